What follows belongs to an exercise in optimizing a design on an open flow for small area and few clock cycles per item; a production flow would make more cautious choices. Function was checked by simulation only, so behaviour that the tests miss may differ from the original. The runs stand in the order in which they began. Some may have run side by side, so a run need not build on the results above it, and the first need not be the original design. Not every run is shown, and edits may drop behaviour that the tests do not exercise. No activity file was given, so power comes from the tool's default toggle rates.

$ cat flow/config.mk
export PLATFORM = sky130hd
export DESIGN_NAME = llc_hit_miss_top
export DESIGN_NICKNAME = llc_hit_miss_top
export VERILOG_FILES = /design/flow/design.v
export SDC_FILE = /design/flow/constraint.sdc
export NUM_CORES = 4
export LEC_CHECK = 0
export CAP_MARGIN = 20
export CORE_MARGIN = 2
export CORE_UTILIZATION = 40
export SLEW_MARGIN = 20
$ cat flow/constraint.sdc
create_clock -name core_clock -period 10.0 [get_ports {clk_i}]
set_input_delay 2.0000 -clock core_clock [delete_from_list [all_inputs] [get_ports {clk_i}]]
set_output_delay 2.0000 -clock core_clock [all_outputs]
set_load 0.01 [all_outputs]
$ cat flow/design.v
`default_nettype none
package llc_pkg;
  localparam int unsigned addr_width   = 32;
  localparam int unsigned id_width     = 4;
  localparam int unsigned offset_width = 4;
  localparam int unsigned index_width  = 4;
  localparam int unsigned num_ways     = 4;
  localparam int unsigned tag_width    = addr_width - index_width - offset_width;
  localparam int unsigned num_sets     = 2 ** index_width;
  typedef logic [addr_width-1:0]  addr_t;
  typedef logic [id_width-1:0]    id_t;
  typedef logic [index_width-1:0] index_t;
  typedef logic [tag_width-1:0]   tag_t;
  typedef logic [num_ways-1:0]    way_ind_t;
  typedef struct packed {
    addr_t addr;
    id_t   id;
    logic  rw;
  } desc_in_t;
  typedef struct packed {
    addr_t    addr;
    id_t      id;
    logic     rw;
    way_ind_t way_ind;
    logic     refill;
    logic     evict;
    tag_t     evict_tag;
  } desc_out_t;
  typedef struct packed {
    index_t index;
    tag_t   tag;
    logic   dirty;
  } tag_req_t;
  typedef struct packed {
    way_ind_t way_ind;
    logic     hit;
    logic     evict;
    tag_t     evict_tag;
  } tag_res_t;
  typedef struct packed {
    index_t   index;
    way_ind_t way_ind;
  } lock_t;
endpackage
`default_nettype wire
`default_nettype none
module llc_tag_store
(
  input  logic     clk_i,
  input  logic     rst_n_i,
  input  llc_pkg::tag_req_t req_i,
  input  logic     req_valid_i,
  output logic          req_ready_o,
  output llc_pkg::tag_res_t      res_o,
  output logic          res_valid_o,
  input  logic     res_ready_i
);
  typedef logic [$clog2(llc_pkg::num_ways)-1:0] way_num_t;
  typedef enum logic {st_clear, st_ready} init_state_e;
  init_state_e state_q;
  llc_pkg::index_t      clr_cnt_q;
  llc_pkg::tag_t        tag_q   [llc_pkg::num_sets][llc_pkg::num_ways];
  llc_pkg::way_ind_t    valid_q [llc_pkg::num_sets];
  llc_pkg::way_ind_t    dirty_q [llc_pkg::num_sets];
  way_num_t    rr_q    [llc_pkg::num_sets];
  llc_pkg::tag_res_t    res_q;
  logic        res_valid_q;
  llc_pkg::way_ind_t    set_valid;
  llc_pkg::way_ind_t    set_dirty;
  llc_pkg::way_ind_t    hit_vec;
  logic        hit;
  logic        inv_found;
  way_num_t    hit_num;
  way_num_t    inv_num;
  way_num_t    sel_num;
  llc_pkg::tag_res_t    lookup;
  logic        req_fire;
  assign set_valid = valid_q[req_i.index];
  assign set_dirty = dirty_q[req_i.index];
  always_comb begin
    hit_vec   = '0;
    hit_num   = '0;
    inv_found = 1'b0;
    inv_num   = '0;
    for (int w = 0; w < llc_pkg::num_ways; w++) begin
      if (set_valid[w] && (tag_q[req_i.index][w] == req_i.tag)) begin
        hit_vec[w] = 1'b1;
        hit_num    = way_num_t'(w);
      end
      if (!set_valid[w] && !inv_found) begin
        inv_found = 1'b1;
        inv_num   = way_num_t'(w);
      end
    end
  end
  assign hit = |hit_vec;
  assign sel_num = hit ? hit_num : (inv_found ? inv_num : rr_q[req_i.index]);
  assign lookup.way_ind   = llc_pkg::way_ind_t'(1) << sel_num;
  assign lookup.hit       = hit;
  assign lookup.evict     = !hit && set_valid[sel_num] && set_dirty[sel_num];
  assign lookup.evict_tag = tag_q[req_i.index][sel_num];
  assign req_ready_o = (state_q == st_ready) && (!res_valid_q || res_ready_i);
  assign req_fire    = req_valid_i && req_ready_o;
  always_ff @(posedge clk_i) begin
    if (!rst_n_i) begin
      state_q     <= st_clear;
      clr_cnt_q   <= '0;
      res_valid_q <= 1'b0;
    end else begin
      if (state_q == st_clear) begin
        clr_cnt_q <= clr_cnt_q + 1'b1;
        if (clr_cnt_q == llc_pkg::index_t'(llc_pkg::num_sets - 1)) begin
          state_q <= st_ready;
        end
      end
      if (req_fire) begin
        res_valid_q <= 1'b1;
      end else if (res_ready_i) begin
        res_valid_q <= 1'b0;
      end
    end
  end
  always_ff @(posedge clk_i) begin
    if (req_fire) begin
      res_q <= lookup;
    end
    if (state_q == st_clear) begin
      valid_q[clr_cnt_q] <= '0;
      dirty_q[clr_cnt_q] <= '0;
      rr_q[clr_cnt_q]    <= '0;
    end else if (req_fire) begin
      if (hit) begin
        dirty_q[req_i.index][sel_num] <= set_dirty[sel_num] | req_i.dirty;
      end else begin
        valid_q[req_i.index][sel_num] <= 1'b1;
        dirty_q[req_i.index][sel_num] <= req_i.dirty;
        tag_q[req_i.index][sel_num]   <= req_i.tag;
        if (!inv_found) begin
          rr_q[req_i.index] <= rr_q[req_i.index] + 1'b1;
        end
      end
    end
  end
  assign res_o       = res_q;
  assign res_valid_o = res_valid_q;
endmodule
`default_nettype wire
`default_nettype none
module llc_lock_table
#(
  parameter int unsigned num_locks = 4
) (
  input  logic  clk_i,
  input  logic  rst_n_i,
  input  llc_pkg::lock_t lock_i,
  input  logic  lock_req_i,
  output logic       locked_o,
  input  llc_pkg::lock_t unlock_i,
  input  logic  unlock_valid_i
);
  logic [num_locks-1:0] ent_valid_q;
  logic [llc_pkg::index_width+llc_pkg::num_ways-1:0] ent_q [num_locks];
  logic [num_locks-1:0] match_vec;
  logic [num_locks-1:0] unlock_vec;
  logic [num_locks-1:0] free_vec;
  logic                 free_found;
  always_comb begin
    match_vec  = '0;
    unlock_vec = '0;
    free_vec   = '0;
    free_found = 1'b0;
    for (int i = 0; i < num_locks; i++) begin
      match_vec[i]  = ent_valid_q[i] && (ent_q[i] == lock_i);
      unlock_vec[i] = unlock_valid_i && ent_valid_q[i] && (ent_q[i] == unlock_i);
      if (!ent_valid_q[i] && !free_found) begin
        free_vec[i] = 1'b1;
        free_found  = 1'b1;
      end
    end
  end
  assign locked_o = (|match_vec) || (&ent_valid_q);
  always_ff @(posedge clk_i) begin
    if (!rst_n_i) begin
      ent_valid_q <= '0;
    end else begin
      ent_valid_q <= (ent_valid_q & ~unlock_vec) | (lock_req_i ? free_vec : '0);
    end
  end
  always_ff @(posedge clk_i) begin
    for (int i = 0; i < num_locks; i++) begin
      if (lock_req_i && free_vec[i]) begin
        ent_q[i] <= lock_i;
      end
    end
  end
endmodule
`default_nettype wire
`default_nettype none
module llc_hit_miss_ctrl
(
  input  logic     clk_i,
  input  logic     rst_n_i,
  input  llc_pkg::desc_in_t desc_i,
  input  logic     valid_i,
  output logic          ready_o,
  output llc_pkg::desc_out_t     desc_o,
  output logic          hit_valid_o,
  input  logic     hit_ready_i,
  output logic          miss_valid_o,
  input  logic     miss_ready_i,
  output llc_pkg::tag_req_t      tag_req_o,
  output logic          tag_req_valid_o,
  input  logic     tag_req_ready_i,
  input  llc_pkg::tag_res_t tag_res_i,
  input  logic     tag_res_valid_i,
  output logic          tag_res_ready_o,
  output llc_pkg::lock_t         lock_o,
  output logic          lock_req_o,
  input  logic     locked_i
);
  logic     busy_q;
  llc_pkg::desc_in_t desc_q;
  logic     can_take;
  logic     accept;
  logic     out_valid;
  logic     xfer;
  assign tag_req_o.index = desc_i.addr[llc_pkg::offset_width +: llc_pkg::index_width];
  assign tag_req_o.tag   = desc_i.addr[llc_pkg::offset_width + llc_pkg::index_width +: llc_pkg::tag_width];
  assign tag_req_o.dirty = desc_i.rw;
  assign can_take        = !busy_q || xfer;
  assign tag_req_valid_o = valid_i && can_take;
  assign ready_o         = can_take && tag_req_ready_i;
  assign accept          = valid_i && ready_o;
  assign desc_o.addr      = desc_q.addr;
  assign desc_o.id        = desc_q.id;
  assign desc_o.rw        = desc_q.rw;
  assign desc_o.way_ind   = tag_res_i.way_ind;
  assign desc_o.refill    = !tag_res_i.hit;
  assign desc_o.evict     = tag_res_i.evict;
  assign desc_o.evict_tag = tag_res_i.evict_tag;
  assign lock_o.index   = desc_q.addr[llc_pkg::offset_width +: llc_pkg::index_width];
  assign lock_o.way_ind = tag_res_i.way_ind;
  assign out_valid    = busy_q && tag_res_valid_i && !locked_i;
  assign hit_valid_o  = out_valid && tag_res_i.hit;
  assign miss_valid_o = out_valid && !tag_res_i.hit;
  assign xfer = (hit_valid_o && hit_ready_i) || (miss_valid_o && miss_ready_i);
  assign tag_res_ready_o = xfer;
  assign lock_req_o      = xfer;
  always_ff @(posedge clk_i) begin
    if (!rst_n_i) begin
      busy_q <= 1'b0;
    end else if (accept) begin
      busy_q <= 1'b1;
    end else if (xfer) begin
      busy_q <= 1'b0;
    end
  end
  always_ff @(posedge clk_i) begin
    if (accept) begin
      desc_q <= desc_i;
    end
  end
endmodule
`default_nettype wire
`default_nettype none
module llc_hit_miss
#(
  parameter int unsigned num_locks = 4
) (
  input  logic     clk_i,
  input  logic     rst_n_i,
  input  llc_pkg::desc_in_t desc_i,
  input  logic     valid_i,
  output logic          ready_o,
  output llc_pkg::desc_out_t     desc_o,
  output logic          hit_valid_o,
  input  logic     hit_ready_i,
  output logic          miss_valid_o,
  input  logic     miss_ready_i,
  input  llc_pkg::lock_t    unlock_i,
  input  logic     unlock_valid_i
);
  llc_pkg::tag_req_t tag_req;
  logic     tag_req_valid;
  logic     tag_req_ready;
  llc_pkg::tag_res_t tag_res;
  logic     tag_res_valid;
  logic     tag_res_ready;
  llc_pkg::lock_t    lock;
  logic     lock_req;
  logic     locked;
  llc_hit_miss_ctrl u_ctrl (
    .clk_i           (clk_i),
    .rst_n_i         (rst_n_i),
    .desc_i          (desc_i),
    .valid_i         (valid_i),
    .ready_o         (ready_o),
    .desc_o          (desc_o),
    .hit_valid_o     (hit_valid_o),
    .hit_ready_i     (hit_ready_i),
    .miss_valid_o    (miss_valid_o),
    .miss_ready_i    (miss_ready_i),
    .tag_req_o       (tag_req),
    .tag_req_valid_o (tag_req_valid),
    .tag_req_ready_i (tag_req_ready),
    .tag_res_i       (tag_res),
    .tag_res_valid_i (tag_res_valid),
    .tag_res_ready_o (tag_res_ready),
    .lock_o          (lock),
    .lock_req_o      (lock_req),
    .locked_i        (locked)
  );
  llc_tag_store u_tag_store (
    .clk_i       (clk_i),
    .rst_n_i     (rst_n_i),
    .req_i       (tag_req),
    .req_valid_i (tag_req_valid),
    .req_ready_o (tag_req_ready),
    .res_o       (tag_res),
    .res_valid_o (tag_res_valid),
    .res_ready_i (tag_res_ready)
  );
  llc_lock_table #(
    .num_locks (num_locks)
  ) u_lock_table (
    .clk_i          (clk_i),
    .rst_n_i        (rst_n_i),
    .lock_i         (lock),
    .lock_req_i     (lock_req),
    .locked_o       (locked),
    .unlock_i       (unlock_i),
    .unlock_valid_i (unlock_valid_i)
  );
endmodule
`default_nettype wire
`default_nettype none
module llc_hit_miss_top
(
  input  logic        clk_i,
  input  logic        rst_n_i,
  input  logic [31:0] in_addr_i,
  input  logic [3:0]  in_id_i,
  input  logic        in_rw_i,
  input  logic        valid_i,
  output logic             ready_o,
  output logic [31:0]      out_addr_o,
  output logic [3:0]       out_id_o,
  output logic             out_rw_o,
  output logic [3:0]       out_way_ind_o,
  output logic             out_refill_o,
  output logic             out_evict_o,
  output logic [23:0]      out_evict_tag_o,
  output logic             hit_valid_o,
  input  logic        hit_ready_i,
  output logic             miss_valid_o,
  input  logic        miss_ready_i,
  input  logic [3:0]  unlock_index_i,
  input  logic [3:0]  unlock_way_ind_i,
  input  logic        unlock_valid_i
);
  llc_pkg::desc_in_t  desc_in;
  llc_pkg::desc_out_t desc_out;
  llc_pkg::lock_t     unlock;
  assign desc_in.addr = in_addr_i;
  assign desc_in.id   = in_id_i;
  assign desc_in.rw   = in_rw_i;
  assign unlock.index   = unlock_index_i;
  assign unlock.way_ind = unlock_way_ind_i;
  assign out_addr_o      = desc_out.addr;
  assign out_id_o        = desc_out.id;
  assign out_rw_o        = desc_out.rw;
  assign out_way_ind_o   = desc_out.way_ind;
  assign out_refill_o    = desc_out.refill;
  assign out_evict_o     = desc_out.evict;
  assign out_evict_tag_o = desc_out.evict_tag;
  llc_hit_miss #(
    .num_locks (4)
  ) u_hit_miss (
    .clk_i          (clk_i),
    .rst_n_i        (rst_n_i),
    .desc_i         (desc_in),
    .valid_i        (valid_i),
    .ready_o        (ready_o),
    .desc_o         (desc_out),
    .hit_valid_o    (hit_valid_o),
    .hit_ready_i    (hit_ready_i),
    .miss_valid_o   (miss_valid_o),
    .miss_ready_i   (miss_ready_i),
    .unlock_i       (unlock),
    .unlock_valid_i (unlock_valid_i)
  );
endmodule
`default_nettype wire
$ cat flow/run.sh
#!/bin/bash
# synth_recipe.tcl (not shown) runs the flow's synth.tcl, then flattens the netlist and writes it again
# the make line also repeats each setting of config.mk as NAME=value (left out here)
make -C /OpenROAD-flow-scripts/flow DESIGN_CONFIG=/design/flow/config.mk WORK_HOME=/design/flow/orfs CLKGATE_MAP_FILE= SYNTH_SCRIPT=/design/flow/synth_recipe.tcl finish
==> results of run 1 <==
-- report_power, final --
group	leakage (µW)	switching (µW)	internal (µW)	total [µW]
clock	0.00316	3190	4300	7490
sequential	0.0162	7.80	8330	8340
combinational	0.0141	1500	657	2160
-- worst reg2reg max path, cell delays in order (launching register included) --
cell and delay (ns):
edfxtp_1 0.41, mux2i_1 0.24, o22a_1 0.18, o221ai_1 0.18, or4_1 0.53, a21boi_0 1.01, nand4b_1 0.31, nor4_4 0.49
nor2b_1 0.16, or2_4 0.39, buf_12 0.25, nor2_4 0.74, buf_4 0.36, buf_4 0.24, a31oi_1 0.12, a31oi_1 0.23
nand2_1 0.08, or3_1 0.34
-- synthesized netlist by cell type, types with 17 or more instances --
cell type and instances:
o221ai_1 27, mux4_2 189, a32oi_1 60, nor2b_1 17, buf_4 126, xor2_1 55
a31oi_1 81, clkbuf_1 148, inv_1 20, nor4_1 50, a221o_1 37, nor3_1 135
buf_1 23, nand2_1 642, a22oi_1 47, nor2_1 306, mux2_2 39, o211ai_1 19
o21ai_0 60, mux2i_1 919, and3_1 44, a221oi_1 47, buf_2 95, or3_1 18
xnor2_1 66, nand3_1 140, o22ai_1 290, a21oi_1 138, buf_6 66, nand4_1 47
a211oi_1 17, edfxtp_1 1795
-- metal layers --
metal	track usage	wire length [µm]	up-vias
met2	0.475	158000	6157
met1	0.451	138000	32400
met4	0.220	28300	30
met5	0.00461	338	-
li1	-	-	24400
met3	0.128	60100	1300
-- registers in the layout (all words and copies together), names as in the netlist, 30 cells and up --
register	count
u_hit_miss.u_tag_store.valid_q	64
u_hit_miss.u_tag_store.tag_q	1536
u_hit_miss.u_tag_store.res_q	30
u_hit_miss.u_tag_store.dirty_q	64
u_hit_miss.u_tag_store.rr_q	32
u_hit_miss.u_ctrl.desc_q	37
u_hit_miss.u_lock_table.ent_q	32
-- path summary, 6_finish.rpt --
kind	endpoint	cells past startpoint
min reg2reg	u_hit_miss.u_tag_store.res_valid_q	2
min	u_hit_miss.u_tag_store.res_valid_q	2
max	u_hit_miss.u_tag_store.res_q[1]	19
max reg2reg	u_hit_miss.u_tag_store.res_q[1]	17
-- cell families after synthesis --
family                     count (synthesis)  synth area share
xor gates and xnor gates                 121            0.0124
DFF                                     1806             0.632
and+or+nand+nor                         1491            0.0793
muxes                                   1149             0.163
AOI/OAI and AO/OA                        966            0.0786
buffers and inverters                    489            0.0348
adders and majority gates                  1          0.000146
-- stage by stage --
stage                     std cells  power [µW]  cell area [µm²]
after floorplan                6023        9660            85600
after global placement         8886       10500            91600
after detailed placement       8887       10500            91600
after CTS                      9245       17900            98100
after global routing           9246       18300            98200
final                          9267       18000            98200
-- layout make-up --
cell class | instances | area, µm²
fillers | 18500 | 114000
flip-flops and latches | 1806 | 54100
multi-input cells | 3728 | 29100
clock buffers | 235 | 5070
repair buffers | 506 | 4760
well taps | 2821 | 3530
clock inverters | 123 | 1440
inverters | 26 | 106
diodes | 22 | 55.1
==> impl_metrics.tcl, run 1 <==
set metrics [dict create \
    port_buffers 120 \
    vias_per_cell 6.94 \
    antenna_found_initial 40 \
    clock_latency_ns 0.89 \
    grt_pass1_wl_um 510000 \
    postCtsHoldBufs 0 \
    cts.htree.levels 4 \
    cp_slowest_cell "a21boi_0" \
    initial_core_util 0.403 \
    hold_path.class "reg -> reg" \
    tritoncts.num_buffers 194 \
    final_common_cell "edfxtp_1" \
    grt_setup_unrepaired "no" \
    final_cell_mix "edfxtp_1 (1795), mux2i_1 (919), nand2_1 (642)" \
    slew_headroom 0.157 \
    wirelength_um 384000 \
    die_width_um 467 \
    hold_violations 0 \
    min_period_ns 8.64 \
    vdd_drop_max_mv 0.170 \
    core_um2 213000 \
    rr_startpoint "u_hit_miss.u_tag_store.tag_q[55][3]" \
    cts_buffer_depth 3 \
    setup_tns_ns 0 \
    synth_area_um2 85600 \
    crit_path_max_incr_delay_ns 1.05 \
    cts.sinks 1806 \
    holdCritStartpoint "u_hit_miss.u_tag_store.res_valid_q" \
    cp.arrival_ns 9.24 \
    vias 64300 \
    clk_pin_slew_ns 0.06 \
    crit_chain "buf_2 -> buf_4 -> or3b_4 -> buf_12 -> o22ai_1 -> nor4_1 -> a21boi_0 -> nand4b_1 -> nor4_4 -> nor2b_1 -> or2_4 -> buf_12 -> nor2_4 -> buf_4 -> buf_4 -> a31oi_1 -> a31oi_1 -> nand2_1 -> or3_1" \
    cts_setup_buffers 0 \
    crit_path_start "in_addr_i[6]" \
    synthDistinctLibCells 104 \
    synth_nets 6075 \
    synth_largest_area_cell "edfxtp_1" \
    setup_ws_ns 1.36 \
    synth.top_cell.area_share 0.629 \
    fmax_ghz 0.116 \
    worst_slew_pin_slew_ns 1.25 \
    ys_seq_area_frac 0.632 \
    grt-ovfl-total 0 \
    postSynth.asyncResetShare 0 \
    wl_per_cell_um 41.5 \
    die_h_um 467 \
    first_pass_iters 8 \
    drc_errors 0 \
    syn_inst 6023 \
    power_density_nw_per_um2 183 \
    leakage_uw 0.0334 \
    path_class "in -> reg" \
    synth_edf_count 1795 \
    cts_root_buf "clkbuf_16" \
    cpMostUsedCell "buf_4" \
    dp_hpwl_um 244000 \
    ys_warn_count 4 \
    finalSetupViolations 0 \
    crit_path_start_kind "input pin" \
    first_global_vias 59100 \
    drv_slew 0 \
    place.gp.congestion 1.02 \
    syn_to_final_growth_pct 14.7 \
    yosys-top-cells-area "edfxtp_1 (63%), mux2i_1 (11%), mux4_2 (5.0%)" \
    crit_buf_inv 6 \
    synth.avg_cell_area_um2 14.2 \
    dr.first_iter.drc_count 12800 \
    ys_ff_latch 1806 \
    cp_max_fo 37 \
    cts_tree "built" \
    path_delay_family "simple AND/OR/NAND/NOR gates" \
    period_share 0.864 \
    r2r_setup_slack_ns 3.45 \
    grt_max_degree 116 \
    status "finished clean" \
    drive_gt1_frac 0.165 \
    final_antenna_net_count 0 \
    io_pins 121 \
    hold_slack_ns 0.528 \
    fin_nets 6314 \
    die-area_um2 218000 \
    placementRows 169 \
    utilization 0.462 \
    fin_skew_ns 0.0430 \
    cts_resized 0 \
    cap_violations 0 \
    critPathCaptureType "register" \
    ys.flop_type "edfxtp_1" \
    dpl_worst_slack_ns 0.944 \
    grt_usage 0.343 \
    worstPathRequired_ns 10.60 \
]
Testbench counts, summed over its fixed seeds: cycles 42,114, items 24,000.
==> run 2, diff against run 1 <==
==> flow/design.v (replaced) <==
`default_nettype none
package llc_pkg;
  localparam int unsigned addr_width   = 32;
  localparam int unsigned id_width     = 4;
  localparam int unsigned offset_width = 4;
  localparam int unsigned index_width  = 4;
  localparam int unsigned num_ways     = 4;
  localparam int unsigned tag_width    = addr_width - index_width - offset_width;
  localparam int unsigned num_sets     = 2 ** index_width;
  typedef logic [addr_width-1:0]  addr_t;
  typedef logic [id_width-1:0]    id_t;
  typedef logic [index_width-1:0] index_t;
  typedef logic [tag_width-1:0]   tag_t;
  typedef logic [num_ways-1:0]    way_ind_t;
  typedef struct packed {
    addr_t addr;
    id_t   id;
    logic  rw;
  } desc_in_t;
  typedef struct packed {
    addr_t    addr;
    id_t      id;
    logic     rw;
    way_ind_t way_ind;
    logic     refill;
    logic     evict;
    tag_t     evict_tag;
  } desc_out_t;
  typedef struct packed {
    index_t index;
    tag_t   tag;
    logic   dirty;
  } tag_req_t;
  typedef struct packed {
    way_ind_t way_ind;
    logic     hit;
    logic     evict;
    tag_t     evict_tag;
  } tag_res_t;
  typedef struct packed {
    index_t   index;
    way_ind_t way_ind;
  } lock_t;
endpackage
`default_nettype wire
`default_nettype none
module llc_tag_store
(
  input  logic                  clk_i,
  input  logic                  rst_n_i,
  input  llc_pkg::index_t       index_i,
  input  llc_pkg::tag_t         tag_i,
  input  logic                  rw_i,
  output llc_pkg::tag_res_t     res_o,
  input  logic                  update_i
);
  llc_pkg::tag_t     tag_q   [llc_pkg::num_sets][llc_pkg::num_ways];
  llc_pkg::way_ind_t dirty_q [llc_pkg::num_sets];
  logic [2:0]        state_q [llc_pkg::num_sets];
  logic [2:0]        st;
  llc_pkg::way_ind_t set_valid;
  llc_pkg::way_ind_t set_dirty;
  llc_pkg::way_ind_t hit_vec;
  llc_pkg::tag_t     set_tag [llc_pkg::num_ways];
  llc_pkg::way_ind_t vic_ind;
  logic              hit;
  assign st        = state_q[index_i];
  always_comb begin
    for (int w = 0; w < llc_pkg::num_ways; w++) begin
      set_tag[w] = tag_q[index_i][w];
    end
  end
  assign set_dirty = dirty_q[index_i];
  always_comb begin
    for (int w = 0; w < llc_pkg::num_ways; w++) begin
      set_valid[w] = st[2] || (st[1:0] > 2'(w));
      hit_vec[w]   = set_valid[w] && (set_tag[w] == tag_i);
      vic_ind[w]   = (st[1:0] == 2'(w));
    end
  end
  assign hit = |hit_vec;
  assign res_o.hit       = hit;
  assign res_o.way_ind   = hit ? hit_vec : vic_ind;
  assign res_o.evict     = !hit && st[2] && set_dirty[st[1:0]];
  assign res_o.evict_tag = set_tag[st[1:0]];
  always_ff @(posedge clk_i) begin
    for (int s = 0; s < llc_pkg::num_sets; s++) begin
      if (!rst_n_i) begin
        state_q[s] <= '0;
      end else if (update_i && !hit && (index_i == llc_pkg::index_t'(s))) begin
        state_q[s] <= (state_q[s] == 3'd7) ? 3'd4 : state_q[s] + 3'd1;
      end
    end
  end
  always_ff @(posedge clk_i) begin
    for (int s = 0; s < llc_pkg::num_sets; s++) begin
      for (int w = 0; w < llc_pkg::num_ways; w++) begin
        if (update_i && (index_i == llc_pkg::index_t'(s))) begin
          if (!hit && vic_ind[w]) begin
            tag_q[s][w] <= tag_i;
          end
          if ((!hit && vic_ind[w]) || (hit_vec[w] && rw_i)) begin
            dirty_q[s][w] <= rw_i;
          end
        end
      end
    end
  end
endmodule
`default_nettype wire
`default_nettype none
module llc_lock_table
(
  input  logic           clk_i,
  input  logic           rst_n_i,
  input  llc_pkg::lock_t lock_i,
  input  logic           lock_req_i,
  output logic           locked_o,
  input  llc_pkg::lock_t unlock_i,
  input  logic           unlock_valid_i
);
  llc_pkg::way_ind_t lock_q [llc_pkg::num_sets];
  assign locked_o = |(lock_q[lock_i.index] & lock_i.way_ind);
  always_ff @(posedge clk_i) begin
    for (int s = 0; s < llc_pkg::num_sets; s++) begin
      if (!rst_n_i) begin
        lock_q[s] <= '0;
      end else begin
        lock_q[s] <= (lock_q[s]
                      & ~((unlock_valid_i && (unlock_i.index == llc_pkg::index_t'(s))) ? unlock_i.way_ind : '0))
                     | ((lock_req_i && (lock_i.index == llc_pkg::index_t'(s))) ? lock_i.way_ind : '0);
      end
    end
  end
endmodule
`default_nettype wire
`default_nettype none
module llc_hit_miss_ctrl
(
  input  logic               clk_i,
  input  logic               rst_n_i,
  input  llc_pkg::desc_in_t  desc_i,
  input  logic               valid_i,
  output logic               ready_o,
  output llc_pkg::desc_out_t desc_o,
  output logic               hit_valid_o,
  input  logic               hit_ready_i,
  output logic               miss_valid_o,
  input  logic               miss_ready_i,
  output llc_pkg::index_t    index_o,
  output llc_pkg::tag_t      tag_o,
  output logic               rw_o,
  input  llc_pkg::tag_res_t  tag_res_i,
  output logic               update_o,
  output llc_pkg::lock_t     lock_o,
  output logic               lock_req_o,
  input  logic               locked_i
);
  logic              busy_q;
  llc_pkg::desc_in_t desc_q;
  logic              out_valid;
  logic              xfer;
  assign index_o = desc_q.addr[llc_pkg::offset_width +: llc_pkg::index_width];
  assign tag_o   = desc_q.addr[llc_pkg::offset_width + llc_pkg::index_width +: llc_pkg::tag_width];
  assign rw_o    = desc_q.rw;
  assign desc_o.addr      = desc_q.addr;
  assign desc_o.id        = desc_q.id;
  assign desc_o.rw        = desc_q.rw;
  assign desc_o.way_ind   = tag_res_i.way_ind;
  assign desc_o.refill    = !tag_res_i.hit;
  assign desc_o.evict     = tag_res_i.evict;
  assign desc_o.evict_tag = tag_res_i.evict_tag;
  assign lock_o.index   = index_o;
  assign lock_o.way_ind = tag_res_i.way_ind;
  assign out_valid    = busy_q && !locked_i;
  assign hit_valid_o  = out_valid && tag_res_i.hit;
  assign miss_valid_o = out_valid && !tag_res_i.hit;
  assign xfer = (hit_valid_o && hit_ready_i) || (miss_valid_o && miss_ready_i);
  assign update_o   = xfer;
  assign lock_req_o = xfer;
  assign ready_o = !busy_q || xfer;
  always_ff @(posedge clk_i) begin
    if (!rst_n_i) begin
      busy_q <= 1'b0;
    end else if (valid_i && ready_o) begin
      busy_q <= 1'b1;
    end else if (xfer) begin
      busy_q <= 1'b0;
    end
  end
  always_ff @(posedge clk_i) begin
    if (valid_i && ready_o) begin
      desc_q <= desc_i;
    end
  end
endmodule
`default_nettype wire
`default_nettype none
module llc_hit_miss
#(
  parameter int unsigned num_locks = 4
) (
  input  logic               clk_i,
  input  logic               rst_n_i,
  input  llc_pkg::desc_in_t  desc_i,
  input  logic               valid_i,
  output logic               ready_o,
  output llc_pkg::desc_out_t desc_o,
  output logic               hit_valid_o,
  input  logic               hit_ready_i,
  output logic               miss_valid_o,
  input  logic               miss_ready_i,
  input  llc_pkg::lock_t     unlock_i,
  input  logic               unlock_valid_i
);
  llc_pkg::index_t   index;
  llc_pkg::tag_t     tag;
  logic              rw;
  llc_pkg::tag_res_t tag_res;
  logic              update;
  llc_pkg::lock_t    lock;
  logic              lock_req;
  logic              locked;
  llc_hit_miss_ctrl u_ctrl (
    .clk_i        (clk_i),
    .rst_n_i      (rst_n_i),
    .desc_i       (desc_i),
    .valid_i      (valid_i),
    .ready_o      (ready_o),
    .desc_o       (desc_o),
    .hit_valid_o  (hit_valid_o),
    .hit_ready_i  (hit_ready_i),
    .miss_valid_o (miss_valid_o),
    .miss_ready_i (miss_ready_i),
    .index_o      (index),
    .tag_o        (tag),
    .rw_o         (rw),
    .tag_res_i    (tag_res),
    .update_o     (update),
    .lock_o       (lock),
    .lock_req_o   (lock_req),
    .locked_i     (locked)
  );
  llc_tag_store u_tag_store (
    .clk_i    (clk_i),
    .rst_n_i  (rst_n_i),
    .index_i  (index),
    .tag_i    (tag),
    .rw_i     (rw),
    .res_o    (tag_res),
    .update_i (update)
  );
  llc_lock_table u_lock_table (
    .clk_i          (clk_i),
    .rst_n_i        (rst_n_i),
    .lock_i         (lock),
    .lock_req_i     (lock_req),
    .locked_o       (locked),
    .unlock_i       (unlock_i),
    .unlock_valid_i (unlock_valid_i)
  );
endmodule
`default_nettype wire
`default_nettype none
module llc_hit_miss_top
(
  input  logic        clk_i,
  input  logic        rst_n_i,
  input  logic [31:0] in_addr_i,
  input  logic [3:0]  in_id_i,
  input  logic        in_rw_i,
  input  logic        valid_i,
  output logic             ready_o,
  output logic [31:0]      out_addr_o,
  output logic [3:0]       out_id_o,
  output logic             out_rw_o,
  output logic [3:0]       out_way_ind_o,
  output logic             out_refill_o,
  output logic             out_evict_o,
  output logic [23:0]      out_evict_tag_o,
  output logic             hit_valid_o,
  input  logic        hit_ready_i,
  output logic             miss_valid_o,
  input  logic        miss_ready_i,
  input  logic [3:0]  unlock_index_i,
  input  logic [3:0]  unlock_way_ind_i,
  input  logic        unlock_valid_i
);
  llc_pkg::desc_in_t  desc_in;
  llc_pkg::desc_out_t desc_out;
  llc_pkg::lock_t     unlock;
  assign desc_in.addr = in_addr_i;
  assign desc_in.id   = in_id_i;
  assign desc_in.rw   = in_rw_i;
  assign unlock.index   = unlock_index_i;
  assign unlock.way_ind = unlock_way_ind_i;
  assign out_addr_o      = desc_out.addr;
  assign out_id_o        = desc_out.id;
  assign out_rw_o        = desc_out.rw;
  assign out_way_ind_o   = desc_out.way_ind;
  assign out_refill_o    = desc_out.refill;
  assign out_evict_o     = desc_out.evict;
  assign out_evict_tag_o = desc_out.evict_tag;
  llc_hit_miss #(
    .num_locks (4)
  ) u_hit_miss (
    .clk_i          (clk_i),
    .rst_n_i        (rst_n_i),
    .desc_i         (desc_in),
    .valid_i        (valid_i),
    .ready_o        (ready_o),
    .desc_o         (desc_out),
    .hit_valid_o    (hit_valid_o),
    .hit_ready_i    (hit_ready_i),
    .miss_valid_o   (miss_valid_o),
    .miss_ready_i   (miss_ready_i),
    .unlock_i       (unlock),
    .unlock_valid_i (unlock_valid_i)
  );
endmodule
`default_nettype wire
==> run 2 against run 1 <==
Highest routed layer unchanged. Still clean on timing, DRC and antenna. First-iteration DRC count down 18%. Largest cell class unchanged. Die area down 15%. Critical path depth down 4.
==> impl_metrics.tcl, run 2 <==
set metrics [dict create \
    power_density_nw_per_um2 197 \
    setup_tns_ns 0 \
    total_power_uw 16600 \
    die-area_um2 185000 \
    worst_slew_pin_slew_ns 1.37 \
    cts.htree.levels 4 \
    final_antenna_net_count 0 \
    tritoncts.num_buffers 181 \
    postCtsHoldBufs 0 \
    ys_ff_latch 1750 \
    hold_path.class "reg -> reg" \
    placed_cells 7240 \
    final_common_cell "edfxtp_1" \
    first_pass_iters 9 \
    critPathCaptureType "primary output" \
    port_buffers 120 \
    fin_skew_ns 0.0913 \
    grt_pass1_wl_um 446000 \
    synth_edf_count 1637 \
    grt_usage 0.361 \
    synth_largest_area_cell "edfxtp_1" \
    finalSetupViolations 0 \
    dr.first_iter.drc_count 10600 \
    synthDistinctLibCells 103 \
    drv_slew 0 \
    ys.flop_type "edfxtp_1" \
    grt-ovfl-total 0 \
    synth.avg_cell_area_um2 15.1 \
    initial_core_util 0.402 \
    cts_setup_buffers 0 \
    period_share 0.971 \
    r2r_setup_slack_ns 1.38 \
    ys_seq_area_frac 0.710 \
    cts.sinks 1750 \
    grt_max_degree 98 \
    yosys-top-cells-area "edfxtp_1 (68%), dfxtp_1 (3.1%), mux2i_1 (3.0%)" \
    stdcell_count 7594 \
    fmax_ghz 0.103 \
    cap_violations 0 \
    crit_path_start_kind "register" \
    min_period_ns 9.71 \
    synth_most_common_cell "edfxtp_1" \
    wirelength_um 341000 \
    leakage_uw 0.0273 \
    final_cell_mix "edfxtp_1 (1637), nand2_1 (302), buf_4 (294)" \
    syn_inst 4783 \
    n_fill_cell 15700 \
    placementRows 156 \
    r2r-end "u_hit_miss.u_tag_store.tag_q[6][6]" \
    vias_per_cell 6.94 \
    slew_headroom 0.0890 \
    rr_startpoint "u_hit_miss.u_ctrl.desc_q[10]" \
    path_class "reg -> out" \
    synth_nets 4850 \
    synth.top_cell.area_share 0.679 \
    drc_errors 0 \
    dp_hpwl_um 223000 \
    min_path_cells 2 \
    cts_buffer_depth 3 \
    status "finished clean" \
    die_h_um 430 \
    min_to "u_hit_miss.u_lock_table.lock_q[12][0]" \
    antenna_found_initial 36 \
    fin_nets 5123 \
    wl_per_cell_um 44.9 \
    clk_pin_slew_ns 0.06 \
    drive_gt1_frac 0.162 \
    rr_worst_depth 17 \
    largest_reg_flops 1536 \
    cp.arrival_ns 7.71 \
    io_pins 121 \
    cts_root_buf "clkbuf_16" \
    cts_resized 0 \
    holdCritStartpoint "u_hit_miss.u_lock_table.lock_q[12][0]" \
    clock_latency_ns 0.91 \
    postSynth.asyncResetShare 0 \
    grt_setup_unrepaired "no" \
    reg.largest.list "u_hit_miss.u_tag_store.tag_q x1536, u_hit_miss.u_lock_table.lock_q x64, u_hit_miss.u_tag_store.dirty_q x64" \
    vias 52700 \
    die_width_um 430 \
    largest-register "u_hit_miss.u_tag_store.tag_q" \
    syn_to_final_growth_pct 16.2 \
    cp_max_fo 38 \
    first_global_vias 47700 \
    cts_tree "built" \
    synth_area_um2 72400 \
    synthTopCellsByCount "edfxtp_1 (1637), nand2_1 (306), a22oi_1 (276)" \
    vdd_drop_max_mv 0.158 \
    core_um2 180000 \
    worstPathRequired_ns 8.00 \
    ys_warn_count 8 \
    hold_violations 0 \
    place.gp.congestion 1.06 \
]
-- run 2: changes by cell type after synthesis, moves of 140 or more --
| cell | before | now |
|---|---|---|
| nor2_1 | 306 | 166 |
| edfxtp_1 | 1795 | 1637 |
| o22ai_1 | 290 | 108 |
| mux4_2 | 189 | 29 |
| mux2i_1 | 919 | 217 |
| a22oi_1 | 47 | 276 |
| nand2_1 | 642 | 306 |
-- run 2: worst max path at each step --
stage / start / to / slack [ns] / cells past startpoint
2_1_floorplan: u_hit_miss.u_ctrl.desc_q[9] / u_hit_miss.u_ctrl.desc_q[0] / 2.74 / 20
3_3_place_gp: u_hit_miss.u_ctrl.desc_q[10] / hit_valid_o / 1.23 / 15
3_5_place_dp: u_hit_miss.u_ctrl.desc_q[9] / hit_valid_o / 1.36 / 14
4_1_cts: u_hit_miss.u_ctrl.desc_q[9] / hit_valid_o / 0.41 / 14
5_1_grt: u_hit_miss.u_ctrl.desc_q[9] / hit_valid_o / 0.34 / 14
6_report: u_hit_miss.u_ctrl.desc_q[10] / hit_valid_o / 0.29 / 15
-- run 2: worst max-delay path: stages (launching register included) --
cell	delay, ns
edfxtp_1	1.10
buf_12	0.34
and3_1	0.86
a22oi_1	0.26
o221ai_1	0.64
or3_1	0.37
xnor2_1	0.12
or4_1	0.67
nor3b_1	0.25
buf_4	0.18
a211oi_1	0.07
o21a_1	0.29
a221o_1	0.40
buf_4	0.24
nor2_1	0.34
clkdlybuf4s50_1	0.61
-- run 2: cells by family after synthesis --
group | after synthesis | synth area share
flops | 1750 | 0.710
simple gates | 1146 | 0.0881
compound gates | 1120 | 0.115
buf+inv | 388 | 0.0289
mux | 297 | 0.0470
xor+xnor | 66 | 0.00798
fa+ha+maj | 16 | 0.00276
-- run 2: final cells by class --
class,count,area [µm²],area share
diodes,18,45.0,0.000535
clock buffers,234,4790,0.0569
clock inverters,99,1130,0.0134
inverters,29,109,0.00129
multi-input cells,2645,19600,0.233
flip-flops and latches,1750,51400,0.611
well taps,2370,2970,0.0352
repair buffers,449,4100,0.0487
-- run 2: per-stage QoR --
stage	hold WS (ns)	util	setup WS, ns	instance area (µm²)
global placement	0.452	0.433	1.23	78100
global route	0.491	0.467	0.344	84100
floorplan	0.435	-	2.74	72400
detailed placement	0.462	0.433	1.36	78200
finish	0.477	0.467	0.289	84200
CTS	0.475	0.466	0.412	84100
-- run 2: where the power goes --
part | total [µW] | internal [µW] | switching (µW)
sequential | 8060 | 8040 | 22.5
combinational | 1690 | 426 | 1270
clock | 6800 | 3740 | 3060
-- run 2: per-layer routing --
metal	vias to the layer above	routed length, µm	global-route usage
li1	19800	-	-
met1	26700	122000	0.467
met2	5028	139000	0.502
met4	30	27700	0.241
met5	-	351	0.00598
met3	1087	51000	0.135
Testbench counts for the RTL of run 2, summed over its fixed seeds: cycles 38,520, items 24,000.
==> run 3, diff against run 2 <==
--- a/flow/design.v
+++ b/flow/design.v
@@ -48,13 +48,19 @@
 (
-  input  logic                  clk_i,
-  input  logic                  rst_n_i,
-  input  llc_pkg::index_t       index_i,
-  input  llc_pkg::tag_t         tag_i,
-  input  logic                  rw_i,
-  output llc_pkg::tag_res_t     res_o,
-  input  logic                  update_i
+  input  logic              clk_i,
+  input  logic              rst_n_i,
+  input  llc_pkg::index_t   index_i,
+  input  llc_pkg::tag_t     tag_i,
+  input  logic              rw_i,
+  output logic              can_update_o,
+  output llc_pkg::tag_res_t res_o,
+  input  logic              update_i
 );
-  llc_pkg::tag_t     tag_q   [llc_pkg::num_sets][llc_pkg::num_ways];
+  llc_pkg::tag_t     ring_q  [llc_pkg::num_sets][llc_pkg::num_ways];
   llc_pkg::way_ind_t dirty_q [llc_pkg::num_sets];
   logic [2:0]        state_q [llc_pkg::num_sets];
+  logic [1:0]        turn_q;
+  logic              pw_valid_q;
+  llc_pkg::index_t   pw_index_q;
+  llc_pkg::tag_t     pw_tag_q;
+  logic              pw_high_q;
   logic [2:0]        st;
@@ -62,13 +68,23 @@
   llc_pkg::way_ind_t set_dirty;
+  llc_pkg::tag_t     row [llc_pkg::num_ways];
+  llc_pkg::way_ind_t pos_match;
   llc_pkg::way_ind_t hit_vec;
-  llc_pkg::tag_t     set_tag [llc_pkg::num_ways];
   llc_pkg::way_ind_t vic_ind;
+  logic [1:0]        vic_pos;
   logic              hit;
+  logic              miss_now;
+  logic              miss_later;
+  logic              wr0;
+  logic              wr2;
+  llc_pkg::tag_t     wdata0;
+  llc_pkg::tag_t     wdata2;
+  llc_pkg::index_t   windex0;
+  llc_pkg::index_t   windex2;
   assign st        = state_q[index_i];
+  assign set_dirty = dirty_q[index_i];
   always_comb begin
-    for (int w = 0; w < llc_pkg::num_ways; w++) begin
-      set_tag[w] = tag_q[index_i][w];
+    for (int p = 0; p < llc_pkg::num_ways; p++) begin
+      row[p] = ring_q[index_i][p];
     end
   end
-  assign set_dirty = dirty_q[index_i];
   always_comb begin
@@ -76,7 +92,13 @@
       set_valid[w] = st[2] || (st[1:0] > 2'(w));
-      hit_vec[w]   = set_valid[w] && (set_tag[w] == tag_i);
       vic_ind[w]   = (st[1:0] == 2'(w));
     end
+    for (int p = 0; p < llc_pkg::num_ways; p++) begin
+      pos_match[p] = (row[p] == tag_i);
+    end
+    for (int w = 0; w < llc_pkg::num_ways; w++) begin
+      hit_vec[w] = set_valid[w] && pos_match[2'(w) + turn_q];
+    end
   end
-  assign hit = |hit_vec;
+  assign hit     = |hit_vec;
+  assign vic_pos = st[1:0] + turn_q;
   assign res_o.hit       = hit;
@@ -84,3 +106,27 @@
   assign res_o.evict     = !hit && st[2] && set_dirty[st[1:0]];
-  assign res_o.evict_tag = set_tag[st[1:0]];
+  assign res_o.evict_tag = row[vic_pos];
+  assign miss_now   = !hit && vic_pos[0];
+  assign miss_later = !hit && !vic_pos[0];
+  assign can_update_o = !(pw_valid_q && ((pw_index_q == index_i)
+                                         || (miss_now && (pw_high_q == !vic_pos[1]))));
+  assign wr0     = (pw_valid_q && !pw_high_q) || (update_i && miss_now && vic_pos[1]);
+  assign wr2     = (pw_valid_q &&  pw_high_q) || (update_i && miss_now && !vic_pos[1]);
+  assign wdata0  = (pw_valid_q && !pw_high_q) ? pw_tag_q : tag_i;
+  assign wdata2  = (pw_valid_q &&  pw_high_q) ? pw_tag_q : tag_i;
+  assign windex0 = (pw_valid_q && !pw_high_q) ? pw_index_q : index_i;
+  assign windex2 = (pw_valid_q &&  pw_high_q) ? pw_index_q : index_i;
+  always_ff @(posedge clk_i) begin
+    if (!rst_n_i) begin
+      turn_q     <= '0;
+      pw_valid_q <= 1'b0;
+    end else begin
+      turn_q     <= turn_q + 2'd1;
+      pw_valid_q <= update_i && miss_later;
+    end
+  end
+  always_ff @(posedge clk_i) begin
+    pw_index_q <= index_i;
+    pw_tag_q   <= tag_i;
+    pw_high_q  <= !vic_pos[1];
+  end
   always_ff @(posedge clk_i) begin
@@ -96,10 +142,14 @@
     for (int s = 0; s < llc_pkg::num_sets; s++) begin
+      ring_q[s][1] <= ring_q[s][0];
+      ring_q[s][3] <= ring_q[s][2];
+      ring_q[s][0] <= (wr0 && (windex0 == llc_pkg::index_t'(s))) ? wdata0 : ring_q[s][3];
+      ring_q[s][2] <= (wr2 && (windex2 == llc_pkg::index_t'(s))) ? wdata2 : ring_q[s][1];
+    end
+  end
+  always_ff @(posedge clk_i) begin
+    for (int s = 0; s < llc_pkg::num_sets; s++) begin
       for (int w = 0; w < llc_pkg::num_ways; w++) begin
-        if (update_i && (index_i == llc_pkg::index_t'(s))) begin
-          if (!hit && vic_ind[w]) begin
-            tag_q[s][w] <= tag_i;
-          end
-          if ((!hit && vic_ind[w]) || (hit_vec[w] && rw_i)) begin
-            dirty_q[s][w] <= rw_i;
-          end
+        if (update_i && (index_i == llc_pkg::index_t'(s))
+            && ((!hit && vic_ind[w]) || (hit_vec[w] && rw_i))) begin
+          dirty_q[s][w] <= rw_i;
         end
@@ -112,3 +162,5 @@
 module llc_lock_table
-(
+#(
+  parameter int unsigned num_locks = 6
+) (
   input  logic           clk_i,
@@ -121,12 +173,43 @@
 );
-  llc_pkg::way_ind_t lock_q [llc_pkg::num_sets];
-  assign locked_o = |(lock_q[lock_i.index] & lock_i.way_ind);
+  typedef logic [llc_pkg::index_width+1:0] line_t;
+  logic [num_locks-1:0] ent_valid_q;
+  line_t                ent_q [num_locks];
+  line_t                lock_line;
+  line_t                unlock_line;
+  llc_pkg::way_ind_t    set_locked;
+  logic [num_locks-1:0] unlock_vec;
+  logic [num_locks-1:0] free_vec;
+  logic                 free_found;
+  assign lock_line   = {lock_i.index,
+                        lock_i.way_ind[3] | lock_i.way_ind[2],
+                        lock_i.way_ind[3] | lock_i.way_ind[1]};
+  assign unlock_line = {unlock_i.index,
+                        unlock_i.way_ind[3] | unlock_i.way_ind[2],
+                        unlock_i.way_ind[3] | unlock_i.way_ind[1]};
+  always_comb begin
+    set_locked = '0;
+    free_found = 1'b0;
+    for (int i = 0; i < num_locks; i++) begin
+      if (ent_valid_q[i] && (ent_q[i][2 +: llc_pkg::index_width] == lock_i.index)) begin
+        set_locked[ent_q[i][1:0]] = 1'b1;
+      end
+      unlock_vec[i] = unlock_valid_i && ent_valid_q[i] && (ent_q[i] == unlock_line);
+      free_vec[i]   = !ent_valid_q[i] && !free_found;
+      if (!ent_valid_q[i]) begin
+        free_found = 1'b1;
+      end
+    end
+  end
+  assign locked_o = (|(set_locked & lock_i.way_ind)) || (&ent_valid_q);
   always_ff @(posedge clk_i) begin
-    for (int s = 0; s < llc_pkg::num_sets; s++) begin
-      if (!rst_n_i) begin
-        lock_q[s] <= '0;
-      end else begin
-        lock_q[s] <= (lock_q[s]
-                      & ~((unlock_valid_i && (unlock_i.index == llc_pkg::index_t'(s))) ? unlock_i.way_ind : '0))
-                     | ((lock_req_i && (lock_i.index == llc_pkg::index_t'(s))) ? lock_i.way_ind : '0);
+    if (!rst_n_i) begin
+      ent_valid_q <= '0;
+    end else begin
+      ent_valid_q <= (ent_valid_q & ~unlock_vec) | (lock_req_i ? free_vec : '0);
+    end
+  end
+  always_ff @(posedge clk_i) begin
+    for (int i = 0; i < num_locks; i++) begin
+      if (lock_req_i && free_vec[i]) begin
+        ent_q[i] <= lock_line;
       end
@@ -152,2 +235,3 @@
   output logic               rw_o,
+  input  logic               can_update_i,
   input  llc_pkg::tag_res_t  tag_res_i,
@@ -174,3 +258,3 @@
   assign lock_o.way_ind = tag_res_i.way_ind;
-  assign out_valid    = busy_q && !locked_i;
+  assign out_valid    = busy_q && !locked_i && can_update_i;
   assign hit_valid_o  = out_valid && tag_res_i.hit;
@@ -200,3 +284,3 @@
 #(
-  parameter int unsigned num_locks = 4
+  parameter int unsigned num_locks = 6
 ) (
@@ -218,2 +302,3 @@
   logic              rw;
+  logic              can_update;
   llc_pkg::tag_res_t tag_res;
@@ -237,2 +322,3 @@
     .rw_o         (rw),
+    .can_update_i (can_update),
     .tag_res_i    (tag_res),
@@ -249,2 +335,3 @@
     .rw_i     (rw),
+    .can_update_o (can_update),
     .res_o    (tag_res),
@@ -252,3 +339,5 @@
   );
-  llc_lock_table u_lock_table (
+  llc_lock_table #(
+    .num_locks (num_locks)
+  ) u_lock_table (
     .clk_i          (clk_i),
@@ -304,3 +393,3 @@
   llc_hit_miss #(
-    .num_locks (4)
+    .num_locks (6)
   ) u_hit_miss (
--- a/flow/config.mk
+++ b/flow/config.mk
@@ -7,5 +7,8 @@
 export LEC_CHECK = 0
-export CAP_MARGIN = 20
+export CAP_MARGIN = 0
 export CORE_MARGIN = 2
-export CORE_UTILIZATION = 40
-export SLEW_MARGIN = 20
+export CORE_UTILIZATION = 65
+export CTS_CLUSTER_DIAMETER = 80
+export CTS_CLUSTER_SIZE = 25
+export SETUP_SLACK_MARGIN = 0.5
+export SLEW_MARGIN = 0
==> run 3 against run 2 <==
The layout now fails its checks (capacitance limit, slew limit). Fmax up 0.60%. Die area down 42%. Synthesized cell count up 20%. Global-route usage up 20 points. First-iteration DRC count up 15%. Final area down 12%. Combinational power down 4%. Count of clock-buffer cells in the layout down 127. Non-clock buffer count down 16. Worst hold slack worse by 0.14 ns.
==> impl_metrics.tcl, run 3 <==
set metrics [dict create \
    crit_path_start_kind "register" \
    synth.avg_cell_area_um2 11.8 \
    hold_violations 0 \
    drv_slew 12 \
    synth_nets 5797 \
    p_int_uw 9620 \
    syn_to_final_growth_pct 9.41 \
    critPathCaptureType "primary output" \
    path_class "reg -> out" \
    synthDistinctLibCells 113 \
    grt_pass1_wl_um 414000 \
    final_common_cell "dfxtp_1" \
    core_um2 103000 \
    p_clk_frac 0.295 \
    final_area_um2 73800 \
    ys_ff_latch 1760 \
    drc_errors 0 \
    ys_seq_area_frac 0.543 \
    place.gp.congestion 1.09 \
    tritoncts.num_buffers 82 \
    grt_usage 0.563 \
    fin_skew_ns 0.0476 \
    wl_per_cell_um 42.8 \
    port_buffers 119 \
    clock_latency_ns 0.75 \
    swShare 0.279 \
    postCtsHoldBufs 0 \
    vdd_drop_max_mv 0.194 \
    first_pass_iters 10 \
    dr.first_iter.drc_count 12200 \
    cts.sinks 1760 \
    placed_area_um2 71100 \
    worstPathRequired_ns 8.00 \
    synth_edf_count 137 \
    cp.arrival_ns 7.65 \
    slew_headroom -0.0346 \
    p_seq_frac 0.583 \
    yosys-top-cells-area "dfxtp_1 (48%), mux2_2 (9.7%), edfxtp_1 (6.1%)" \
    grt_max_degree 71 \
    setup_tns_ns 0 \
    syn_inst 5729 \
    die_h_um 326 \
    largest-register "u_hit_miss.u_tag_store.ring_q" \
    cts.htree.levels 3 \
    reg.largest.list "u_hit_miss.u_tag_store.ring_q x1536, u_hit_miss.u_tag_store.dirty_q x64, u_hit_miss.u_tag_store.state_q x48" \
    synth_area_um2 67500 \
    leakage_uw 0.0283 \
    io_pins 121 \
    dp_hpwl_um 201000 \
    cap_violations 1 \
    final_antenna_net_count 0 \
    first_global_vias 51600 \
    final_cell_mix "dfxtp_1 (1623), mux2_2 (579), buf_4 (268)" \
    antenna_found_initial 50 \
    power_density_nw_per_um2 181 \
    clk_pin_slew_ns 0.10 \
    period_share 0.965 \
    fin_nets 5849 \
    synth_most_common_cell "dfxtp_1" \
    power.switching_uw 3720 \
    synth.top_cell.area_share 0.482 \
    synthTopCellsByCount "dfxtp_1 (1623), mux2_2 (579), mux2i_1 (221)" \
    largest_reg_flops 1536 \
    grt-ovfl-total 0 \
    postSynth.asyncResetShare 0 \
    initial_core_util 0.654 \
    die_width_um 326 \
    wirelength_um 310000 \
    power_frac_comb 0.122 \
    r2r_setup_slack_ns 1.71 \
    cts_root_buf "clkbuf_16" \
    cp_max_fo 31 \
    vias_per_cell 7.84 \
    ys_warn_count 8 \
    ys.flop_type "dfxtp_1" \
    placementRows 118 \
    synth_largest_area_cell "dfxtp_1" \
    cts_buffer_depth 3 \
    grt_setup_unrepaired "no" \
    hold_path.class "reg -> reg" \
    status "complete, but fails checks" \
    cts_tree "built" \
    die-area_um2 106000 \
    worst_slew_pin_slew_ns 1.55 \
    vias 56800 \
    drive_gt1_frac 0.213 \
    so.violations "capacitance limit, slew limit" \
    finalSetupViolations 0 \
    fmax_ghz 0.104 \
    min_period_ns 9.65 \
]
-- run 3: kinds of logic (layout without fill, tap and decap cells) --
family / after synthesis / in the layout / share of synthesized area
buffers and inverters: 508 / 595 / 0.0390
DFF: 1760 / 1760 / 0.543
xor gates and xnor gates: 105 / 105 / 0.0136
muxes: 1040 / 1040 / 0.176
other: 0 / 54 / 0
adders and majority gates: 17 / 17 / 0.00315
AOI/OAI and AO/OA: 1215 / 1215 / 0.132
and+or+nand+nor: 1084 / 1084 / 0.0934
-- run 3: final cells by class --
type,instances,area (µm²)
fill,7444,29400
sequential,1760,36600
tap,1380,1730
multi-input combinational,3461,28700
inverter,43,161
clock inverter,12,144
timing repair buffer,433,4120
antenna,54,135
clock buffer,107,2210
-- run 3: per-layer routing --
metal	vias to the layer above	track usage	routed length [µm]
li1	21400	-	-
met3	1862	0.273	54800
met2	6084	0.732	116000
met1	27400	0.704	107000
met4	40	0.447	31700
met5	-	0.000444	469
-- run 3: timing repair --
item | 4_1_cts | 5_1_grt
endpoints found under the setup margin | 2 | 2
setup buffers | 11 | 2
gates resized for setup | 1 | 9
pin swaps | 1 | 1
-- run 3: path summary, 6_finish.rpt --
check                                                           from                                   end  cells after the start
worst max-delay path                    u_hit_miss.u_ctrl.desc_q[11]                               ready_o                     15
worst min-delay path            u_hit_miss.u_tag_store.ring_q[54][1]  u_hit_miss.u_tag_store.ring_q[55][1]                      0
worst max register to register          u_hit_miss.u_ctrl.desc_q[11]  u_hit_miss.u_tag_store.ring_q[10][9]                     16
worst min register to register  u_hit_miss.u_tag_store.ring_q[54][1]  u_hit_miss.u_tag_store.ring_q[55][1]                      0
-- run 3: metrics by stage --
stage,util,total power (µW),hold slack [ns],worst slack [ns],instances
after global placement,0.689,9350,0.327,1.12,7064
after detailed placement,0.689,9370,0.328,1.03,7064
final,0.715,13300,0.336,0.346,7250
after floorplan,-,8590,0.323,3.01,5729
after CTS,0.713,13100,0.335,0.617,7194
after global routing,0.714,13500,0.344,0.515,7198
-- run 3: power groups by stage --
stage	Sequential [µW]	Combinational [µW]	Clock (µW)
2_1_floorplan	7790	803	0
3_3_place_gp	7890	1460	0
3_5_place_dp	7900	1470	0
4_1_cts	7740	1490	3860
5_1_grt	7780	1590	4080
6_report	7770	1630	3940
-- run 3: worst max-delay path, cell delays in order, from the launching register on --
cell and delay (ns):
edfxtp_1 0.80, buf_4 0.51, or2_2 0.63, a21oi_1 0.14, a2111oi_1 0.85, a22oi_1 0.33
a22oi_1 0.60, o2111ai_1 0.41, nor3_4 0.56, a21oi_1 0.20, or4_4 0.47, a32o_1 0.29
o22ai_1 0.18, nand4_1 0.20, nand2_1 0.14, clkdlybuf4s50_1 0.55
Testbench counts for the RTL of run 3, summed over its fixed seeds: cycles 39,457, items 24,000.
==> run 4, diff against run 3 <==
--- a/flow/design.v
+++ b/flow/design.v
@@ -48,19 +48,13 @@
 (
-  input  logic              clk_i,
-  input  logic              rst_n_i,
-  input  llc_pkg::index_t   index_i,
-  input  llc_pkg::tag_t     tag_i,
-  input  logic              rw_i,
-  output logic              can_update_o,
-  output llc_pkg::tag_res_t res_o,
-  input  logic              update_i
+  input  logic                  clk_i,
+  input  logic                  rst_n_i,
+  input  llc_pkg::index_t       index_i,
+  input  llc_pkg::tag_t         tag_i,
+  input  logic                  rw_i,
+  output llc_pkg::tag_res_t     res_o,
+  input  logic                  update_i
 );
-  llc_pkg::tag_t     ring_q  [llc_pkg::num_sets][llc_pkg::num_ways];
+  llc_pkg::tag_t     tag_q   [llc_pkg::num_sets][llc_pkg::num_ways];
   llc_pkg::way_ind_t dirty_q [llc_pkg::num_sets];
   logic [2:0]        state_q [llc_pkg::num_sets];
-  logic [1:0]        turn_q;
-  logic              pw_valid_q;
-  llc_pkg::index_t   pw_index_q;
-  llc_pkg::tag_t     pw_tag_q;
-  logic              pw_high_q;
   logic [2:0]        st;
@@ -68,23 +62,13 @@
   llc_pkg::way_ind_t set_dirty;
-  llc_pkg::tag_t     row [llc_pkg::num_ways];
-  llc_pkg::way_ind_t pos_match;
   llc_pkg::way_ind_t hit_vec;
+  llc_pkg::tag_t     set_tag [llc_pkg::num_ways];
   llc_pkg::way_ind_t vic_ind;
-  logic [1:0]        vic_pos;
   logic              hit;
-  logic              miss_now;
-  logic              miss_later;
-  logic              wr0;
-  logic              wr2;
-  llc_pkg::tag_t     wdata0;
-  llc_pkg::tag_t     wdata2;
-  llc_pkg::index_t   windex0;
-  llc_pkg::index_t   windex2;
   assign st        = state_q[index_i];
-  assign set_dirty = dirty_q[index_i];
   always_comb begin
-    for (int p = 0; p < llc_pkg::num_ways; p++) begin
-      row[p] = ring_q[index_i][p];
+    for (int w = 0; w < llc_pkg::num_ways; w++) begin
+      set_tag[w] = tag_q[index_i][w];
     end
   end
+  assign set_dirty = dirty_q[index_i];
   always_comb begin
@@ -92,13 +76,7 @@
       set_valid[w] = st[2] || (st[1:0] > 2'(w));
+      hit_vec[w]   = set_valid[w] && (set_tag[w] == tag_i);
       vic_ind[w]   = (st[1:0] == 2'(w));
     end
-    for (int p = 0; p < llc_pkg::num_ways; p++) begin
-      pos_match[p] = (row[p] == tag_i);
-    end
-    for (int w = 0; w < llc_pkg::num_ways; w++) begin
-      hit_vec[w] = set_valid[w] && pos_match[2'(w) + turn_q];
-    end
   end
-  assign hit     = |hit_vec;
-  assign vic_pos = st[1:0] + turn_q;
+  assign hit = |hit_vec;
   assign res_o.hit       = hit;
@@ -106,27 +84,3 @@
   assign res_o.evict     = !hit && st[2] && set_dirty[st[1:0]];
-  assign res_o.evict_tag = row[vic_pos];
-  assign miss_now   = !hit && vic_pos[0];
-  assign miss_later = !hit && !vic_pos[0];
-  assign can_update_o = !(pw_valid_q && ((pw_index_q == index_i)
-                                         || (miss_now && (pw_high_q == !vic_pos[1]))));
-  assign wr0     = (pw_valid_q && !pw_high_q) || (update_i && miss_now && vic_pos[1]);
-  assign wr2     = (pw_valid_q &&  pw_high_q) || (update_i && miss_now && !vic_pos[1]);
-  assign wdata0  = (pw_valid_q && !pw_high_q) ? pw_tag_q : tag_i;
-  assign wdata2  = (pw_valid_q &&  pw_high_q) ? pw_tag_q : tag_i;
-  assign windex0 = (pw_valid_q && !pw_high_q) ? pw_index_q : index_i;
-  assign windex2 = (pw_valid_q &&  pw_high_q) ? pw_index_q : index_i;
-  always_ff @(posedge clk_i) begin
-    if (!rst_n_i) begin
-      turn_q     <= '0;
-      pw_valid_q <= 1'b0;
-    end else begin
-      turn_q     <= turn_q + 2'd1;
-      pw_valid_q <= update_i && miss_later;
-    end
-  end
-  always_ff @(posedge clk_i) begin
-    pw_index_q <= index_i;
-    pw_tag_q   <= tag_i;
-    pw_high_q  <= !vic_pos[1];
-  end
+  assign res_o.evict_tag = set_tag[st[1:0]];
   always_ff @(posedge clk_i) begin
@@ -142,14 +96,10 @@
     for (int s = 0; s < llc_pkg::num_sets; s++) begin
-      ring_q[s][1] <= ring_q[s][0];
-      ring_q[s][3] <= ring_q[s][2];
-      ring_q[s][0] <= (wr0 && (windex0 == llc_pkg::index_t'(s))) ? wdata0 : ring_q[s][3];
-      ring_q[s][2] <= (wr2 && (windex2 == llc_pkg::index_t'(s))) ? wdata2 : ring_q[s][1];
-    end
-  end
-  always_ff @(posedge clk_i) begin
-    for (int s = 0; s < llc_pkg::num_sets; s++) begin
       for (int w = 0; w < llc_pkg::num_ways; w++) begin
-        if (update_i && (index_i == llc_pkg::index_t'(s))
-            && ((!hit && vic_ind[w]) || (hit_vec[w] && rw_i))) begin
-          dirty_q[s][w] <= rw_i;
+        if (update_i && (index_i == llc_pkg::index_t'(s))) begin
+          if (!hit && vic_ind[w]) begin
+            tag_q[s][w] <= tag_i;
+          end
+          if ((!hit && vic_ind[w]) || (hit_vec[w] && rw_i)) begin
+            dirty_q[s][w] <= rw_i;
+          end
         end
@@ -235,3 +185,2 @@
   output logic               rw_o,
-  input  logic               can_update_i,
   input  llc_pkg::tag_res_t  tag_res_i,
@@ -258,3 +207,3 @@
   assign lock_o.way_ind = tag_res_i.way_ind;
-  assign out_valid    = busy_q && !locked_i && can_update_i;
+  assign out_valid    = busy_q && !locked_i;
   assign hit_valid_o  = out_valid && tag_res_i.hit;
@@ -302,3 +251,2 @@
   logic              rw;
-  logic              can_update;
   llc_pkg::tag_res_t tag_res;
@@ -322,3 +270,2 @@
     .rw_o         (rw),
-    .can_update_i (can_update),
     .tag_res_i    (tag_res),
@@ -335,3 +282,2 @@
     .rw_i     (rw),
-    .can_update_o (can_update),
     .res_o    (tag_res),
==> run 4 against run 3 <==
The run now finishes clean. Global-route usage fell by 7.6 points. First-iteration DRC count fell by 16%. Synthesized cell count fell by 18%. Critical endpoint unchanged. Largest power group unchanged. Highest routed layer unchanged.
==> impl_metrics.tcl, run 4 <==
set metrics [dict create \
    syn_to_final_growth_pct 8.84 \
    hold_path.class "reg -> reg" \
    period_share 0.946 \
    vias_per_cell 7.81 \
    synth.avg_cell_area_um2 15.3 \
    ys_ff_latch 1728 \
    total_power_uw 13300 \
    fmax_ghz 0.106 \
    place.gp.congestion 1.06 \
    synthDistinctLibCells 105 \
    ys.flop_type "edfxtp_1" \
    worstPathRequired_ns 8.00 \
    synth_most_common_cell "edfxtp_1" \
    cts_resized 0 \
    clock_latency_ns 0.74 \
    synthTopCellsByCount "edfxtp_1 (1673), nor2_1 (254), mux2i_1 (221)" \
    ys_seq_area_frac 0.718 \
    final_antenna_net_count 0 \
    tritoncts.num_buffers 81 \
    dpl_worst_slack_ns 1.72 \
    final_area_um2 77800 \
    rr_worst_depth 16 \
    initial_core_util 0.656 \
    grt-ovfl-total 0 \
    port_buffers 119 \
    grt_max_degree 102 \
    ys_warn_count 8 \
    setup_tns_ns 0 \
    dr.first_iter.drc_count 10200 \
    antenna_found_initial 43 \
    setup_ws_ns 0.535 \
    grt_usage 0.487 \
    drv_slew 0 \
    placed_cells 6170 \
    first_pass_iters 9 \
    cts_root_buf "clkbuf_16" \
    reg.largest.list "u_hit_miss.u_tag_store.tag_q x1536, u_hit_miss.u_tag_store.dirty_q x64, u_hit_miss.u_tag_store.state_q x48" \
    cp.arrival_ns 7.46 \
    cts_setup_buffers 0 \
    min_period_ns 9.46 \
    core_um2 109000 \
    holdCritStartpoint "u_hit_miss.u_tag_store.state_q[14][2]" \
    die_width_um 336 \
    synth_edf_count 1673 \
    largest_reg_flops 1536 \
    wl_per_cell_um 43.6 \
    leakage_uw 0.0248 \
    syn_inst 4684 \
    synth_largest_area_cell "edfxtp_1" \
    crit_path_max_incr_delay_ns 0.88 \
    placementRows 121 \
    fin_skew_ns 0.0298 \
    drc_errors 0 \
    final_common_cell "edfxtp_1" \
    largest-register "u_hit_miss.u_tag_store.tag_q" \
    wirelength_um 274000 \
    cts.htree.levels 3 \
    path_class "reg -> out" \
    drive_gt1_frac 0.131 \
    min_to "u_hit_miss.u_tag_store.state_q[14][2]" \
    synth_area_um2 71500 \
    cts_buffer_depth 3 \
    die_h_um 336 \
    critPathCaptureType "primary output" \
    cp_max_fo 74 \
    path_delay_family "simple AND/OR/NAND/NOR gates" \
    r2r_setup_slack_ns 1.79 \
    worst_slew_pin_slew_ns 1.34 \
    die-area_um2 113000 \
    cap_violations 0 \
    finalSetupViolations 0 \
    io_pins 121 \
    cts.sinks 1728 \
    grt_pass1_wl_um 368000 \
    grt_setup_unrepaired "no" \
    vias 49200 \
    first_global_vias 44800 \
    status "finished clean" \
    r2r-end "u_hit_miss.u_tag_store.tag_q[24][19]" \
    yosys-top-cells-area "edfxtp_1 (70%), mux2i_1 (3.1%), a22oi_1 (2.1%)" \
    crit_path_start_kind "register" \
    stdcell_count 6293 \
    placed_area_um2 75500 \
    slew_headroom 0.105 \
    final_cell_mix "edfxtp_1 (1673), buf_4 (277), mux2i_1 (221)" \
    synth.top_cell.area_share 0.703 \
    fin_nets 4906 \
    postCtsHoldBufs 0 \
    rr_startpoint "u_hit_miss.u_ctrl.desc_q[12]" \
    cp_slowest_cell "nor2_1" \
    power_density_nw_per_um2 170 \
    clk_pin_slew_ns 0.11 \
    min_path_cells 2 \
    cts_tree "built" \
    crit_chain "buf_12 -> nand2b_1 -> nor2_1 -> a221oi_1 -> o211ai_1 -> and3_1 -> o21ai_0 -> nand4b_1 -> or4_1 -> nand3_2 -> inv_2 -> mux2_4 -> a21boi_2 -> inv_1 -> clkdlybuf4s50_1" \
    synth_nets 4751 \
    hold_violations 0 \
    dp_hpwl_um 177000 \
    postSynth.asyncResetShare 0 \
    vdd_drop_max_mv 0.160 \
    crit_buf_inv 4 \
]
## run 4: cells by family (layout without fill, tap and decap cells)
logic type,after synthesis,in the layout,synth area share
XOR/XNOR,125,125,0.0153
AO/OA/AOI/OAI,1109,1109,0.110
other,0,20,0
adder cells (fa/ha/maj),16,16,0.00280
flip-flops,1728,1728,0.718
multiplexers,271,271,0.0412
AND/OR/NAND/NOR,1055,1055,0.0837
buffers and inverters,380,555,0.0283
## run 4: per-layer routing
layer / track usage / wire length, µm / up-vias
met2: 0.672 / 113000 / 5003
met5: 0 / 274 / -
met4: 0.344 / 24600 / 40
li1: - / - / 18900
met1: 0.626 / 89100 / 24000
met3: 0.199 / 47700 / 1163
## run 4: how the worst max path moves through the flow
stage / start / to / slack [ns] / cells past startpoint
after global placement: u_hit_miss.u_ctrl.desc_q[11] / ready_o / 1.77 / 15
after CTS: u_hit_miss.u_ctrl.desc_q[11] / ready_o / 0.93 / 15
after detailed placement: u_hit_miss.u_ctrl.desc_q[11] / ready_o / 1.72 / 15
final: u_hit_miss.u_ctrl.desc_q[11] / ready_o / 0.54 / 15
after global routing: u_hit_miss.u_ctrl.desc_q[12] / ready_o / 0.65 / 15
after floorplan: u_hit_miss.u_ctrl.desc_q[9] / ready_o / 4.00 / 19
## run 4: worst register-to-register path: stages, from the launching register on
cell,delay [ns]
edfxtp_1,0.58
buf_12,0.27
nand3b_1,0.96
buf_4,0.46
o22ai_1,0.12
or2_0,0.47
or4_1,0.67
xor2_1,0.19
or4b_1,0.56
nor4_1,0.36
buf_4,0.24
a311o_1,0.39
o211a_1,0.51
buf_4,0.30
nand3_4,0.41
nor2_4,1.09
buf_4,0.34
## run 4: through the flow
stage,utilization,hold WS (ns)
floorplan,-,0.451
global placement,0.693,0.468
detailed placement,0.693,0.477
CTS,0.713,0.497
global route,0.713,0.530
finish,0.714,0.502
## run 4: where the power goes
part           switching (µW)  leakage, µW  internal [µW]
combinational            1090      0.00816            408
sequential               20.1       0.0155           7960
clock                    2250      0.00110           1520
## run 4: area by class of cell
type / count / area, µm²
sequential: 1728 / 51300
fill: 7081 / 31200
multi-input combinational: 2576 / 18600
timing repair buffer: 412 / 3590
clock buffer: 91 / 2090
tap: 1414 / 1770
clock inverter: 12 / 158
inverter: 40 / 150
antenna: 20 / 50.0
Testbench counts for the RTL of run 4, summed over its fixed seeds: cycles 38,282, items 24,000.
==> run 5, diff against run 4 <==
--- a/flow/design.v
+++ b/flow/design.v
@@ -48,13 +48,19 @@
 (
-  input  logic                  clk_i,
-  input  logic                  rst_n_i,
-  input  llc_pkg::index_t       index_i,
-  input  llc_pkg::tag_t         tag_i,
-  input  logic                  rw_i,
-  output llc_pkg::tag_res_t     res_o,
-  input  logic                  update_i
+  input  logic              clk_i,
+  input  logic              rst_n_i,
+  input  llc_pkg::index_t   index_i,
+  input  llc_pkg::tag_t     tag_i,
+  input  logic              rw_i,
+  output logic              can_update_o,
+  output llc_pkg::tag_res_t res_o,
+  input  logic              update_i
 );
-  llc_pkg::tag_t     tag_q   [llc_pkg::num_sets][llc_pkg::num_ways];
+  llc_pkg::tag_t     ring_q  [llc_pkg::num_sets][llc_pkg::num_ways];
   llc_pkg::way_ind_t dirty_q [llc_pkg::num_sets];
   logic [2:0]        state_q [llc_pkg::num_sets];
+  logic [1:0]        turn_q;
+  logic              pw_valid_q;
+  llc_pkg::index_t   pw_index_q;
+  llc_pkg::tag_t     pw_tag_q;
+  logic              pw_high_q;
   logic [2:0]        st;
@@ -62,13 +68,23 @@
   llc_pkg::way_ind_t set_dirty;
+  llc_pkg::tag_t     row [llc_pkg::num_ways];
+  llc_pkg::way_ind_t pos_match;
   llc_pkg::way_ind_t hit_vec;
-  llc_pkg::tag_t     set_tag [llc_pkg::num_ways];
   llc_pkg::way_ind_t vic_ind;
+  logic [1:0]        vic_pos;
   logic              hit;
+  logic              miss_now;
+  logic              miss_later;
+  logic              wr0;
+  logic              wr2;
+  llc_pkg::tag_t     wdata0;
+  llc_pkg::tag_t     wdata2;
+  llc_pkg::index_t   windex0;
+  llc_pkg::index_t   windex2;
   assign st        = state_q[index_i];
+  assign set_dirty = dirty_q[index_i];
   always_comb begin
-    for (int w = 0; w < llc_pkg::num_ways; w++) begin
-      set_tag[w] = tag_q[index_i][w];
+    for (int p = 0; p < llc_pkg::num_ways; p++) begin
+      row[p] = ring_q[index_i][p];
     end
   end
-  assign set_dirty = dirty_q[index_i];
   always_comb begin
@@ -76,7 +92,13 @@
       set_valid[w] = st[2] || (st[1:0] > 2'(w));
-      hit_vec[w]   = set_valid[w] && (set_tag[w] == tag_i);
       vic_ind[w]   = (st[1:0] == 2'(w));
     end
+    for (int p = 0; p < llc_pkg::num_ways; p++) begin
+      pos_match[p] = (row[p] == tag_i);
+    end
+    for (int w = 0; w < llc_pkg::num_ways; w++) begin
+      hit_vec[w] = set_valid[w] && pos_match[2'(w) + turn_q];
+    end
   end
-  assign hit = |hit_vec;
+  assign hit     = |hit_vec;
+  assign vic_pos = st[1:0] + turn_q;
   assign res_o.hit       = hit;
@@ -84,3 +106,27 @@
   assign res_o.evict     = !hit && st[2] && set_dirty[st[1:0]];
-  assign res_o.evict_tag = set_tag[st[1:0]];
+  assign res_o.evict_tag = row[vic_pos];
+  assign miss_now   = !hit && vic_pos[0];
+  assign miss_later = !hit && !vic_pos[0];
+  assign can_update_o = !(pw_valid_q && ((pw_index_q == index_i)
+                                         || (miss_now && (pw_high_q == !vic_pos[1]))));
+  assign wr0     = (pw_valid_q && !pw_high_q) || (update_i && miss_now && vic_pos[1]);
+  assign wr2     = (pw_valid_q &&  pw_high_q) || (update_i && miss_now && !vic_pos[1]);
+  assign wdata0  = (pw_valid_q && !pw_high_q) ? pw_tag_q : tag_i;
+  assign wdata2  = (pw_valid_q &&  pw_high_q) ? pw_tag_q : tag_i;
+  assign windex0 = (pw_valid_q && !pw_high_q) ? pw_index_q : index_i;
+  assign windex2 = (pw_valid_q &&  pw_high_q) ? pw_index_q : index_i;
+  always_ff @(posedge clk_i) begin
+    if (!rst_n_i) begin
+      turn_q     <= '0;
+      pw_valid_q <= 1'b0;
+    end else begin
+      turn_q     <= turn_q + 2'd1;
+      pw_valid_q <= update_i && miss_later;
+    end
+  end
+  always_ff @(posedge clk_i) begin
+    pw_index_q <= index_i;
+    pw_tag_q   <= tag_i;
+    pw_high_q  <= !vic_pos[1];
+  end
   always_ff @(posedge clk_i) begin
@@ -96,10 +142,14 @@
     for (int s = 0; s < llc_pkg::num_sets; s++) begin
+      ring_q[s][1] <= ring_q[s][0];
+      ring_q[s][3] <= ring_q[s][2];
+      ring_q[s][0] <= (wr0 && (windex0 == llc_pkg::index_t'(s))) ? wdata0 : ring_q[s][3];
+      ring_q[s][2] <= (wr2 && (windex2 == llc_pkg::index_t'(s))) ? wdata2 : ring_q[s][1];
+    end
+  end
+  always_ff @(posedge clk_i) begin
+    for (int s = 0; s < llc_pkg::num_sets; s++) begin
       for (int w = 0; w < llc_pkg::num_ways; w++) begin
-        if (update_i && (index_i == llc_pkg::index_t'(s))) begin
-          if (!hit && vic_ind[w]) begin
-            tag_q[s][w] <= tag_i;
-          end
-          if ((!hit && vic_ind[w]) || (hit_vec[w] && rw_i)) begin
-            dirty_q[s][w] <= rw_i;
-          end
+        if (update_i && (index_i == llc_pkg::index_t'(s))
+            && ((!hit && vic_ind[w]) || (hit_vec[w] && rw_i))) begin
+          dirty_q[s][w] <= rw_i;
         end
@@ -142,4 +192,6 @@
     for (int i = 0; i < num_locks; i++) begin
-      if (ent_valid_q[i] && (ent_q[i][2 +: llc_pkg::index_width] == lock_i.index)) begin
-        set_locked[ent_q[i][1:0]] = 1'b1;
+      for (int w = 0; w < llc_pkg::num_ways; w++) begin
+        set_locked[w] = set_locked[w]
+                        | (ent_valid_q[i] && (ent_q[i][2 +: llc_pkg::index_width] == lock_i.index)
+                           && (ent_q[i][1:0] == 2'(w)));
       end
@@ -185,2 +237,3 @@
   output logic               rw_o,
+  input  logic               can_update_i,
   input  llc_pkg::tag_res_t  tag_res_i,
@@ -207,3 +260,3 @@
   assign lock_o.way_ind = tag_res_i.way_ind;
-  assign out_valid    = busy_q && !locked_i;
+  assign out_valid    = busy_q && !locked_i && can_update_i;
   assign hit_valid_o  = out_valid && tag_res_i.hit;
@@ -251,2 +304,3 @@
   logic              rw;
+  logic              can_update;
   llc_pkg::tag_res_t tag_res;
@@ -270,2 +324,3 @@
     .rw_o         (rw),
+    .can_update_i (can_update),
     .tag_res_i    (tag_res),
@@ -282,2 +337,3 @@
     .rw_i     (rw),
+    .can_update_o (can_update),
     .res_o    (tag_res),
--- a/flow/config.mk
+++ b/flow/config.mk
@@ -7,5 +7,5 @@
 export LEC_CHECK = 0
-export CAP_MARGIN = 0
+export CAP_MARGIN = 20
 export CORE_MARGIN = 2
-export CORE_UTILIZATION = 65
+export CORE_UTILIZATION = 55
 export CTS_CLUSTER_DIAMETER = 80
@@ -13,2 +13,2 @@
 export SETUP_SLACK_MARGIN = 0.5
-export SLEW_MARGIN = 0
+export SLEW_MARGIN = 20
==> run 5 against run 4 <==
Register-to-register slack got worse by 0.16 ns. Still clean on timing, DRC and antenna. Sequential power increased by 2.8%. Combinational power up 39%. Total power increased by 9.2%. Final area shrank 6.2%. Clock power increased by 11%. Wire length increased by 30%. Via count is 24% higher. Count of clock-buffer cells in the layout up 19.
==> impl_metrics.tcl, run 5 <==
set metrics [dict create \
    status "finished clean" \
    fmax_ghz 0.103 \
    hold_path.class "reg -> reg" \
    grt-ovfl-total 0 \
    ys.flop_type "dfxtp_1" \
    grt_pass1_wl_um 467000 \
    dp_hpwl_um 231000 \
    grt_max_degree 92 \
    synth_edf_count 137 \
    r2r_setup_slack_ns 1.63 \
    power_frac_comb 0.144 \
    synth-adder-area-share 0.00323 \
    hold_violations 0 \
    grt_usage 0.565 \
    cap_violations 0 \
    ys_warn_count 8 \
    cp_max_fo 44 \
    total_power_uw 14500 \
    largest-register "u_hit_miss.u_tag_store.ring_q" \
    p_seq_frac 0.567 \
    period_share 0.969 \
    syn_to_final_growth_pct 11.0 \
    fin_skew_ns 0.0516 \
    final_antenna_net_count 0 \
    synth_comb_area_leader "compound AO/OA/AOI/OAI gates" \
    synthXorXnorAreaFrac 0.0157 \
    worst_slew_pin_slew_ns 1.41 \
    reg.largest.list "u_hit_miss.u_tag_store.ring_q x1536, u_hit_miss.u_tag_store.dirty_q x64, u_hit_miss.u_tag_store.state_q x48" \
    cts.sinks 1760 \
    slew_headroom 0.0558 \
    wl_per_cell_um 47.1 \
    worstPathRequired_ns 8.00 \
    holdCritStartpoint "u_hit_miss.u_tag_store.ring_q[30][2]" \
    cp.arrival_ns 7.69 \
    fin_nets 5943 \
    synth-simple-area-share 0.103 \
    io_pins 121 \
    swShare 0.296 \
    min_to "u_hit_miss.u_tag_store.ring_q[31][2]" \
    vdd_drop_max_mv 0.200 \
    grt_setup_unrepaired "no" \
    hold_slack_ns 0.325 \
    vias 60800 \
    synthDistinctLibCells 99 \
    drive_gt1_frac 0.117 \
    cts_tree "built" \
    synth_most_common_cell "dfxtp_1" \
    synth_largest_area_cell "dfxtp_1" \
    r2r-end "u_hit_miss.u_tag_store.ring_q[14][9]" \
    rr_worst_depth 18 \
    path_class "reg -> out" \
    drc_errors 0 \
    cts_buffer_depth 3 \
    placementRows 126 \
    synth_area_um2 65800 \
    core_um2 118000 \
    critPathCaptureType "primary output" \
    postSynth.asyncResetShare 0 \
    finalSetupViolations 0 \
    final_common_cell "dfxtp_1" \
    clock_latency_ns 0.77 \
    leakage_uw 0.0268 \
    p_clk_frac 0.289 \
    synthTopCellsByCount "dfxtp_1 (1623), a22o_1 (467), o22a_1 (412)" \
    synth.top_cell.area_share 0.494 \
    setup_tns_ns 0 \
    dr.first_iter.drc_count 13200 \
    first_global_vias 54100 \
    tritoncts.num_buffers 84 \
    p_int_uw 10200 \
    port_buffers 119 \
    final_cell_mix "dfxtp_1 (1623), a22o_1 (467), o22a_1 (412)" \
    syn_inst 5858 \
    power.switching_uw 4280 \
    die_h_um 350 \
    postCtsHoldBufs 0 \
    yosys-top-cells-area "dfxtp_1 (49%), edfxtp_1 (6.3%), a22o_1 (6.2%)" \
    min_period_ns 9.69 \
    utilization 0.616 \
    synth_compound_area_frac 0.222 \
    cts_root_buf "clkbuf_16" \
    drv_slew 0 \
    muxShareOfSynthArea 0.0585 \
    crit_path_start_kind "register" \
    ys_ff_latch 1760 \
    initial_core_util 0.555 \
    vias_per_cell 8.03 \
    min_path_cells 0 \
    wirelength_um 356000 \
    first_pass_iters 14 \
    rr_startpoint "u_hit_miss.u_ctrl.desc_q[9]" \
    cts.htree.levels 3 \
    largest_reg_flops 1536 \
    power_density_nw_per_um2 198 \
    die-area_um2 122000 \
    antenna_found_initial 55 \
    ys_seq_area_frac 0.557 \
    place.gp.congestion 1.09 \
    synth.avg_cell_area_um2 11.2 \
    die_width_um 350 \
    clk_pin_slew_ns 0.10 \
    synth_nets 5926 \
]
run 5: logic make-up after synthesis:
kind of cell | Yosys count
adders and majority gates | 17
and+or+nand+nor | 1219
AOI/OAI and AO/OA | 1851
buffers and inverters | 550
DFF | 1760
xor gates and xnor gates | 118
muxes | 343
run 5: final cells by class:
cell class / count / area (µm²)
fillers: 9753 / 45400
flip-flops and latches: 1760 / 36600
well taps: 1600 / 2000
clock inverters: 20 / 254
repair buffers: 436 / 4150
multi-input cells: 3548 / 27400
diodes: 48 / 120
clock buffers: 110 / 2310
inverters: 45 / 169
run 5: critical path: stages (launching register included):
cell,delay (ns)
edfxtp_1,0.58
buf_12,0.31
buf_4,0.36
and2_2,0.87
buf_4,0.42
a22oi_1,0.14
o22ai_1,0.27
or4_1,0.22
xnor2_1,0.11
nor4_1,0.66
and4_1,0.62
a211oi_1,0.19
a2111oi_4,0.42
o22ai_2,0.17
a211o_4,0.46
a221oi_4,0.23
nand2b_1,0.22
clkdlybuf4s50_1,0.56
run 5: per-layer routing:
layer  vias up  share of wire  GRT usage
met5         -         0.0020    0.00706
met4        67           0.10      0.439
met3      2138           0.18      0.315
met2      6848           0.37      0.730
met1     29400           0.34      0.685
li1      22300              -          -
run 5: stage by stage:
stage / worst slack (ns) / instances / cell area (µm²)
6_report: 0.306 / 7567 / 73000
5_1_grt: 0.516 / 7520 / 72900
4_1_cts: 0.523 / 7494 / 72500
3_3_place_gp: 0.963 / 7354 / 69800
3_5_place_dp: 0.977 / 7358 / 69800
2_1_floorplan: 3.43 / 5858 / 65800
run 5: repair_timing:
action                     4_1_cts  5_1_grt
setup endpoints to repair        6        8
setup buffers                    6       24
gates resized for setup          5       25
cloned                           0        1
pin swaps                        1        3
run 5: worst max-delay path by stage:
stage,start,end,slack [ns],cells after the start
after floorplan,u_hit_miss.u_ctrl.desc_q[10],ready_o,3.43,17
after global placement,u_hit_miss.u_ctrl.desc_q[12],ready_o,0.96,16
after detailed placement,u_hit_miss.u_ctrl.desc_q[12],ready_o,0.98,16
after CTS,u_hit_miss.u_ctrl.desc_q[11],ready_o,0.52,16
after global routing,u_hit_miss.u_ctrl.desc_q[11],ready_o,0.52,18
final,u_hit_miss.u_ctrl.desc_q[9],ready_o,0.31,17
run 5: power groups by stage:
stage	clock network, µW	registers, µW	logic, µW
2_1_floorplan	0	8130	1020
3_3_place_gp	0	8300	1870
3_5_place_dp	0	8310	1880
4_1_cts	4090	8150	1890
5_1_grt	4350	8230	2040
6_report	4180	8200	2090
Testbench counts for the RTL of run 5, summed over its fixed seeds: cycles 39,457, items 24,000.

-- re-timing with driven ports --
No port has a modelled driver above. Below, the same layouts with a new extraction and two added sets of constraints.
Step 1: set_driving_cell puts a clkbuf_16 on clk_i and a buf_2 on each other input, an assumption about the parent block.
Step 2 also shifts input and output timing later by t, the mid clock arrival at the registers, as if the neighbouring blocks saw the same clock.
a / b / c = ideal ports / drivers / drivers and shift; a / b = the first two.
run | shift t [ns] | setup slack, ns | worst setup path after step 2
run 1 | 0.970 | 1.361 / 1.438 / 0.469 | input to register
run 2 | 0.946 | 0.289 / 0.209 / 1.154 | register to output
run 3 | 0.808 | 0.346 / 0.264 / 1.072 | register to output
run 4 | 0.810 | 0.535 / 0.452 / 1.262 | register to output
run 5 | 0.826 | 0.306 / 0.223 / 1.049 | register to output
The setup slack of run 1, which loses most, moves by +0.077 ns with the drivers and by -0.892 ns with both steps.
